Context: an optimization exercise on an open-source flow, tuned for small area, a short achievable clock period and few clock cycles per item. The choices shown serve that exercise and are no tape-out recipe.
In this exercise RTL edits were held to simulation tests only and were not proved equivalent to the original.
Runs are listed by start time; runs that overlapped did not see each other's results, and the first one shown may already differ from the original design.
Not every run is shown, and edits may drop behaviour that the tests do not exercise.

[flow/design.v]
package tag_store_pkg;
  localparam int unsigned NUM_WAYS        = 4;
  localparam int unsigned NUM_LINES       = 64;
  localparam int unsigned INDEX_W         = 6;
  localparam int unsigned TAG_W           = 12;
  localparam int unsigned TAG_RAM_LATENCY = 1;
  localparam int unsigned WAY_IDX_W       = $clog2(NUM_WAYS);
  localparam int unsigned ENTRY_W         = TAG_W + 2;
  typedef logic [NUM_WAYS-1:0] way_ind_t;
  typedef logic [INDEX_W-1:0]  index_t;
  typedef logic [TAG_W-1:0]    tag_t;
  typedef struct packed {
    logic valid;
    logic dirty;
    tag_t tag;
  } tag_entry_t;
  typedef enum logic {
    LOOKUP = 1'b0,
    FLUSH  = 1'b1
  } tag_mode_e;
  typedef struct packed {
    tag_mode_e mode;
    way_ind_t  way;
    index_t    index;
    tag_t      tag;
    logic      dirty;
  } store_req_t;
  typedef struct packed {
    way_ind_t way;
    logic     hit;
    logic     evict;
    tag_t     evict_tag;
  } store_res_t;
  function automatic way_ind_t lowest_way(way_ind_t mask);
    lowest_way = mask & (~mask + 1'b1);
  endfunction
endpackage
`timescale 1ns/100ps
module tag_way_bank (
  input  logic                    clk_i,
  input  logic                    arst_n_i,
  input  tag_store_pkg::way_ind_t ram_req_i,
  input  tag_store_pkg::way_ind_t ram_we_i,
  input  tag_store_pkg::index_t   ram_index_i,
  input  tag_store_pkg::tag_entry_t ram_wdata_i,
  output logic [tag_store_pkg::NUM_WAYS*tag_store_pkg::ENTRY_W-1:0] ram_rdata_o,
  output tag_store_pkg::way_ind_t ram_rvalid_o,
  input  tag_store_pkg::tag_t     cmp_tag_i,
  input  tag_store_pkg::way_ind_t cmp_way_i,
  output tag_store_pkg::way_ind_t hit_o
);
  tag_store_pkg::way_ind_t rd_strobe;
  tag_store_pkg::way_ind_t wr_strobe;
  tag_store_pkg::index_t   rd_index_q;
  tag_store_pkg::tag_t     cmp_tag_q;
  tag_store_pkg::way_ind_t cmp_way_q;
  assign rd_strobe = ram_req_i & ~ram_we_i;
  assign wr_strobe = ram_req_i & ram_we_i;
  always_ff @(posedge clk_i) begin
    if (|rd_strobe) begin
      rd_index_q <= ram_index_i;
      cmp_tag_q  <= cmp_tag_i;
      cmp_way_q  <= cmp_way_i;
    end
  end
  for (genvar w = 0; w < tag_store_pkg::NUM_WAYS; w++) begin : gen_way
    logic [tag_store_pkg::NUM_LINES-1:0]     valid_q;
    logic [tag_store_pkg::TAG_W:0]           line_q [tag_store_pkg::NUM_LINES];
    logic [tag_store_pkg::TAG_RAM_LATENCY:0] rd_pipe_q;
    tag_store_pkg::tag_entry_t               rdata_q;
    always_ff @(posedge clk_i or negedge arst_n_i) begin
      if (!arst_n_i) begin
        valid_q <= '0;
      end else if (wr_strobe[w]) begin
        valid_q[ram_index_i] <= ram_wdata_i.valid;
      end
    end
    always_ff @(posedge clk_i) begin
      if (wr_strobe[w]) begin
        line_q[ram_index_i] <= {ram_wdata_i.dirty, ram_wdata_i.tag};
      end
      if (rd_pipe_q[tag_store_pkg::TAG_RAM_LATENCY-1]) begin
        rdata_q <= {valid_q[rd_index_q], line_q[rd_index_q]};
      end
    end
    always_ff @(posedge clk_i or negedge arst_n_i) begin
      if (!arst_n_i) begin
        rd_pipe_q <= '0;
      end else begin
        rd_pipe_q <= {rd_pipe_q[tag_store_pkg::TAG_RAM_LATENCY-1:0], rd_strobe[w]};
      end
    end
    assign ram_rdata_o[w*tag_store_pkg::ENTRY_W +: tag_store_pkg::ENTRY_W] = rdata_q;
    assign ram_rvalid_o[w] = rd_pipe_q[tag_store_pkg::TAG_RAM_LATENCY];
    assign hit_o[w] = cmp_way_q[w] & rdata_q.valid & (rdata_q.tag == cmp_tag_q);
  end
endmodule
`timescale 1ns/100ps
module victim_select (
  input  logic                    clk_i,
  input  logic                    arst_n_i,
  input  logic                    choose_i,
  input  tag_store_pkg::way_ind_t enable_i,
  input  tag_store_pkg::way_ind_t lock_i,
  input  tag_store_pkg::way_ind_t valid_bits_i,
  output tag_store_pkg::way_ind_t victim_o
);
  tag_store_pkg::way_ind_t             cand;
  tag_store_pkg::way_ind_t             free;
  tag_store_pkg::way_ind_t             free_pick;
  tag_store_pkg::way_ind_t             rr_pick;
  logic [tag_store_pkg::WAY_IDX_W-1:0] ptr_q;
  logic [tag_store_pkg::WAY_IDX_W-1:0] rr_idx;
  assign cand      = enable_i & ~lock_i;
  assign free      = cand & ~valid_bits_i;
  assign free_pick = tag_store_pkg::lowest_way(free);
  always_comb begin : proc_rr
    int unsigned idx;
    rr_pick = '0;
    rr_idx  = ptr_q;
    for (int i = tag_store_pkg::NUM_WAYS - 1; i >= 0; i--) begin
      idx = (int'(ptr_q) + i) % tag_store_pkg::NUM_WAYS;
      if (cand[idx]) begin
        rr_pick      = '0;
        rr_pick[idx] = 1'b1;
        rr_idx       = tag_store_pkg::WAY_IDX_W'(idx);
      end
    end
  end
  assign victim_o = (|free) ? free_pick : rr_pick;
  always_ff @(posedge clk_i or negedge arst_n_i) begin
    if (!arst_n_i) begin
      ptr_q <= '0;
    end else if (choose_i && !(|free) && (|cand)) begin
      ptr_q <= (rr_idx == tag_store_pkg::WAY_IDX_W'(tag_store_pkg::NUM_WAYS - 1)) ? '0 : rr_idx + 1'b1;
    end
  end
endmodule
`timescale 1ns/100ps
module tag_store_ctrl (
  input  logic                      clk_i,
  input  logic                      arst_n_i,
  input  logic                      req_valid_i,
  output logic                      req_ready_o,
  input  tag_store_pkg::store_req_t req_i,
  output tag_store_pkg::way_ind_t   ram_req_o,
  output tag_store_pkg::way_ind_t   ram_we_o,
  output tag_store_pkg::index_t     ram_index_o,
  output tag_store_pkg::tag_entry_t ram_wdata_o,
  input  logic [tag_store_pkg::NUM_WAYS*tag_store_pkg::ENTRY_W-1:0] ram_rdata_i,
  input  tag_store_pkg::way_ind_t   ram_rvalid_i,
  input  tag_store_pkg::way_ind_t   hit_i,
  output logic                      choose_o,
  output tag_store_pkg::way_ind_t   enable_o,
  output tag_store_pkg::way_ind_t   valid_bits_o,
  input  tag_store_pkg::way_ind_t   victim_i,
  output tag_store_pkg::store_res_t res_o,
  output logic                      res_valid_o,
  input  logic                      res_ready_i
);
  logic       busy_q;
  logic       hold_q;
  tag_store_pkg::store_req_t req_q;
  logic       accept;
  logic       res_fire;
  logic       is_hit;
  tag_store_pkg::way_ind_t   sel_way;
  tag_store_pkg::tag_entry_t sel_entry;
  function automatic tag_store_pkg::tag_entry_t pick_entry(tag_store_pkg::way_ind_t sel, logic [tag_store_pkg::NUM_WAYS*tag_store_pkg::ENTRY_W-1:0] rd);
    tag_store_pkg::tag_entry_t e;
    e = '0;
    for (int w = 0; w < tag_store_pkg::NUM_WAYS; w++) begin
      if (sel[w]) begin
        e = e | rd[w*tag_store_pkg::ENTRY_W +: tag_store_pkg::ENTRY_W];
      end
    end
    pick_entry = e;
  endfunction
  assign req_ready_o = ~busy_q;
  assign accept      = req_valid_i & ~busy_q;
  assign res_valid_o = busy_q & ((|ram_rvalid_i) | hold_q);
  assign res_fire    = res_valid_o & res_ready_i;
  always_ff @(posedge clk_i or negedge arst_n_i) begin
    if (!arst_n_i) begin
      busy_q <= 1'b0;
      hold_q <= 1'b0;
    end else begin
      if (accept) begin
        busy_q <= 1'b1;
      end else if (res_fire) begin
        busy_q <= 1'b0;
      end
      hold_q <= res_valid_o & ~res_ready_i;
    end
  end
  always_ff @(posedge clk_i) begin
    if (accept) begin
      req_q <= req_i;
    end
  end
  assign enable_o = req_q.way;
  for (genvar w = 0; w < tag_store_pkg::NUM_WAYS; w++) begin : gen_valid_bits
    assign valid_bits_o[w] = ram_rdata_i[w*tag_store_pkg::ENTRY_W + tag_store_pkg::TAG_W + 1];
  end
  assign is_hit = (req_q.mode == tag_store_pkg::LOOKUP) & (|hit_i);
  always_comb begin : proc_sel
    if (req_q.mode == tag_store_pkg::FLUSH) begin
      sel_way = tag_store_pkg::lowest_way(req_q.way);
    end else if (is_hit) begin
      sel_way = tag_store_pkg::lowest_way(hit_i);
    end else begin
      sel_way = victim_i;
    end
  end
  assign sel_entry = pick_entry(sel_way, ram_rdata_i);
  assign res_o.way       = sel_way;
  assign res_o.hit       = is_hit;
  assign res_o.evict     = ~is_hit & sel_entry.valid & sel_entry.dirty;
  assign res_o.evict_tag = (~is_hit & sel_entry.valid) ? sel_entry.tag : '0;
  assign choose_o = res_fire & (req_q.mode == tag_store_pkg::LOOKUP) & ~is_hit;
  always_comb begin : proc_ram
    ram_req_o   = '0;
    ram_we_o    = '0;
    ram_index_o = req_q.index;
    ram_wdata_o = '0;
    if (accept) begin
      ram_req_o   = (req_i.way == '0) ? {tag_store_pkg::NUM_WAYS{1'b1}} : req_i.way;
      ram_index_o = req_i.index;
    end else if (res_fire) begin
      if (req_q.mode == tag_store_pkg::FLUSH) begin
        ram_req_o = sel_way;
        ram_we_o  = sel_way;
      end else if (!is_hit) begin
        ram_req_o   = sel_way;
        ram_we_o    = sel_way;
        ram_wdata_o = {1'b1, req_q.dirty, req_q.tag};
      end else if (req_q.dirty && !sel_entry.dirty) begin
        ram_req_o   = sel_way;
        ram_we_o    = sel_way;
        ram_wdata_o = {1'b1, 1'b1, req_q.tag};
      end
    end
  end
endmodule
`timescale 1ns/100ps
module resp_spill (
  input  logic                      clk_i,
  input  logic                      arst_n_i,
  input  logic                      valid_i,
  output logic                      ready_o,
  input  tag_store_pkg::store_res_t data_i,
  output logic                      valid_o,
  input  logic                      ready_i,
  output tag_store_pkg::store_res_t data_o
);
  logic       a_full_q;
  logic       b_full_q;
  tag_store_pkg::store_res_t a_q;
  tag_store_pkg::store_res_t b_q;
  logic       in_fire;
  logic       out_fire;
  logic       a_load;
  logic       b_load;
  logic       a_from_b;
  assign ready_o  = ~b_full_q;
  assign valid_o  = a_full_q;
  assign data_o   = a_q;
  assign in_fire  = valid_i & ready_o;
  assign out_fire = a_full_q & ready_i;
  assign a_load   = in_fire & (~a_full_q | out_fire);
  assign b_load   = in_fire & a_full_q & ~out_fire;
  assign a_from_b = b_full_q & out_fire;
  always_ff @(posedge clk_i or negedge arst_n_i) begin
    if (!arst_n_i) begin
      a_full_q <= 1'b0;
      b_full_q <= 1'b0;
    end else begin
      a_full_q <= a_load | a_from_b | (a_full_q & ~out_fire);
      b_full_q <= b_load | (b_full_q & ~out_fire);
    end
  end
  always_ff @(posedge clk_i) begin
    if (a_from_b) begin
      a_q <= b_q;
    end else if (a_load) begin
      a_q <= data_i;
    end
    if (b_load) begin
      b_q <= data_i;
    end
  end
endmodule
`timescale 1ns/100ps
module tag_store_top (
  input  logic                     clk_i,
  input  logic                     arst_n_i,
  input  tag_store_pkg::way_ind_t  total_lock_i,
  input  logic                     req_valid_i,
  output logic                     req_ready_o,
  input  tag_store_pkg::tag_mode_e req_mode_i,
  input  tag_store_pkg::way_ind_t  req_way_i,
  input  tag_store_pkg::index_t    req_index_i,
  input  tag_store_pkg::tag_t      req_tag_i,
  input  logic                     req_dirty_i,
  output logic                     res_valid_o,
  input  logic                     res_ready_i,
  output tag_store_pkg::way_ind_t  res_way_o,
  output logic                     res_hit_o,
  output logic                     res_evict_o,
  output tag_store_pkg::tag_t      res_evict_tag_o
);
  tag_store_pkg::store_req_t req;
  tag_store_pkg::store_res_t ctrl_res;
  tag_store_pkg::store_res_t spill_res;
  logic       ctrl_res_valid;
  logic       ctrl_res_ready;
  logic       choose;
  tag_store_pkg::way_ind_t   enable;
  tag_store_pkg::way_ind_t   valid_bits;
  tag_store_pkg::way_ind_t   victim;
  tag_store_pkg::way_ind_t   hit;
  tag_store_pkg::way_ind_t   lock_q;
  tag_store_pkg::way_ind_t                  ram_req;
  tag_store_pkg::way_ind_t                  ram_we;
  tag_store_pkg::index_t                    ram_index;
  tag_store_pkg::tag_entry_t                ram_wdata;
  logic [tag_store_pkg::NUM_WAYS*tag_store_pkg::ENTRY_W-1:0] ram_rdata;
  tag_store_pkg::way_ind_t                  ram_rvalid;
  assign req = {req_mode_i, req_way_i, req_index_i, req_tag_i, req_dirty_i};
  always_ff @(posedge clk_i) begin
    if (req_valid_i && req_ready_o) begin
      lock_q <= total_lock_i;
    end
  end
  tag_store_ctrl ctrl_i (
    .clk_i        (clk_i),
    .arst_n_i     (arst_n_i),
    .req_valid_i  (req_valid_i),
    .req_ready_o  (req_ready_o),
    .req_i        (req),
    .ram_req_o    (ram_req),
    .ram_we_o     (ram_we),
    .ram_index_o  (ram_index),
    .ram_wdata_o  (ram_wdata),
    .ram_rdata_i  (ram_rdata),
    .ram_rvalid_i (ram_rvalid),
    .hit_i        (hit),
    .choose_o     (choose),
    .enable_o     (enable),
    .valid_bits_o (valid_bits),
    .victim_i     (victim),
    .res_o        (ctrl_res),
    .res_valid_o  (ctrl_res_valid),
    .res_ready_i  (ctrl_res_ready)
  );
  tag_way_bank bank_i (
    .clk_i     (clk_i),
    .arst_n_i  (arst_n_i),
    .ram_req_i    (ram_req),
    .ram_we_i     (ram_we),
    .ram_index_i  (ram_index),
    .ram_wdata_i  (ram_wdata),
    .ram_rdata_o  (ram_rdata),
    .ram_rvalid_o (ram_rvalid),
    .cmp_tag_i (req.tag),
    .cmp_way_i (req.way),
    .hit_o     (hit)
  );
  victim_select victim_i (
    .clk_i        (clk_i),
    .arst_n_i     (arst_n_i),
    .choose_i     (choose),
    .enable_i     (enable),
    .lock_i       (lock_q),
    .valid_bits_i (valid_bits),
    .victim_o     (victim)
  );
  resp_spill spill_i (
    .clk_i    (clk_i),
    .arst_n_i (arst_n_i),
    .valid_i  (ctrl_res_valid),
    .ready_o  (ctrl_res_ready),
    .data_i   (ctrl_res),
    .valid_o  (res_valid_o),
    .ready_i  (res_ready_i),
    .data_o   (spill_res)
  );
  assign res_way_o       = spill_res.way;
  assign res_hit_o       = spill_res.hit;
  assign res_evict_o     = spill_res.evict;
  assign res_evict_tag_o = spill_res.evict_tag;
endmodule
[flow/run.sh]
#!/bin/bash
# synth_recipe.tcl (not shown) runs the flow's synth.tcl, then flattens the netlist and writes it again
# the make line also repeats each setting of config.mk as NAME=value (left out here)
make -C /OpenROAD-flow-scripts/flow DESIGN_CONFIG=/design/flow/config.mk WORK_HOME=/design/flow/orfs CLKGATE_MAP_FILE= SYNTH_SCRIPT=/design/flow/synth_recipe.tcl finish
[flow/config.mk]
export PLATFORM = sky130hd
export DESIGN_NAME = tag_store_top
export DESIGN_NICKNAME = tag_store_top
export VERILOG_FILES = /design/flow/design.v
export SDC_FILE = /design/flow/constraint.sdc
export NUM_CORES = 4
export LEC_CHECK = 0
export CAP_MARGIN = 20
export CORE_MARGIN = 2
export CORE_UTILIZATION = 40
export SLEW_MARGIN = 20
[flow/constraint.sdc]
create_clock -name core_clock -period 8.0 [get_ports {clk_i}]
set_input_delay 1.6000 -clock core_clock [delete_from_list [all_inputs] [get_ports {clk_i}]]
set_output_delay 1.6000 -clock core_clock [all_outputs]
set_load 0.01 [all_outputs]
==> impl_metrics.tcl, run 1 <==
set metrics [dict create \
    area_delta_synth_final_pct 13.9 \
    ys_types 73 \
    ant_nets 0 \
    place_congestion 0.878 \
    multi_input_area_um2 34200 \
    cts_tree "done" \
    synth_area_um2 147000 \
    grt_setup_unrepaired "false" \
    rrSetupSlack_ps 1450 \
    synthCells 6733 \
    coreArea_um2 365000 \
    first_pass_iters 8 \
    synth_area_leaders "edfxtp_1 (71%), mux4_2 (18%), dfrtp_1 (4.6%), o21ai_0 (1.5%), nor2_1 (0.81%)" \
    start_kind "flop" \
    cts_resized 0 \
    die_area_um2 371000 \
    max_stage_delay_ps 880 \
    die_x_um 609 \
    startpoint "victim_i.ptr_q[0]" \
    yosys-top-cells-count "edfxtp_1 (3470), mux4_2 (1162), o21ai_0 (438)" \
    regArea_um2 111000 \
    critPathMaxFanout 63 \
    worst_pin_slew_ps 1260 \
    worstHoldStart "bank_i.gen_way[2].valid_q[24]" \
    groute.usage.overall 0.206 \
    status "no timing/DRC/antenna violations" \
    num-fill-cells 30000 \
    worstPathCellList "clkinv_1 -> ha_1 -> mux4_2 -> a311oi_1 -> o221a_2 -> nor3b_1 -> a22o_1 -> nand2_2 -> buf_4 -> nor2_1 -> buf_4" \
    ys_ff_latch 3740 \
    wl_per_cell_um 31.4 \
    yosysMostFrequentCell "edfxtp_1" \
    synthArstFlopShare 0.0722 \
    critPathArrivalTime_ps 7160 \
    cts_hold_buf 0 \
    tns_ps 0 \
    wl_met1_um 158000 \
    synth_top_area_frac 0.711 \
    vias 72100 \
    critPathMostFrequentCell "buf_4" \
    antenna_found_initial 20 \
    drc 0 \
    syn_nets 6776 \
    cts_root_buf "clkbuf_16" \
    clockBufferDepth 4 \
    clock-skew-final_ps 57.6 \
    cp_num_buf_inv 3 \
    met2_length_um 181000 \
    io_buffers 51 \
    relSlewSlack 0.162 \
    fin_crit_ps 6550 \
    fp.dieH_um 609 \
    clock-sinks 3740 \
    vias_per_cell 5.86 \
    yosys_warnings 5 \
    clk_latency_ps 960 \
    top_layer "met5" \
    fmax_mhz 153 \
    dr_wl_met3_um 31300 \
    yosysTopAreaCell "edfxtp_1" \
    io-pin-count 52 \
    crit_path_end_kind "flop" \
    critical_path_class "flop to flop" \
    synth_seq_area_share 0.757 \
    layout-drive-gt1-share 0.287 \
    grt_max_degree 189 \
    wl_um 386000 \
    final_nets 7184 \
    grt_first_pass_wirelength_um 549000 \
    cap_violations 0 \
    setup_viol 0 \
    path_delay_family "compound AO/OA/AOI/OAI gates" \
    dp_hpwl_um 234000 \
    min_path_type "flop to flop" \
    fin_crit_sh 0.819 \
    postCtsSetupBuffers 0 \
    hold_violations 0 \
    slowest_stage "a22o_1" \
    start_util 0.401 \
    first_global_vias 72400 \
    cts.htree.levels 5 \
    synth_edf_count 3470 \
    grt_overflow 0 \
    cts_buffers 374 \
    syn_avg_cell_area_um2 21.8 \
    drt_iter0_drc 9748 \
    clkTransAtPathRegs_ps 60 \
    ys.flop_type "edfxtp_1" \
    core.rowCount 222 \
    worstPathRequired_ps 8600 \
    slew_violations 0 \
    regToRegStartpoint "victim_i.ptr_q[0]" \
]
layout make-up:
type	instances	area share
Antenna cell	25	0.000375
Clock buffer	465	0.0589
Clock inverter	221	0.0122
Inverter	20	0.000450
Multi-Input combinational cell	2582	0.205
Sequential cell	3740	0.665
Tap cell	4816	0.0361
Timing Repair Buffer	423	0.0227
worst paths after layout:
kind | end | depth (start not counted)
max in group asynchronous | bank_i.gen_way[1].valid_q[51] | 2
min reg2reg | bank_i.gen_way[2].valid_q[24] | 1
max | bank_i.gen_way[0].line_q[52][10] | 11
min | bank_i.gen_way[2].valid_q[24] | 1
max reg2reg | bank_i.gen_way[0].line_q[52][10] | 11
min in group asynchronous | victim_i.ptr_q[0] | 1
layer usage:
layer  GRT usage  up-vias
li1            -    29100
met5     0.00633        -
met3      0.0398      626
met2       0.316     3204
met1       0.291    39100
met4      0.0790        8
flip-flops by register name, summed over array words and instances (netlist names), 2 cells and up:
register,cells
bank_i.gen_way.line_q,3328
spill_i.b_q,18
lock_q,4
bank_i.cmp_way_q,4
bank_i.rd_index_q,6
bank_i.gen_way.valid_q,256
victim_i.ptr_q,2
spill_i.a_q,18
ctrl_i.req_q,24
bank_i.gen_way.rd_pipe_q,8
bank_i.gen_way.rdata_q,56
bank_i.cmp_tag_q,12
worst reg2reg max path, cell delays in order (launching register included):
cell and delay [ps]:
dfrtp_1 680, clkinv_1 480, ha_1 500, mux4_2 430, a311oi_1 350, o221a_2 610
nor3b_1 410, a22o_1 880, nand2_2 240, buf_4 410, nor2_1 820, buf_4 390
layout by cell type (no fill, tap or decap), types with 40 or more instances in the layout:
master	count
nand2b_1	47
clkdlybuf4s50_1	50
buf_4	334
clkinv_1	93
mux2_2	40
xnor2_1	55
clkinv_2	70
o21ai_0	436
o31ai_1	71
nor2_1	309
nand2_1	172
dfrtp_1	270
edfxtp_1	3470
nand3_1	53
clkbuf_16	379
clkbuf_1	83
mux4_2	1162
logic make-up after synthesis:
logic type               Yosys count  share of synthesized area
XOR/XNOR                          56                    0.00335
AND/OR/NAND/NOR                  685                     0.0206
multiplexers                    1230                      0.184
buffers and inverters            411                     0.0112
flip-flops                      3740                      0.757
adder cells (fa/ha/maj)           11                   0.000939
AO/OA/AOI/OAI                    600                     0.0234
through the flow:
step           worst slack, ps  hold slack, ps  utilization  std cells  area (µm²)
2_1_floorplan              120             450            -       6733      147000
3_3_place_gp              1450             481        0.424      11600      155000
3_5_place_dp              1600             488        0.424      11600      155000
4_1_cts                   1690             503        0.457      12300      167000
5_1_grt                   1330             520        0.457      12300      167000
6_report                  1450             499        0.457      12300      167000
Testbench counts, summed over its fixed seeds: cycles 48,008, items 16,000.
Power of run 1 is not shown: the default activity estimate is doubtful for this run.
==> run 2: changes to the inputs <==
==> flow/design.v (replaced) <==
package tag_store_pkg;
  localparam int unsigned NUM_WAYS        = 4;
  localparam int unsigned NUM_LINES       = 64;
  localparam int unsigned INDEX_W         = 6;
  localparam int unsigned TAG_W           = 12;
  localparam int unsigned TAG_RAM_LATENCY = 1;
  localparam int unsigned WAY_IDX_W       = $clog2(NUM_WAYS);
  localparam int unsigned ENTRY_W         = TAG_W + 2;
  typedef logic [NUM_WAYS-1:0] way_ind_t;
  typedef logic [INDEX_W-1:0]  index_t;
  typedef logic [TAG_W-1:0]    tag_t;
  typedef struct packed {
    logic valid;
    logic dirty;
    tag_t tag;
  } tag_entry_t;
  typedef enum logic {
    LOOKUP = 1'b0,
    FLUSH  = 1'b1
  } tag_mode_e;
  typedef struct packed {
    tag_mode_e mode;
    way_ind_t  way;
    index_t    index;
    tag_t      tag;
    logic      dirty;
  } store_req_t;
  typedef struct packed {
    way_ind_t way;
    logic     hit;
    logic     evict;
    tag_t     evict_tag;
  } store_res_t;
  function automatic way_ind_t lowest_way(way_ind_t mask);
    lowest_way = mask & (~mask + 1'b1);
  endfunction
endpackage
`timescale 1ns/100ps
module tag_way_bank (
  input  logic                      clk_i,
  input  logic                      arst_n_i,
  input  tag_store_pkg::index_t     rd_index_i,
  output logic [tag_store_pkg::NUM_WAYS*tag_store_pkg::ENTRY_W-1:0] rd_data_o,
  input  tag_store_pkg::way_ind_t   wr_way_i,
  input  tag_store_pkg::index_t     wr_index_i,
  input  tag_store_pkg::tag_entry_t wr_data_i
);
  localparam int unsigned NL = tag_store_pkg::NUM_LINES;
  localparam int unsigned EW = tag_store_pkg::ENTRY_W;
  logic [NL-1:0] rd_dec;
  logic [NL-1:0] wr_dec;
  for (genvar i = 0; i < NL; i++) begin : gen_dec
    assign rd_dec[i] = (rd_index_i == tag_store_pkg::INDEX_W'(i));
    assign wr_dec[i] = (wr_index_i == tag_store_pkg::INDEX_W'(i));
  end
  logic [tag_store_pkg::NUM_WAYS-1:0][NL-1:0]                         valid_q;
  logic [tag_store_pkg::NUM_WAYS-1:0][NL-1:0][tag_store_pkg::TAG_W:0] line_q;
  for (genvar w = 0; w < tag_store_pkg::NUM_WAYS; w++) begin : gen_way
    logic [EW-1:0] rd_e;
    for (genvar i = 0; i < NL; i++) begin : gen_line
      always_ff @(posedge clk_i or negedge arst_n_i) begin
        if (!arst_n_i) begin
          valid_q[w][i] <= 1'b0;
        end else if (wr_way_i[w] && wr_dec[i]) begin
          valid_q[w][i] <= wr_data_i.valid;
        end
      end
      always_ff @(posedge clk_i) begin
        if (wr_way_i[w] && wr_dec[i]) begin
          line_q[w][i] <= {wr_data_i.dirty, wr_data_i.tag};
        end
      end
    end
    always_comb begin : proc_rd
      rd_e = '0;
      for (int i = 0; i < NL; i++) begin
        rd_e = rd_e | ({EW{rd_dec[i]}} & {valid_q[w][i], line_q[w][i]});
      end
    end
    assign rd_data_o[w*EW +: EW] = rd_e;
  end
endmodule
`timescale 1ns/100ps
module victim_select (
  input  logic                    clk_i,
  input  logic                    arst_n_i,
  input  logic                    flush_i,
  input  logic                    advance_i,
  input  tag_store_pkg::way_ind_t enable_i,
  input  tag_store_pkg::way_ind_t lock_i,
  input  tag_store_pkg::way_ind_t valid_bits_i,
  output tag_store_pkg::way_ind_t victim_o
);
  tag_store_pkg::way_ind_t cand;
  tag_store_pkg::way_ind_t free;
  tag_store_pkg::way_ind_t rr_pick;
  tag_store_pkg::way_ind_t miss_pick;
  tag_store_pkg::way_ind_t ptr_q;
  logic [15:0]             rot;
  assign cand = enable_i & ~lock_i;
  assign free = cand & ~valid_bits_i;
  for (genvar p = 0; p < 4; p++) begin : gen_rot
    logic [7:0] dbl;
    logic [7:0] above;
    logic [7:0] first;
    assign dbl   = {cand, cand};
    assign above = dbl & (8'hff << p);
    assign first = above & (~above + 1'b1);
    assign rot[p*4 +: 4] = first[3:0] | first[7:4];
  end
  always_comb begin : proc_rr
    rr_pick = '0;
    for (int p = 0; p < 4; p++) begin
      if (ptr_q[p]) begin
        rr_pick = rr_pick | rot[p*4 +: 4];
      end
    end
  end
  assign miss_pick = (|free) ? tag_store_pkg::lowest_way(free) : rr_pick;
  assign victim_o  = flush_i ? tag_store_pkg::lowest_way(enable_i) : miss_pick;
  always_ff @(posedge clk_i or negedge arst_n_i) begin
    if (!arst_n_i) begin
      ptr_q <= 4'b0001;
    end else if (advance_i && !flush_i && !(|free) && (|cand)) begin
      ptr_q <= {rr_pick[2:0], rr_pick[3]};
    end
  end
endmodule
`timescale 1ns/100ps
module tag_store_ctrl (
  input  logic                      clk_i,
  input  logic                      arst_n_i,
  input  logic                      req_valid_i,
  output logic                      req_ready_o,
  input  tag_store_pkg::store_req_t req_i,
  input  tag_store_pkg::way_ind_t   lock_i,
  output tag_store_pkg::index_t     rd_index_o,
  input  logic [tag_store_pkg::NUM_WAYS*tag_store_pkg::ENTRY_W-1:0] rd_data_i,
  output tag_store_pkg::way_ind_t   wr_way_o,
  output tag_store_pkg::index_t     wr_index_o,
  output tag_store_pkg::tag_entry_t wr_data_o,
  output logic                      flush_o,
  output logic                      advance_o,
  output tag_store_pkg::way_ind_t   enable_o,
  output tag_store_pkg::way_ind_t   lock_o,
  output tag_store_pkg::way_ind_t   valid_bits_o,
  input  tag_store_pkg::way_ind_t   victim_i,
  output tag_store_pkg::store_res_t res_o,
  output logic                      res_valid_o,
  input  logic                      res_fire_i
);
  localparam int unsigned NW = tag_store_pkg::NUM_WAYS;
  localparam int unsigned EW = tag_store_pkg::ENTRY_W;
  logic                      ready_q;
  logic [2:0]                owed_q;
  logic [2:0]                owed_d;
  logic                      accept;
  logic                      s0_valid_q;
  tag_store_pkg::store_req_t s0_req_q;
  tag_store_pkg::way_ind_t   s0_lock_q;
  logic                      s1_valid_q;
  tag_store_pkg::store_req_t s1_req_q;
  tag_store_pkg::way_ind_t   s1_lock_q;
  logic [NW*EW-1:0]          s1_rd_q;
  logic [NW*EW-1:0]          rd_fwd;
  logic                      same_set;
  logic                      same_wr_set;
  tag_store_pkg::way_ind_t   we;
  tag_store_pkg::tag_entry_t wdata;
  tag_store_pkg::way_ind_t   wr_way_q;
  tag_store_pkg::index_t     wr_index_q;
  tag_store_pkg::tag_entry_t wr_data_q;
  logic                      is_flush;
  tag_store_pkg::way_ind_t   hit_v;
  tag_store_pkg::way_ind_t   hit_way;
  logic                      is_hit;
  tag_store_pkg::tag_entry_t vic_entry;
  assign req_ready_o = ready_q;
  assign accept      = req_valid_i & ready_q;
  assign owed_d      = owed_q + 3'(accept) - 3'(res_fire_i);
  always_ff @(posedge clk_i or negedge arst_n_i) begin
    if (!arst_n_i) begin
      ready_q    <= 1'b1;
      owed_q     <= '0;
      s0_valid_q <= 1'b0;
      s1_valid_q <= 1'b0;
      wr_way_q   <= '0;
    end else begin
      wr_way_q   <= we;
      ready_q    <= (owed_d < 3'd4);
      owed_q     <= owed_d;
      s0_valid_q <= accept;
      s1_valid_q <= s0_valid_q;
    end
  end
  always_ff @(posedge clk_i) begin
    s0_req_q  <= req_i;
    s0_lock_q <= lock_i;
    s1_req_q  <= s0_req_q;
    s1_lock_q <= s0_lock_q;
    s1_rd_q   <= rd_fwd;
    wr_index_q <= s1_req_q.index;
    wr_data_q  <= wdata;
  end
  assign rd_index_o = s0_req_q.index;
  assign same_set    = (s0_req_q.index == s1_req_q.index);
  assign same_wr_set = (s0_req_q.index == wr_index_q);
  for (genvar w = 0; w < NW; w++) begin : gen_fwd
    assign rd_fwd[w*EW +: EW] = (same_set && we[w])          ? wdata :
                                (same_wr_set && wr_way_q[w]) ? wr_data_q :
                                                               rd_data_i[w*EW +: EW];
  end
  assign is_flush = (s1_req_q.mode == tag_store_pkg::FLUSH);
  for (genvar w = 0; w < NW; w++) begin : gen_hit
    assign hit_v[w] = s1_req_q.way[w] & s1_rd_q[w*EW + tag_store_pkg::TAG_W + 1] &
                      (s1_rd_q[w*EW +: tag_store_pkg::TAG_W] == s1_req_q.tag);
    assign valid_bits_o[w] = s1_rd_q[w*EW + tag_store_pkg::TAG_W + 1];
  end
  assign is_hit  = ~is_flush & (|hit_v);
  assign hit_way = tag_store_pkg::lowest_way(hit_v);
  assign flush_o   = is_flush;
  assign advance_o = s1_valid_q & ~is_hit;
  assign enable_o  = s1_req_q.way;
  assign lock_o    = s1_lock_q;
  always_comb begin : proc_vic
    vic_entry = '0;
    for (int w = 0; w < NW; w++) begin
      if (victim_i[w]) begin
        vic_entry = vic_entry | s1_rd_q[w*EW +: EW];
      end
    end
  end
  assign res_valid_o     = s1_valid_q;
  assign res_o.way       = is_hit ? hit_way : victim_i;
  assign res_o.hit       = is_hit;
  assign res_o.evict     = ~is_hit & vic_entry.valid & vic_entry.dirty;
  assign res_o.evict_tag = (~is_hit & vic_entry.valid) ? vic_entry.tag : '0;
  assign wdata = {~is_flush, s1_req_q.dirty, s1_req_q.tag};
  assign we    = ~s1_valid_q ? '0 :
                 is_hit      ? (s1_req_q.dirty ? hit_way : '0) :
                               victim_i;
  assign wr_way_o   = wr_way_q;
  assign wr_index_o = wr_index_q;
  assign wr_data_o  = wr_data_q;
endmodule
`timescale 1ns/100ps
module resp_spill (
  input  logic                      clk_i,
  input  logic                      arst_n_i,
  input  logic                      valid_i,
  input  tag_store_pkg::store_res_t data_i,
  output logic                      valid_o,
  input  logic                      ready_i,
  output tag_store_pkg::store_res_t data_o
);
  tag_store_pkg::store_res_t ring0_q;
  tag_store_pkg::store_res_t ring1_q;
  tag_store_pkg::store_res_t ring2_q;
  tag_store_pkg::store_res_t ring_head;
  tag_store_pkg::store_res_t out_q;
  logic       out_full_q;
  logic [1:0] wptr_q;
  logic [1:0] rptr_q;
  logic [1:0] cnt_q;
  logic       out_fire;
  logic       out_load;
  logic       from_ring;
  logic       bypass;
  logic       ring_push;
  assign valid_o   = out_full_q;
  assign data_o    = out_q;
  assign out_fire  = out_full_q & ready_i;
  assign out_load  = ~out_full_q | out_fire;
  assign from_ring = out_load & (cnt_q != 2'd0);
  assign bypass    = out_load & (cnt_q == 2'd0) & valid_i;
  assign ring_push = valid_i & ~bypass;
  assign ring_head = (rptr_q == 2'd0) ? ring0_q : (rptr_q == 2'd1) ? ring1_q : ring2_q;
  always_ff @(posedge clk_i or negedge arst_n_i) begin
    if (!arst_n_i) begin
      out_full_q <= 1'b0;
      wptr_q     <= '0;
      rptr_q     <= '0;
      cnt_q      <= '0;
    end else begin
      if (out_load) begin
        out_full_q <= (cnt_q != 2'd0) | valid_i;
      end
      if (ring_push) begin
        wptr_q <= (wptr_q == 2'd2) ? 2'd0 : wptr_q + 2'd1;
      end
      if (from_ring) begin
        rptr_q <= (rptr_q == 2'd2) ? 2'd0 : rptr_q + 2'd1;
      end
      cnt_q <= cnt_q + 2'(ring_push) - 2'(from_ring);
    end
  end
  always_ff @(posedge clk_i) begin
    if (valid_i && wptr_q == 2'd0) begin
      ring0_q <= data_i;
    end
    if (valid_i && wptr_q == 2'd1) begin
      ring1_q <= data_i;
    end
    if (valid_i && wptr_q == 2'd2) begin
      ring2_q <= data_i;
    end
    if (from_ring) begin
      out_q <= ring_head;
    end else if (bypass) begin
      out_q <= data_i;
    end
  end
endmodule
`timescale 1ns/100ps
module tag_store_top (
  input  logic                     clk_i,
  input  logic                     arst_n_i,
  input  tag_store_pkg::way_ind_t  total_lock_i,
  input  logic                     req_valid_i,
  output logic                     req_ready_o,
  input  tag_store_pkg::tag_mode_e req_mode_i,
  input  tag_store_pkg::way_ind_t  req_way_i,
  input  tag_store_pkg::index_t    req_index_i,
  input  tag_store_pkg::tag_t      req_tag_i,
  input  logic                     req_dirty_i,
  output logic                     res_valid_o,
  input  logic                     res_ready_i,
  output tag_store_pkg::way_ind_t  res_way_o,
  output logic                     res_hit_o,
  output logic                     res_evict_o,
  output tag_store_pkg::tag_t      res_evict_tag_o
);
  tag_store_pkg::store_req_t  req;
  tag_store_pkg::store_res_t  ctrl_res;
  tag_store_pkg::store_res_t  spill_res;
  logic                       ctrl_res_valid;
  logic                       res_fire;
  logic                       flush;
  logic                       advance;
  tag_store_pkg::way_ind_t    enable;
  tag_store_pkg::way_ind_t    lock;
  tag_store_pkg::way_ind_t    valid_bits;
  tag_store_pkg::way_ind_t    victim;
  tag_store_pkg::index_t      rd_index;
  logic [tag_store_pkg::NUM_WAYS*tag_store_pkg::ENTRY_W-1:0] rd_data;
  tag_store_pkg::way_ind_t    wr_way;
  tag_store_pkg::index_t      wr_index;
  tag_store_pkg::tag_entry_t  wr_data;
  assign req      = {req_mode_i, req_way_i, req_index_i, req_tag_i, req_dirty_i};
  assign res_fire = res_valid_o & res_ready_i;
  tag_store_ctrl ctrl_i (
    .clk_i        (clk_i),
    .arst_n_i     (arst_n_i),
    .req_valid_i  (req_valid_i),
    .req_ready_o  (req_ready_o),
    .req_i        (req),
    .lock_i       (total_lock_i),
    .rd_index_o   (rd_index),
    .rd_data_i    (rd_data),
    .wr_way_o     (wr_way),
    .wr_index_o   (wr_index),
    .wr_data_o    (wr_data),
    .flush_o      (flush),
    .advance_o    (advance),
    .enable_o     (enable),
    .lock_o       (lock),
    .valid_bits_o (valid_bits),
    .victim_i     (victim),
    .res_o        (ctrl_res),
    .res_valid_o  (ctrl_res_valid),
    .res_fire_i   (res_fire)
  );
  tag_way_bank bank_i (
    .clk_i      (clk_i),
    .arst_n_i   (arst_n_i),
    .rd_index_i (rd_index),
    .rd_data_o  (rd_data),
    .wr_way_i   (wr_way),
    .wr_index_i (wr_index),
    .wr_data_i  (wr_data)
  );
  victim_select victim_i (
    .clk_i        (clk_i),
    .arst_n_i     (arst_n_i),
    .flush_i      (flush),
    .advance_i    (advance),
    .enable_i     (enable),
    .lock_i       (lock),
    .valid_bits_i (valid_bits),
    .victim_o     (victim)
  );
  resp_spill spill_i (
    .clk_i    (clk_i),
    .arst_n_i (arst_n_i),
    .valid_i  (ctrl_res_valid),
    .data_i   (ctrl_res),
    .valid_o  (res_valid_o),
    .ready_i  (res_ready_i),
    .data_o   (spill_res)
  );
  assign res_way_o       = spill_res.way;
  assign res_hit_o       = spill_res.hit;
  assign res_evict_o     = spill_res.evict;
  assign res_evict_tag_o = spill_res.evict_tag;
endmodule
--- a/flow/config.mk
+++ b/flow/config.mk
@@ -5,7 +5,9 @@
 export SDC_FILE = /design/flow/constraint.sdc
 export NUM_CORES = 4
 export LEC_CHECK = 0
+export ABC_CLOCK_PERIOD_IN_PS = 3300
 export CAP_MARGIN = 20
 export CORE_MARGIN = 2
-export CORE_UTILIZATION = 40
+export CORE_UTILIZATION = 55
+export SETUP_SLACK_MARGIN = 4.6
 export SLEW_MARGIN = 20
==> impl_metrics.tcl, run 2 <==
set metrics [dict create \
    final_common_cell "edfxtp_1" \
    rrSetupSlack_ps 4330 \
    fin_crit_ps 3670 \
    regToRegStartpoint "ctrl_i.s0_req_q[13]" \
    syn_nets 8270 \
    first_global_vias 88700 \
    fmax_mhz 272 \
    multi_input_area_um2 29900 \
    status "no timing/DRC/antenna violations" \
    cts_buffers 395 \
    reg2reg_depth 9 \
    regArea_um2 112000 \
    ys_types 87 \
    grt_max_degree 214 \
    synth_edf_count 3400 \
    synth_area_leaders "edfxtp_1 (72%), a22oi_1 (7.2%), dfrtp_1 (4.8%), mux2_2 (2.3%), dfxtp_1 (1.9%)" \
    crit_path_end_kind "flop" \
    r2r-end "ctrl_i.s1_rd_q[41]" \
    slowest_stage "o32ai_4" \
    reg.largest.list "bank_i.line_q: 3328 flops, bank_i.valid_q: 256 flops, ctrl_i.s1_rd_q: 56 flops" \
    start_util 0.553 \
    area_delta_synth_final_pct 16.0 \
    vias 99200 \
    synthCells 8233 \
    slew_violations 0 \
    cts_hold_buf 0 \
    critPathMaxFanout 29 \
    critical_path_class "flop to flop" \
    worstHoldStart "ctrl_i.s0_req_q[1]" \
    layout-drive-gt1-share 0.204 \
    synthArstFlopShare 0.0727 \
    vias_per_cell 7.91 \
    groute.usage.overall 0.491 \
    grt_overflow 0 \
    mostFrequentLayoutCells "edfxtp_1 (3400), a22oi_1 (1352), buf_4 (461)" \
    tns_ps 0 \
    ys_ff_latch 3809 \
    cts_root_buf "clkbuf_16" \
    drc 0 \
    cts_tree "done" \
    hold_violations 0 \
    die_x_um 512 \
    coreArea_um2 257000 \
    worst_pin_slew_ps 1410 \
    relSlewSlack 0.0598 \
    whs_path_depth 0 \
    grt_setup_unrepaired "true" \
    largest_register_ffs 3328 \
    critPathArrivalTime_ps 4490 \
    synth_seq_area_share 0.786 \
    fp.dieH_um 512 \
    setup_viol 0 \
    first_pass_iters 9 \
    antenna_found_initial 74 \
    ys.flop_type "edfxtp_1" \
    min_path_type "flop to flop" \
    cap_violations 0 \
    wl_per_cell_um 52.1 \
    core.rowCount 186 \
    final_nets 8785 \
    syn_avg_cell_area_um2 17.3 \
    synth_area_um2 142000 \
    io_buffers 51 \
    yosys_warnings 4 \
    clk_latency_ps 1040 \
    largest_register "bank_i.line_q" \
    dp_hpwl_um 360000 \
    clock-sinks 3809 \
    grt_first_pass_wirelength_um 841000 \
    start_kind "flop" \
    synth_top_area_frac 0.719 \
    clockBufferDepth 4 \
    clock-skew-final_ps 81.8 \
    clkTransAtPathRegs_ps 60 \
    die_area_um2 262000 \
    io-pin-count 52 \
    min_to "ctrl_i.s1_req_q[1]" \
    wl_um 653000 \
    yosysMostFrequentCell "edfxtp_1" \
    max_stage_delay_ps 780 \
    num-fill-cells 18100 \
    worstPathRequired_ps 8810 \
    place_congestion 0.998 \
    cts.htree.levels 5 \
    yosysTopAreaCell "edfxtp_1" \
    worstPathCellList "buf_8 -> nor4b_2 -> buf_6 -> and3_1 -> a2111oi_4 -> nand4_1 -> or4_4 -> o32ai_4 -> mux2i_1" \
    fin_crit_sh 0.459 \
    drt_iter0_drc 22300 \
    yosys-top-cells-count "edfxtp_1 (3400), a22oi_1 (1364), and3_1 (310)" \
    ant_nets 0 \
]
## run 2: cell families after synthesis
family / after synthesis / share of synthesized area
flops: 3809 / 0.786
compound gates: 1856 / 0.101
simple gates: 1605 / 0.0651
buf+inv: 568 / 0.0178
mux: 324 / 0.0254
xor+xnor: 66 / 0.00407
fa+ha+maj: 5 / 0.000493
## run 2: metrics by stage
stage | hold slack [ps] | worst slack [ps] | cells | instance area (µm²) | util
global route | 326 | 4480 | 12500 | 165000 | 0.641
finish | 325 | 4330 | 12500 | 165000 | 0.641
global placement | 310 | 2700 | 11600 | 149000 | 0.581
CTS | 325 | 4550 | 12400 | 164000 | 0.638
detailed placement | 313 | 3100 | 11600 | 149000 | 0.581
floorplan | 310 | 4850 | 8233 | 142000 | -
## run 2: layout make-up
type	instances	share of cell area
flip-flops and latches	3809	0.678
inverters	45	0.00106
multi-input cells	3858	0.181
clock inverters	191	0.0111
well taps	3384	0.0257
repair buffers	639	0.0368
clock buffers	527	0.0645
diodes	86	0.00131
## run 2: repair_timing
item	in CTS	in global routing
resized for setup	264	88
cloned	9	2
setup buffers	107	8
pin swaps	35	22
setup endpoints to repair	130	60
## run 2: worst max-delay path by stage
stage                    endpoint  slack, ps                start  cells past startpoint
3_5_place_dp   ctrl_i.s1_rd_q[31]       3100  ctrl_i.s0_req_q[18]                     10
3_3_place_gp   ctrl_i.s1_rd_q[34]       2700  ctrl_i.s0_req_q[18]                      9
6_report       ctrl_i.s1_rd_q[41]       4330  ctrl_i.s0_req_q[13]                      9
4_1_cts        ctrl_i.s1_rd_q[31]       4550  ctrl_i.s0_req_q[17]                     10
2_1_floorplan    spill_i.cnt_q[1]       4850          res_ready_i                      9
5_1_grt        ctrl_i.s1_rd_q[41]       4480  ctrl_i.s0_req_q[17]                     12
## run 2: routing by layer
metal | wire length [µm] | GRT usage | vias to the layer above
met1 | 209000 | 0.623 | 49700
met5 | 420 | 0.00840 | -
met3 | 122000 | 0.225 | 2902
li1 | - | - | 34900
met2 | 267000 | 0.675 | 11600
met4 | 54900 | 0.328 | 38
## run 2: worst max-delay path: cells and delay by family, from the launching register on
kind / cells / cell delay, ps
AND/OR/NAND/NOR: 4 / 1440
AO/OA/AOI/OAI: 2 / 1000
buffers and inverters: 2 / 440
flip-flops: 1 / 390
multiplexers: 1 / 170
Testbench counts for the RTL of run 2, summed over its fixed seeds: cycles 16,024, items 16,000.
Power of run 2 is not shown: the default activity estimate is doubtful for this run.
==> run 3: changes to the inputs <==
--- a/flow/design.v
+++ b/flow/design.v
@@ -39,7 +39,7 @@
 module tag_way_bank (
   input  logic                      clk_i,
   input  logic                      arst_n_i,
-  input  tag_store_pkg::index_t     rd_index_i,
+  input  logic [tag_store_pkg::NUM_LINES-1:0] rd_sel_i,
   output logic [tag_store_pkg::NUM_WAYS*tag_store_pkg::ENTRY_W-1:0] rd_data_o,
   input  tag_store_pkg::way_ind_t   wr_way_i,
   input  tag_store_pkg::index_t     wr_index_i,
@@ -47,10 +47,8 @@
 );
   localparam int unsigned NL = tag_store_pkg::NUM_LINES;
   localparam int unsigned EW = tag_store_pkg::ENTRY_W;
-  logic [NL-1:0] rd_dec;
   logic [NL-1:0] wr_dec;
   for (genvar i = 0; i < NL; i++) begin : gen_dec
-    assign rd_dec[i] = (rd_index_i == tag_store_pkg::INDEX_W'(i));
     assign wr_dec[i] = (wr_index_i == tag_store_pkg::INDEX_W'(i));
   end
   logic [tag_store_pkg::NUM_WAYS-1:0][NL-1:0]                         valid_q;
@@ -74,7 +72,7 @@
     always_comb begin : proc_rd
       rd_e = '0;
       for (int i = 0; i < NL; i++) begin
-        rd_e = rd_e | ({EW{rd_dec[i]}} & {valid_q[w][i], line_q[w][i]});
+        rd_e = rd_e | ({EW{rd_sel_i[i]}} & {valid_q[w][i], line_q[w][i]});
       end
     end
     assign rd_data_o[w*EW +: EW] = rd_e;
@@ -134,7 +132,7 @@
   output logic                      req_ready_o,
   input  tag_store_pkg::store_req_t req_i,
   input  tag_store_pkg::way_ind_t   lock_i,
-  output tag_store_pkg::index_t     rd_index_o,
+  output logic [tag_store_pkg::NUM_LINES-1:0] rd_sel_o,
   input  logic [tag_store_pkg::NUM_WAYS*tag_store_pkg::ENTRY_W-1:0] rd_data_i,
   output tag_store_pkg::way_ind_t   wr_way_o,
   output tag_store_pkg::index_t     wr_index_o,
@@ -158,6 +156,7 @@
   logic                      s0_valid_q;
   tag_store_pkg::store_req_t s0_req_q;
   tag_store_pkg::way_ind_t   s0_lock_q;
+  logic [tag_store_pkg::NUM_LINES-1:0] s0_sel_q;
   logic                      s1_valid_q;
   tag_store_pkg::store_req_t s1_req_q;
   tag_store_pkg::way_ind_t   s1_lock_q;
@@ -196,13 +195,16 @@
   always_ff @(posedge clk_i) begin
     s0_req_q  <= req_i;
     s0_lock_q <= lock_i;
+    for (int i = 0; i < tag_store_pkg::NUM_LINES; i++) begin
+      s0_sel_q[i] <= (req_i.index == tag_store_pkg::INDEX_W'(i));
+    end
     s1_req_q  <= s0_req_q;
     s1_lock_q <= s0_lock_q;
     s1_rd_q   <= rd_fwd;
     wr_index_q <= s1_req_q.index;
     wr_data_q  <= wdata;
   end
-  assign rd_index_o = s0_req_q.index;
+  assign rd_sel_o   = s0_sel_q;
   assign same_set    = (s0_req_q.index == s1_req_q.index);
   assign same_wr_set = (s0_req_q.index == wr_index_q);
   for (genvar w = 0; w < NW; w++) begin : gen_fwd
@@ -294,6 +296,15 @@
       cnt_q <= cnt_q + 2'(ring_push) - 2'(from_ring);
     end
   end
+  always_ff @(posedge clk_i or negedge arst_n_i) begin
+    if (!arst_n_i) begin
+      out_q <= '0;
+    end else if (from_ring) begin
+      out_q <= ring_head;
+    end else if (bypass) begin
+      out_q <= data_i;
+    end
+  end
   always_ff @(posedge clk_i) begin
     if (valid_i && wptr_q == 2'd0) begin
       ring0_q <= data_i;
@@ -304,11 +315,6 @@
     if (valid_i && wptr_q == 2'd2) begin
       ring2_q <= data_i;
     end
-    if (from_ring) begin
-      out_q <= ring_head;
-    end else if (bypass) begin
-      out_q <= data_i;
-    end
   end
 endmodule
 `timescale 1ns/100ps
@@ -341,7 +347,7 @@
   tag_store_pkg::way_ind_t    lock;
   tag_store_pkg::way_ind_t    valid_bits;
   tag_store_pkg::way_ind_t    victim;
-  tag_store_pkg::index_t      rd_index;
+  logic [tag_store_pkg::NUM_LINES-1:0] rd_sel;
   logic [tag_store_pkg::NUM_WAYS*tag_store_pkg::ENTRY_W-1:0] rd_data;
   tag_store_pkg::way_ind_t    wr_way;
   tag_store_pkg::index_t      wr_index;
@@ -355,7 +361,7 @@
     .req_ready_o  (req_ready_o),
     .req_i        (req),
     .lock_i       (total_lock_i),
-    .rd_index_o   (rd_index),
+    .rd_sel_o     (rd_sel),
     .rd_data_i    (rd_data),
     .wr_way_o     (wr_way),
     .wr_index_o   (wr_index),
@@ -373,7 +379,7 @@
   tag_way_bank bank_i (
     .clk_i      (clk_i),
     .arst_n_i   (arst_n_i),
-    .rd_index_i (rd_index),
+    .rd_sel_i   (rd_sel),
     .rd_data_o  (rd_data),
     .wr_way_i   (wr_way),
     .wr_index_i (wr_index),
==> flow/config.mk (replaced) <==
export PLATFORM = sky130hd
export DESIGN_NAME = tag_store_top
export DESIGN_NICKNAME = tag_store_top
export VERILOG_FILES = /design/flow/design.v
export SDC_FILE = /design/flow/constraint.sdc
export NUM_CORES = 4
export LEC_CHECK = 0
export CAP_MARGIN = 20
export CORE_MARGIN = 2
export CORE_UTILIZATION = 45
export CTS_CLUSTER_DIAMETER = 80
export CTS_CLUSTER_SIZE = 30
export SETUP_SLACK_MARGIN = 4.9
export SLEW_MARGIN = 20
==> impl_metrics.tcl, run 3 <==
set metrics [dict create \
    status "no timing/DRC/antenna violations" \
    synth_area_um2 141000 \
    wl_per_cell_um 48.5 \
    die_area_um2 319000 \
    grt_setup_unrepaired "true" \
    cts.htree.levels 4 \
    groute.usage.overall 0.371 \
    area_delta_synth_final_pct 9.75 \
    first_global_vias 82600 \
    start_kind "flop" \
    io_buffers 51 \
    clk_latency_ps 950 \
    min_path_type "flop to flop" \
    drc 0 \
    clock-sinks 3873 \
    antenna_found_initial 36 \
    dp_hpwl_um 331000 \
    vias_per_cell 7.36 \
    yosysMostFrequentCell "edfxtp_1" \
    crit_path_end_kind "flop" \
    syn_nets 8037 \
    io-pin-count 52 \
    clockBufferDepth 4 \
    cts_buffers 175 \
    relSlewSlack 0.142 \
    r2r-end "bank_i.valid_q[50]" \
    first_pass_iters 9 \
    slew_violations 0 \
    yosysTopAreaCell "edfxtp_1" \
    critical_path_class "flop to flop" \
    fmax_mhz 306 \
    cap_violations 0 \
    wl_um 601000 \
    setup_viol 0 \
    ys_ff_latch 3873 \
    die_x_um 565 \
    mostFrequentLayoutCells "edfxtp_1 (3382), a22oi_1 (1024), a22o_1 (392)" \
    reg2reg_depth 5 \
    cts_hold_buf 0 \
    largest_register_ffs 3328 \
    core.rowCount 205 \
    synth_seq_area_share 0.798 \
    hold_violations 0 \
    syn_avg_cell_area_um2 17.7 \
    fin_crit_ps 3270 \
    num-fill-cells 25400 \
    worst_pin_slew_ps 1290 \
    regToRegStartpoint "ctrl_i.wr_index_q[1]" \
    endpoint "bank_i.valid_q[50]" \
    worstPathRequired_ps 8840 \
    fp.dieH_um 565 \
    synthCells 8000 \
    clkTransAtPathRegs_ps 110 \
    grt_first_pass_wirelength_um 781000 \
    final_nets 8137 \
    place_congestion 0.970 \
    ant_nets 0 \
    clock-skew-final_ps 68.8 \
    rrSetupSlack_ps 4730 \
    synth_edf_count 3382 \
    critPathArrivalTime_ps 4110 \
    reg.largest.list "bank_i.line_q: 3328 flops, bank_i.valid_q: 256 flops, ctrl_i.s0_sel_q: 64 flops" \
    cts_tree "done" \
    critPathMaxFanout 14 \
    vias 91300 \
    tns_ps 0 \
    drt_iter0_drc 20000 \
    ys.flop_type "edfxtp_1" \
    ys_types 70 \
    synthArstFlopShare 0.0762 \
    largest_register "bank_i.line_q" \
    cts_root_buf "clkbuf_16" \
    fin_crit_sh 0.408 \
    yosys-top-cells-count "edfxtp_1 (3382), a22oi_1 (1024), a221oi_1 (393), a22o_1 (393), clkbuf_1 (370)" \
    synth_top_area_frac 0.718 \
    coreArea_um2 312000 \
    layout-drive-gt1-share 0.152 \
    startpoint "ctrl_i.wr_index_q[1]" \
    synth_area_leaders "edfxtp_1 (72%), a22oi_1 (5.4%), dfrtp_1 (5.2%), dfxtp_1 (2.8%), a221oi_1 (2.4%)" \
    final_common_cell "edfxtp_1" \
    yosys_warnings 4 \
    start_util 0.453 \
    grt_overflow 0 \
    grt_max_degree 219 \
]
[run 3: changes by cell type in the layout (fill, tap and decap cells not counted), moves of 68 or more]
cell and change:
clkinv_2 -68, a221oi_1 +289, clkbuf_16 -213, a22o_1 +287, nand2_1 -106, a22oi_1 -328, o21ai_0 +75, nand3_1 +166
and3_1 -306, buf_4 -130
[run 3: critical path, cell delays in order (launching register included)]
cell and delay, ps:
dfxtp_1 480, nor2b_1 370, nand2_1 180, nor2_1 860, and2_2 840, mux2_2 410
[run 3: logic make-up (layout without fill, tap and decap cells)]
group | count (synthesis) | count (layout) | share of synthesized area
xor gates and xnor gates | 64 | 64 | 0.00396
other | 0 | 35 | 0
adders and majority gates | 5 | 5 | 0.000496
AOI/OAI and AO/OA | 2004 | 2004 | 0.112
and+or+nand+nor | 1243 | 1243 | 0.0478
muxes | 290 | 290 | 0.0229
buffers and inverters | 521 | 755 | 0.0150
DFF | 3873 | 3873 | 0.798
[run 3: how the worst min path moves through the flow]
stage,from,end,slack (ps),cells after the start
after CTS,ctrl_i.s0_req_q[19],ctrl_i.s1_req_q[19],340,0
after detailed placement,ctrl_i.s0_lock_q[3],ctrl_i.s1_lock_q[3],310,0
after floorplan,ctrl_i.s0_lock_q[0],ctrl_i.s1_lock_q[0],310,0
final,ctrl_i.s0_req_q[19],ctrl_i.s1_req_q[19],340,0
after global routing,ctrl_i.s0_req_q[19],ctrl_i.s1_req_q[19],350,0
after global placement,ctrl_i.s0_req_q[19],ctrl_i.s1_req_q[19],320,0
[run 3: through the flow]
step / worst slack, ps / hold WS [ps] / instance area [µm²] / utilization / cells
2_1_floorplan: 4970 / 310 / 141000 / - / 8000
3_3_place_gp: 3420 / 318 / 148000 / 0.475 / 12000
3_5_place_dp: 3890 / 312 / 148000 / 0.476 / 12000
4_1_cts: 4790 / 344 / 155000 / 0.496 / 12400
5_1_grt: 4810 / 350 / 155000 / 0.497 / 12400
6_report: 4730 / 341 / 155000 / 0.497 / 12400
[run 3: timing repair]
item	CTS	global route
pin swaps	2	1
endpoints found under the setup margin	113	85
gates resized for setup	150	42
endpoints found under the hold margin	0	0
setup buffers	26	6
[run 3: area by class of cell]
type                            count  area (µm²)  area share
Inverter                           11        45.0    0.000290
Clock inverter                     69         827     0.00533
Multi-Input combinational cell   3606       27100       0.175
Sequential cell                  3873      113000       0.729
Timing Repair Buffer              433        3810      0.0246
Tap cell                         4140        5180      0.0334
Clock buffer                      242        4960      0.0320
Antenna cell                       35        87.6    0.000564
[run 3: routing by layer]
layer	wire (µm)	GRT usage	up-vias
met1	202000	0.487	46800
met5	199	0.000446	-
li1	-	-	33000
met4	47200	0.235	30
met2	255000	0.537	9334
met3	97600	0.114	2111
Testbench counts for the RTL of run 3, summed over its fixed seeds: cycles 16,024, items 16,000.
Power of run 3 is not shown: the default activity estimate is doubtful for this run.
==> run 4: changes to the inputs <==
--- a/flow/design.v
+++ b/flow/design.v
@@ -149,7 +149,7 @@
 );
   localparam int unsigned NW = tag_store_pkg::NUM_WAYS;
   localparam int unsigned EW = tag_store_pkg::ENTRY_W;
-  logic                      ready_q;
+  logic                      full_q;
   logic [2:0]                owed_q;
   logic [2:0]                owed_d;
   logic                      accept;
@@ -174,19 +174,19 @@
   tag_store_pkg::way_ind_t   hit_way;
   logic                      is_hit;
   tag_store_pkg::tag_entry_t vic_entry;
-  assign req_ready_o = ready_q;
-  assign accept      = req_valid_i & ready_q;
+  assign req_ready_o = ~full_q;
+  assign accept      = req_valid_i & ~full_q;
   assign owed_d      = owed_q + 3'(accept) - 3'(res_fire_i);
   always_ff @(posedge clk_i or negedge arst_n_i) begin
     if (!arst_n_i) begin
-      ready_q    <= 1'b1;
+      full_q     <= 1'b0;
       owed_q     <= '0;
       s0_valid_q <= 1'b0;
       s1_valid_q <= 1'b0;
       wr_way_q   <= '0;
     end else begin
       wr_way_q   <= we;
-      ready_q    <= (owed_d < 3'd4);
+      full_q     <= (owed_d == 3'd4);
       owed_q     <= owed_d;
       s0_valid_q <= accept;
       s1_valid_q <= s0_valid_q;
--- a/flow/config.mk
+++ b/flow/config.mk
@@ -7,8 +7,8 @@
 export LEC_CHECK = 0
 export CAP_MARGIN = 20
 export CORE_MARGIN = 2
-export CORE_UTILIZATION = 45
-export CTS_CLUSTER_DIAMETER = 80
-export CTS_CLUSTER_SIZE = 30
-export SETUP_SLACK_MARGIN = 4.9
+export CORE_UTILIZATION = 40
+export CTS_CLUSTER_DIAMETER = 60
+export CTS_CLUSTER_SIZE = 25
+export SETUP_SLACK_MARGIN = 5.0
 export SLEW_MARGIN = 20
==> impl_metrics.tcl, run 4 <==
set metrics [dict create \
    status "no timing/DRC/antenna violations" \
    core.rowCount 218 \
    path_delay_family "simple AND/OR/NAND/NOR gates" \
    synth_area_um2 141000 \
    critPathMostFrequentCell "nand3_1" \
    area_delta_synth_final_pct 12.6 \
    mostFrequentLayoutCells "edfxtp_1 (3382), a22oi_1 (973), a22o_1 (416)" \
    place_inst 12500 \
    io_buffers 51 \
    crit_path_end_kind "flop" \
    cts_buffers 233 \
    yosys.area_share.simple 0.0451 \
    ant_nets 0 \
    slew_violations 0 \
    synth_compound_area_frac 0.113 \
    yosys_warnings 4 \
    clock-skew-final_ps 67.6 \
    relSlewSlack 0.174 \
    ys_types 73 \
    reg.largest.list "bank_i.line_q: 3328 flops, bank_i.valid_q: 256 flops, ctrl_i.s0_sel_q: 64 flops" \
    clockBufferDepth 4 \
    first_global_vias 84600 \
    tns_ps 0 \
    synth_area_leaders "edfxtp_1 (72%), dfrtp_1 (5.2%), a22oi_1 (5.2%), dfxtp_1 (2.8%), a221oi_1 (2.6%)" \
    final_nets 8232 \
    yosysTopAreaCell "edfxtp_1" \
    fin_crit_sh 0.397 \
    layout-drive-gt1-share 0.172 \
    worstPathRequired_ps 8850 \
    grt_first_pass_wirelength_um 789000 \
    ys_ff_latch 3873 \
    synth_seq_area_share 0.800 \
    start_util 0.401 \
    synth_xor_area_frac 0.00397 \
    fin_crit_ps 3180 \
    worst_pin_slew_ps 1240 \
    grt_max_degree 194 \
    yosysMostFrequentCell "edfxtp_1" \
    wl_um 608000 \
    max_stage_delay_ps 580 \
    synth_comb_area_leader "compound AO/OA/AOI/OAI gates" \
    cts_tree "done" \
    wl_per_cell_um 46.6 \
    synthMuxAreaShare 0.0229 \
    start_kind "flop" \
    vias_per_cell 7.10 \
    min_path_type "flop to flop" \
    ys.flop_type "edfxtp_1" \
    io-pin-count 52 \
    synth_edf_count 3382 \
    hold_violations 0 \
    syn_nets 7986 \
    clk_latency_ps 1000 \
    cp_num_buf_inv 2 \
    syn_avg_cell_area_um2 17.8 \
    fp.dieH_um 598 \
    first_pass_iters 10 \
    cts.htree.levels 4 \
    final_common_cell "edfxtp_1" \
    critical_path_class "flop to flop" \
    synth_adder_area_share 0.000496 \
    coreArea_um2 352000 \
    die_area_um2 358000 \
    yosys-top-cells-count "edfxtp_1 (3382), a22oi_1 (973), a221oi_1 (418)" \
    dp_hpwl_um 327000 \
    clock-sinks 3873 \
    grt_setup_unrepaired "true" \
    cts_root_buf "clkbuf_16" \
    grt_overflow 0 \
    critPathMaxFanout 21 \
    num-fill-cells 30000 \
    die_x_um 598 \
    fin_cells 13100 \
    drt_iter0_drc 20300 \
    vias 92700 \
    critPathArrivalTime_ps 4030 \
    worstPathCellList "buf_6 -> buf_4 -> a221oi_1 -> nand3_1 -> nor4_4 -> nand3_1 -> o21ai_0 -> o21ai_1" \
    largest_register "bank_i.line_q" \
    cap_violations 0 \
    drc 0 \
    slowest_stage "a221oi_1" \
    synth_top_area_frac 0.719 \
    place_congestion 0.949 \
    antenna_found_initial 35 \
    synthArstFlopShare 0.0762 \
    fmax_mhz 315 \
    synthCells 7949 \
    setup_viol 0 \
    clkTransAtPathRegs_ps 90 \
    groute.usage.overall 0.331 \
    largest_register_ffs 3328 \
]
-- run 4: timing repair --
item	CTS	global route
pin swaps	10	15
gates resized for setup	202	96
gates cloned	1	2
hold endpoints to repair	0	0
endpoints found under the setup margin	161	154
setup buffers	32	46
hold buffers	0	0
-- run 4: cell type report --
type	instances	area, µm²	area share
flip-flops and latches	3873	113000	0.712
clock inverters	165	2070	0.0131
diodes	37	92.6	0.000583
clock buffers	271	6080	0.0382
multi-input cells	3551	27000	0.170
inverters	17	68.8	0.000433
repair buffers	519	4620	0.0291
well taps	4620	5780	0.0364
-- run 4: cell families (layout without fill, tap and decap cells) --
kind of cell,after synthesis,count (layout)
AO/OA/AOI/OAI,2015,2016
XOR/XNOR,64,64
adder cells (fa/ha/maj),5,5
buffers and inverters,527,972
flip-flops,3873,3873
multiplexers,289,289
other,0,37
AND/OR/NAND/NOR,1176,1177
-- run 4: per-stage QoR --
stage          setup slack [ps]  instance area, µm²  utilization  hold slack, ps
2_1_floorplan              5000              141000            -             310
3_3_place_gp               3800              149000        0.423             314
4_1_cts                    4830              158000        0.449             330
5_1_grt                    4850              159000        0.451             334
3_5_place_dp               4070              149000        0.424             312
6_report                   4820              159000        0.452             331
-- run 4: per-layer routing --
metal	routed length [µm]	GRT usage
met1	200000	0.415
met2	257000	0.481
met3	102000	0.123
met4	49900	0.212
met5	201	0.000668
-- run 4: worst paths after layout --
check / depth (start not counted) / slack, ps / end / startpoint
setup / recovery: 8 / 4820 / ctrl_i.s1_rd_q[37] / ctrl_i.s0_sel_q[1]
hold / removal: 0 / 330 / ctrl_i.s1_req_q[1] / ctrl_i.s0_req_q[1]
setup reg to reg: 8 / 4820 / ctrl_i.s1_rd_q[37] / ctrl_i.s0_sel_q[1]
hold reg to reg: 0 / 330 / ctrl_i.s1_req_q[1] / ctrl_i.s0_req_q[1]
max in group asynchronous: 2 / 5900 / bank_i.valid_q[216] / arst_n_i
min in group asynchronous: 1 / 650 / ctrl_i.s1_valid_q / arst_n_i
-- run 4: worst reg2reg max path: stages, from the launching register on --
cell,delay (ps)
dfxtp_4,500
buf_6,390
buf_4,380
a221oi_1,580
nand3_1,240
nor4_4,530
nand3_1,220
o21ai_0,130
o21ai_1,80
Testbench counts for the RTL of run 4, summed over its fixed seeds: cycles 16,024, items 16,000.
Power of run 4 is not shown: the default activity estimate is doubtful for this run.
==> run 5: changes to the inputs <==
--- a/flow/design.v
+++ b/flow/design.v
@@ -42,15 +42,11 @@
   input  logic [tag_store_pkg::NUM_LINES-1:0] rd_sel_i,
   output logic [tag_store_pkg::NUM_WAYS*tag_store_pkg::ENTRY_W-1:0] rd_data_o,
   input  tag_store_pkg::way_ind_t   wr_way_i,
-  input  tag_store_pkg::index_t     wr_index_i,
+  input  logic [tag_store_pkg::NUM_LINES-1:0] wr_sel_i,
   input  tag_store_pkg::tag_entry_t wr_data_i
 );
   localparam int unsigned NL = tag_store_pkg::NUM_LINES;
   localparam int unsigned EW = tag_store_pkg::ENTRY_W;
-  logic [NL-1:0] wr_dec;
-  for (genvar i = 0; i < NL; i++) begin : gen_dec
-    assign wr_dec[i] = (wr_index_i == tag_store_pkg::INDEX_W'(i));
-  end
   logic [tag_store_pkg::NUM_WAYS-1:0][NL-1:0]                         valid_q;
   logic [tag_store_pkg::NUM_WAYS-1:0][NL-1:0][tag_store_pkg::TAG_W:0] line_q;
   for (genvar w = 0; w < tag_store_pkg::NUM_WAYS; w++) begin : gen_way
@@ -59,12 +55,12 @@
       always_ff @(posedge clk_i or negedge arst_n_i) begin
         if (!arst_n_i) begin
           valid_q[w][i] <= 1'b0;
-        end else if (wr_way_i[w] && wr_dec[i]) begin
+        end else if (wr_way_i[w] && wr_sel_i[i]) begin
           valid_q[w][i] <= wr_data_i.valid;
         end
       end
       always_ff @(posedge clk_i) begin
-        if (wr_way_i[w] && wr_dec[i]) begin
+        if (wr_way_i[w] && wr_sel_i[i]) begin
           line_q[w][i] <= {wr_data_i.dirty, wr_data_i.tag};
         end
       end
@@ -135,7 +131,7 @@
   output logic [tag_store_pkg::NUM_LINES-1:0] rd_sel_o,
   input  logic [tag_store_pkg::NUM_WAYS*tag_store_pkg::ENTRY_W-1:0] rd_data_i,
   output tag_store_pkg::way_ind_t   wr_way_o,
-  output tag_store_pkg::index_t     wr_index_o,
+  output logic [tag_store_pkg::NUM_LINES-1:0] wr_sel_o,
   output tag_store_pkg::tag_entry_t wr_data_o,
   output logic                      flush_o,
   output logic                      advance_o,
@@ -168,6 +164,7 @@
   tag_store_pkg::tag_entry_t wdata;
   tag_store_pkg::way_ind_t   wr_way_q;
   tag_store_pkg::index_t     wr_index_q;
+  logic [tag_store_pkg::NUM_LINES-1:0] wr_sel_q;
   tag_store_pkg::tag_entry_t wr_data_q;
   logic                      is_flush;
   tag_store_pkg::way_ind_t   hit_v;
@@ -202,6 +199,9 @@
     s1_lock_q <= s0_lock_q;
     s1_rd_q   <= rd_fwd;
     wr_index_q <= s1_req_q.index;
+    for (int i = 0; i < tag_store_pkg::NUM_LINES; i++) begin
+      wr_sel_q[i] <= (s1_req_q.index == tag_store_pkg::INDEX_W'(i));
+    end
     wr_data_q  <= wdata;
   end
   assign rd_sel_o   = s0_sel_q;
@@ -242,7 +242,7 @@
                  is_hit      ? (s1_req_q.dirty ? hit_way : '0) :
                                victim_i;
   assign wr_way_o   = wr_way_q;
-  assign wr_index_o = wr_index_q;
+  assign wr_sel_o   = wr_sel_q;
   assign wr_data_o  = wr_data_q;
 endmodule
 `timescale 1ns/100ps
@@ -350,7 +350,7 @@
   logic [tag_store_pkg::NUM_LINES-1:0] rd_sel;
   logic [tag_store_pkg::NUM_WAYS*tag_store_pkg::ENTRY_W-1:0] rd_data;
   tag_store_pkg::way_ind_t    wr_way;
-  tag_store_pkg::index_t      wr_index;
+  logic [tag_store_pkg::NUM_LINES-1:0] wr_sel;
   tag_store_pkg::tag_entry_t  wr_data;
   assign req      = {req_mode_i, req_way_i, req_index_i, req_tag_i, req_dirty_i};
   assign res_fire = res_valid_o & res_ready_i;
@@ -364,7 +364,7 @@
     .rd_sel_o     (rd_sel),
     .rd_data_i    (rd_data),
     .wr_way_o     (wr_way),
-    .wr_index_o   (wr_index),
+    .wr_sel_o     (wr_sel),
     .wr_data_o    (wr_data),
     .flush_o      (flush),
     .advance_o    (advance),
@@ -382,7 +382,7 @@
     .rd_sel_i   (rd_sel),
     .rd_data_o  (rd_data),
     .wr_way_i   (wr_way),
-    .wr_index_i (wr_index),
+    .wr_sel_i   (wr_sel),
     .wr_data_i  (wr_data)
   );
   victim_select victim_i (
==> impl_metrics.tcl, run 5 <==
set metrics [dict create \
    wl_um 611000 \
    worst_pin_slew_ps 1310 \
    ys_types 70 \
    synth_seq_area_share 0.800 \
    wl_per_cell_um 46.4 \
    start_util 0.401 \
    drt_iter0_drc 20400 \
    setup_viol 0 \
    synth_edf_count 3382 \
    critical_path_class "flop to flop" \
    clockBufferDepth 4 \
    wl_met1_um 200000 \
    grt_first_pass_wirelength_um 784000 \
    ant_nets 0 \
    core.rowCount 219 \
    hold-worst-slack_ps 334 \
    synth_top_area_frac 0.712 \
    first_pass_iters 9 \
    cts_hold_buf 0 \
    largest_register_ffs 3328 \
    place_congestion 0.961 \
    final_common_cell "edfxtp_1" \
    tns_ps 0 \
    vias_per_cell 7.07 \
    dr_wl_met3_um 107000 \
    fin_crit_ps 3140 \
    min_path_type "flop to flop" \
    relSlewSlack 0.128 \
    drc 0 \
    syn_nets 8041 \
    reg.largest.list "bank_i.line_q: 3328 flops, bank_i.valid_q: 256 flops" \
    startpoint "ctrl_i.s0_sel_q[0]" \
    synthArstFlopShare 0.0749 \
    worstHoldStart "ctrl_i.s0_lock_q[2]" \
    final_nets 8245 \
    clock-sinks 3937 \
    die_x_um 601 \
    crit_path_end_kind "flop" \
    first_global_vias 83600 \
    synthCells 8004 \
    clock-skew-final_ps 67.5 \
    cts_tree "done" \
    status "no timing/DRC/antenna violations" \
    syn_avg_cell_area_um2 17.8 \
    fp.dieH_um 601 \
    io_buffers 51 \
    area_delta_synth_final_pct 12.0 \
    met2_length_um 258000 \
    coreArea_um2 355000 \
    hold_violations 0 \
    slew_violations 0 \
    cts_buffers 212 \
    cts.htree.levels 4 \
    antenna_found_initial 39 \
    grt_overflow 0 \
    die_area_um2 361000 \
    ys_ff_latch 3937 \
    clkTransAtPathRegs_ps 100 \
    groute.usage.overall 0.324 \
    synth_area_um2 143000 \
    yosysMostFrequentCell "edfxtp_1" \
    reg2reg_depth 7 \
    whs_path_depth 0 \
    fmax_mhz 318 \
    mostFrequentLayoutCells "edfxtp_1 (3382), a22oi_1 (999), a22o_1 (403)" \
    worstPathRequired_ps 8890 \
    regToRegStartpoint "ctrl_i.s0_sel_q[0]" \
    largest_register "bank_i.line_q" \
    grt_max_degree 195 \
    yosys-top-cells-count "edfxtp_1 (3382), a22oi_1 (999), a221oi_1 (404), a22o_1 (404), clkbuf_1 (357)" \
    critPathMaxFanout 25 \
    layout-drive-gt1-share 0.165 \
    vias 93200 \
    top_layer "met5" \
    cts_root_buf "clkbuf_16" \
    yosys_warnings 4 \
    start_kind "flop" \
    rrSetupSlack_ps 4860 \
    synth_area_leaders "edfxtp_1 (71%), a22oi_1 (5.3%), dfrtp_1 (5.2%), dfxtp_1 (3.6%), a221oi_1 (2.5%)" \
    yosysTopAreaCell "edfxtp_1" \
    critPathArrivalTime_ps 4030 \
    ys.flop_type "edfxtp_1" \
    io-pin-count 52 \
    cap_violations 0 \
    clk_latency_ps 950 \
    fin_crit_sh 0.393 \
    dp_hpwl_um 322000 \
    grt_setup_unrepaired "true" \
]
-- run 5: changes by cell type in the layout (fill, tap and decap cells not counted), moves of 20 or more --
| cell | delta |
|---|---|
| a21oi_1 | +20 |
| a22oi_1 | +26 |
| a31oi_1 | +20 |
| and2_2 | +27 |
| buf_4 | -58 |
| buf_6 | +21 |
| clkbuf_1 | +21 |
| clkbuf_16 | -23 |
| dfxtp_1 | +72 |
| inv_6 | -22 |
| nand3_1 | -58 |
| nor2_1 | +34 |
| o21ai_0 | -44 |
-- run 5: routing by layer --
| layer | vias up | global-route usage |
|---|---|---|
| met5 | - | 0.00238 |
| met2 | 10100 | 0.470 |
| met4 | 32 | 0.186 |
| met3 | 2146 | 0.118 |
| li1 | 33300 | - |
| met1 | 47500 | 0.418 |
-- run 5: cell families (layout without fill, tap and decap cells) --
group,after synthesis,after routing,share of synthesized area
AOI/OAI and AO/OA,1992,1992,0.111
xor gates and xnor gates,64,64,0.00398
adders and majority gates,5,5,0.000491
buffers and inverters,520,890,0.0143
DFF,3937,3937,0.800
muxes,328,328,0.0259
other,0,46,0
and+or+nand+nor,1158,1158,0.0441
-- run 5: worst paths after layout --
kind	end
worst max-delay path	ctrl_i.s1_rd_q[28]
worst min-delay path	ctrl_i.s1_lock_q[2]
worst max register to register	ctrl_i.s1_rd_q[28]
worst min register to register	ctrl_i.s1_lock_q[2]
max in group asynchronous	bank_i.valid_q[149]
min in group asynchronous	ctrl_i.owed_q[0]
-- run 5: through the flow --
stage / instance area [µm²] / worst slack, ps / instances / utilization
2_1_floorplan: 143000 / 4980 / 8004 / -
3_3_place_gp: 151000 / 3510 / 12700 / 0.424
3_5_place_dp: 151000 / 3620 / 12700 / 0.424
4_1_cts: 159000 / 4810 / 13100 / 0.447
5_1_grt: 160000 / 4840 / 13100 / 0.449
6_report: 160000 / 4860 / 13200 / 0.450
-- run 5: layout make-up --
class                      count  area, µm²
tap                         4751       5940
antenna                       46        115
clock inverter               105       1290
multi-input combinational   3547      27500
sequential                  3937     114000
inverter                      16       62.6
clock buffer                 275       5640
timing repair buffer         494       4750
fill                       30200     196000
-- run 5: timing repair --
action	in CTS	in global routing
cloned	3	2
pin swaps	17	30
hold endpoints to repair	0	0
resized for setup	230	95
setup endpoints to repair	130	127
setup buffers	47	29
-- run 5: worst max-delay path, cell delays in order (launching register included) --
cell and delay [ps]:
dfxtp_4 800, buf_6 580, a22oi_1 410, nand4_1 210
nor4_1 60, buf_4 180, a31oi_1 600, mux2_1 240
Testbench counts for the RTL of run 5, summed over its fixed seeds: cycles 16,024, items 16,000.
Power of run 5 is not shown: the default activity estimate is doubtful for this run.
==> run 6: changes to the inputs <==
--- a/flow/config.mk
+++ b/flow/config.mk
@@ -7,8 +7,8 @@
 export LEC_CHECK = 0
 export CAP_MARGIN = 20
 export CORE_MARGIN = 2
-export CORE_UTILIZATION = 40
+export CORE_UTILIZATION = 45
 export CTS_CLUSTER_DIAMETER = 60
-export CTS_CLUSTER_SIZE = 25
+export CTS_CLUSTER_SIZE = 30
 export SETUP_SLACK_MARGIN = 5.0
 export SLEW_MARGIN = 20
==> impl_metrics.tcl, run 6 <==
set metrics [dict create \
    syn_avg_cell_area_um2 17.8 \
    cts_tree "done" \
    setup_viol 0 \
    io_buffers 51 \
    grt_first_pass_wirelength_um 774000 \
    die_x_um 567 \
    grt_max_degree 203 \
    synth_area_leaders "edfxtp_1 (71%), a22oi_1 (5.3%), dfrtp_1 (5.2%), dfxtp_1 (3.6%), a221oi_1 (2.5%)" \
    clkTransAtPathRegs_ps 110 \
    synth_xor_area_frac 0.00398 \
    reg2reg_depth 8 \
    wl_per_cell_um 47.7 \
    final_nets 8236 \
    synthArstFlopShare 0.0749 \
    largest_register_ffs 3328 \
    status "no timing/DRC/antenna violations" \
    area_delta_synth_final_pct 11.3 \
    antenna_found_initial 38 \
    relSlewSlack 0.164 \
    clock-sinks 3937 \
    crit_path_end_kind "flop" \
    syn_nets 8041 \
    cts.htree.levels 4 \
    groute.usage.overall 0.361 \
    largest_register "bank_i.line_q" \
    fin_crit_ps 3150 \
    layout-drive-gt1-share 0.166 \
    ys_ff_latch 3937 \
    clock-skew-final_ps 116 \
    start_util 0.452 \
    vias_per_cell 7.32 \
    cts_buffers 208 \
    slew_violations 0 \
    fin_crit_sh 0.393 \
    mostFrequentLayoutCells "edfxtp_1 (3382), a22oi_1 (999), a22o_1 (404)" \
    first_pass_iters 9 \
    yosys.area_share.simple 0.0441 \
    dp_hpwl_um 326000 \
    synth_seq_area_share 0.800 \
    critical_path_class "flop to flop" \
    cts_root_buf "clkbuf_16" \
    synth_adder_area_share 0.000491 \
    critPathMaxFanout 19 \
    clk_latency_ps 1000 \
    fmax_mhz 318 \
    worst_pin_slew_ps 1250 \
    min_path_type "flop to flop" \
    wl_um 598000 \
    cap_violations 0 \
    first_global_vias 82900 \
    tns_ps 0 \
    synth_edf_count 3382 \
    ant_nets 0 \
    synth_top_area_frac 0.712 \
    start_kind "flop" \
    worstPathRequired_ps 8890 \
    synth_compound_area_frac 0.111 \
    ys.flop_type "edfxtp_1" \
    regToRegStartpoint "ctrl_i.s0_sel_q[58]" \
    r2r-end "ctrl_i.s1_rd_q[37]" \
    coreArea_um2 315000 \
    vias 91800 \
    place_congestion 0.963 \
    yosysTopAreaCell "edfxtp_1" \
    critPathArrivalTime_ps 4040 \
    synthCells 8004 \
    final_common_cell "edfxtp_1" \
    yosysMostFrequentCell "edfxtp_1" \
    yosys_warnings 4 \
    endpoint "ctrl_i.s1_rd_q[37]" \
    die_area_um2 321000 \
    grt_overflow 0 \
    cts_hold_buf 0 \
    yosys-top-cells-count "edfxtp_1 (3382), a22oi_1 (999), a221oi_1 (404), a22o_1 (404), clkbuf_1 (357)" \
    drt_iter0_drc 20600 \
    synthMuxAreaShare 0.0259 \
    synth_area_um2 143000 \
    rrSetupSlack_ps 4850 \
    grt_setup_unrepaired "true" \
    drc 0 \
    clockBufferDepth 4 \
    io-pin-count 52 \
    fp.dieH_um 567 \
    ys_types 70 \
    hold_violations 0 \
    core.rowCount 206 \
    startpoint "ctrl_i.s0_sel_q[58]" \
    reg.largest.list "bank_i.line_q: 3328 flops, bank_i.valid_q: 256 flops" \
    synth_comb_area_leader "compound AO/OA/AOI/OAI gates" \
]
## run 6: cell types whose count changed in the layout (fill, tap and decap cells not counted), moves of 8 or more
cell / change
clkinv_8: +20
buf_12: -12
inv_12: +12
buf_4: +31
inv_8: +19
a221oi_1: +8
diode_2: -25
a221oi_2: -8
clkbuf_1: -42
clkinvlp_4: -11
buf_6: -10
inv_6: +8
a31oi_1: +9
## run 6: worst max-delay path, stage by stage, from the launching register on
cell	delay, ps
dfxtp_4	530
buf_4	580
buf_4	480
a22oi_1	140
nand4_1	150
nor4_1	70
buf_4	170
a31oi_2	660
mux2_4	270
## run 6: worst min path at each step
stage                              from                   to  slack [ps]  cells past startpoint
global placement    ctrl_i.s0_req_q[19]  ctrl_i.s1_req_q[19]         320                      0
detailed placement  ctrl_i.s0_req_q[10]  ctrl_i.s1_req_q[10]         310                      0
finish              ctrl_i.s0_lock_q[2]  ctrl_i.s1_lock_q[2]         340                      0
global route        ctrl_i.s0_lock_q[2]  ctrl_i.s1_lock_q[2]         340                      0
CTS                 ctrl_i.s0_lock_q[2]  ctrl_i.s1_lock_q[2]         340                      0
floorplan           ctrl_i.s0_lock_q[0]  ctrl_i.s1_lock_q[0]         310                      0
## run 6: per-layer routing
metal,part of all wire,global-route usage,wire length [µm],up-vias
met5,0.00045,0,272,-
met4,0.073,0.207,43700,36
met3,0.17,0.123,101000,2044
met2,0.42,0.527,254000,9243
met1,0.33,0.472,199000,47300
li1,-,-,-,33300
## run 6: final cells by class
type	count	area, µm²
clock buffers	228	5430
fillers	25400	156000
clock inverters	147	2020
well taps	4160	5200
multi-input cells	3547	27300
inverters	16	60.1
flip-flops and latches	3937	114000
diodes	21	52.6
repair buffers	489	4250
## run 6: logic make-up (layout without fill, tap and decap cells)
kind of cell,after synthesis,count (layout)
AO/OA/AOI/OAI,1992,1992
XOR/XNOR,64,64
adder cells (fa/ha/maj),5,5
buffers and inverters,520,880
flip-flops,3937,3937
multiplexers,328,328
other,0,21
AND/OR/NAND/NOR,1158,1158
## run 6: timing repair
item / CTS / global route
pin swaps: 12 / 19
setup buffers: 24 / 45
setup endpoints to repair: 131 / 125
cloned: 0 / 1
resized for setup: 198 / 70
## run 6: metrics by stage
step	cells	hold WS, ps	area [µm²]	setup WS [ps]	util
2_1_floorplan	8004	310	143000	4980	-
3_3_place_gp	12100	316	150000	3740	0.475
3_5_place_dp	12100	312	150000	3770	0.475
4_1_cts	12500	338	158000	4820	0.501
5_1_grt	12500	343	159000	4840	0.503
6_report	12500	336	159000	4850	0.504
Power of run 6 is not shown: the default activity estimate is doubtful for this run.

-- separate check: timing with driven ports --
The flow's constraints put no driver on any port. The routed layouts listed below were extracted and timed again, unchanged, in two steps. Step 1: set_driving_cell puts a clkbuf_16 on clk_i and a buf_2 on each other input, an assumption about the parent block. Step 2 moves the port delays by t, midway between the first and last clock arrival at a register: inputs arrive t later, outputs are due t later. That takes back most of the time a late clock gives input paths. Slacks: no drivers / after step 1 / after step 2; pairs: no drivers / after step 1.
run	shift t [ns]	setup slack, ns	worst setup path after step 2
run 1	1.039	1.448 / 1.448 / 1.448	register to register
run 2	1.110	4.329 / 4.329 / 4.329	register to register
run 3	1.028	4.735 / 4.725 / 4.256	input to register
run 4	1.086	4.822 / 4.760 / 4.028	input to register
run 5	1.012	4.859 / 4.775 / 4.192	input to register
run 6	1.059	4.854 / 4.745 / 4.246	input to register
After both steps every run listed still meets setup and hold. For run 4, which loses most, drivers alone change the setup slack by -0.062 ns; drivers and shift together by -0.794 ns.
